What follows belongs to an exercise in optimizing a design on an open flow for small area; a production flow would make more cautious choices. Function was checked by simulation only, so behaviour that the tests miss may differ from the original. The runs stand in the order in which they began. Some may have run side by side, so a run need not build on the results above it, and the first need not be the original design. Some runs may be left out. An edit can pass the tests and still lose a function that they never use.

--- design/flow/design.v ---
module trace_retire_buffer #(
    parameter int DEPTH = 8,
    parameter int CNT_W = 16
) (
    input  logic             clk,
    input  logic             rst,
    input  logic             trace_en,
    input  logic             ret_valid,
    input  logic [31:0]      ret_pc,
    input  logic [31:0]      ret_insn,
    input  logic [4:0]       ret_rd_addr,
    input  logic [31:0]      ret_rd_wdata,
    input  logic             trc_ready,
    input  logic             cyc_wr,
    input  logic [31:0]      cyc_wdata,
    input  logic             instret_wr,
    input  logic [63:0]      instret_wdata,
    output logic             trc_valid,
    output logic [31:0]      trc_pc,
    output logic [31:0]      trc_insn,
    output logic [4:0]       trc_rd_addr,
    output logic [31:0]      trc_rd_wdata,
    output logic [31:0]      trc_cycle,
    output logic [2:0]       trc_class,
    output logic [63:0]      instret,
    output logic [CNT_W-1:0] drop_cnt,
    output logic             overflow
);
    localparam int PTR_W = $clog2(DEPTH);
    localparam logic [PTR_W:0] FULL = (PTR_W+1)'(DEPTH);
    typedef struct packed {
        logic [31:0] pc;
        logic [31:0] insn;
        logic [4:0]  rd_addr;
        logic [31:0] rd_wdata;
        logic [31:0] cycle;
        logic [2:0]  cls;
    } entry_t;
    localparam int ENTRY_W = 32 + 32 + 5 + 32 + 32 + 3;   
    localparam logic [2:0] CLS_ALU    = 3'd0;
    localparam logic [2:0] CLS_BRANCH = 3'd1;
    localparam logic [2:0] CLS_JUMP   = 3'd2;
    localparam logic [2:0] CLS_LOAD   = 3'd3;
    localparam logic [2:0] CLS_STORE  = 3'd4;
    localparam logic [2:0] CLS_SYSTEM = 3'd5;
    localparam logic [2:0] CLS_UNK    = 3'd7;
    logic [ENTRY_W-1:0]   mem [DEPTH];
    entry_t           head;
    entry_t           new_e;
    logic             head_vld;
    logic [PTR_W-1:0] wr_ptr, rd_ptr, rd_ptr_n;
    logic [PTR_W:0]   count, count_n;
    logic [31:0]      cyc;
    logic [63:0]      instret_q;
    logic [CNT_W-1:0] drop_q;
    logic             overflow_q;
    logic             push, pop, drop;
    function automatic logic [2:0] classify(input logic [31:0] insn);
        logic [6:0] op;
        logic [2:0] f3;
        logic [2:0] c;
        op = insn[6:0];
        f3 = insn[14:12];
        c  = CLS_UNK;
        case (op)
            7'b0110111, 7'b0010111, 7'b0110011, 7'b0010011: c = CLS_ALU;
            7'b1100011: if (f3 != 3'b010 && f3 != 3'b011) c = CLS_BRANCH;
            7'b1101111: c = CLS_JUMP;
            7'b1100111: if (f3 == 3'b000) c = CLS_JUMP;
            7'b0000011: if (f3 == 3'b000 || f3 == 3'b001 || f3 == 3'b010 ||
                            f3 == 3'b100 || f3 == 3'b101) c = CLS_LOAD;
            7'b0100011: if (f3 == 3'b000 || f3 == 3'b001 || f3 == 3'b010) c = CLS_STORE;
            7'b0001111: if (f3 == 3'b000 || f3 == 3'b001) c = CLS_SYSTEM;
            7'b1110011: begin
                if (f3 == 3'b000) begin
                    if (insn == 32'h00000073 || insn == 32'h00100073 ||
                        insn == 32'h30200073 || insn == 32'h10500073)
                        c = CLS_SYSTEM;
                end else if (f3 != 3'b100) begin
                    c = CLS_SYSTEM;
                end
            end
            default: c = CLS_UNK;
        endcase
        classify = c;
    endfunction
    always_comb begin
        pop      = head_vld && trc_ready;
        push     = ret_valid && trace_en && (count != FULL || pop);
        drop     = ret_valid && trace_en && count == FULL && !pop;
        rd_ptr_n = rd_ptr + {{(PTR_W-1){1'b0}}, pop};
        count_n  = count + {{PTR_W{1'b0}}, push} - {{PTR_W{1'b0}}, pop};
    end
    always_comb begin
        new_e          = '0;
        new_e.pc       = ret_pc;
        new_e.insn     = ret_insn;
        new_e.rd_addr  = ret_rd_addr;
        new_e.rd_wdata = (ret_rd_addr == 5'd0) ? 32'd0 : ret_rd_wdata;
        new_e.cycle    = cyc;
        new_e.cls      = classify(ret_insn);
    end
    always_ff @(posedge clk or posedge rst) begin
        if (rst) begin
            cyc        <= '0;
            instret_q  <= '0;
            drop_q     <= '0;
            overflow_q <= 1'b0;
        end else begin
            if (cyc_wr) cyc <= cyc_wdata;
            else        cyc <= cyc + 32'd1;
            if (instret_wr)     instret_q <= instret_wdata;
            else if (ret_valid) instret_q <= instret_q + 64'd1;
            if (drop) begin
                overflow_q <= 1'b1;
                if (drop_q != '1) drop_q <= drop_q + 1'b1;
            end
        end
    end
    always_ff @(posedge clk or posedge rst) begin
        if (rst) begin
            wr_ptr <= '0;
            rd_ptr <= '0;
            count  <= '0;
        end else begin
            if (push) wr_ptr <= wr_ptr + {{(PTR_W-1){1'b0}}, 1'b1};
            rd_ptr <= rd_ptr_n;
            count  <= count_n;
        end
    end
    always_ff @(posedge clk) begin
        if (push) mem[wr_ptr] <= new_e;
    end
    always_ff @(posedge clk or posedge rst) begin
        if (rst) begin
            head     <= '0;
            head_vld <= 1'b0;
        end else begin
            head_vld <= (count_n != '0);
            if (count_n != '0 && (pop || count == '0))
                head <= (push && wr_ptr == rd_ptr_n) ? new_e : mem[rd_ptr_n];
        end
    end
    assign trc_valid    = head_vld;
    assign trc_pc       = head.pc;
    assign trc_insn     = head.insn;
    assign trc_rd_addr  = head.rd_addr;
    assign trc_rd_wdata = head.rd_wdata;
    assign trc_cycle    = head.cycle;
    assign trc_class    = head.cls;
    assign instret      = instret_q;
    assign drop_cnt     = drop_q;
    assign overflow     = overflow_q;
endmodule
--- design/flow/run.sh ---
#!/bin/bash
# synth_recipe.tcl (not shown) runs the flow's synth.tcl, then flattens the netlist and writes it again
# the make line also repeats each setting of config.mk as NAME=value (left out here)
make -C /OpenROAD-flow-scripts/flow DESIGN_CONFIG=/design/flow/config.mk WORK_HOME=/design/flow/orfs CLKGATE_MAP_FILE= SYNTH_SCRIPT=/design/flow/synth_recipe.tcl finish
--- design/flow/config.mk ---
export PLATFORM = sky130hd
export DESIGN_NAME = trace_retire_buffer
export DESIGN_NICKNAME = trace_retire_buffer
export VERILOG_FILES = /design/flow/design.v
export SDC_FILE = /design/flow/constraint.sdc
export NUM_CORES = 4
export LEC_CHECK = 0
export CAP_MARGIN = 20
export CORE_MARGIN = 2
export CORE_UTILIZATION = 40
export PLACE_DENSITY = 0.6
export SLEW_MARGIN = 20
--- design/flow/constraint.sdc ---
create_clock -name core_clock -period 5.0 [get_ports {clk}]
set_input_delay 1.0000 -clock core_clock [delete_from_list [all_inputs] [get_ports {clk}]]
set_output_delay 1.0000 -clock core_clock [all_outputs]
set_load 0.01 [all_outputs]
==> reports/metrics.csv, run 1 <==
stage;metric;value;unit
layout;Finished Core Util;49.13;%
layout;share of cells above drive strength 1;16.41;%
detailed_routing;WL/cell;23.88;um
clock_network;clock slew at reported path FFs;0.06;ns
logic_synthesis;EDFF count, synth;1088;
worst_setup_path;critical path arrival;4.53;ns
worst_setup_path;Worst path depth;14;
floorplan;Die Area;137300;sq um
logic_synthesis;asr flop ratio synth;19.29;%
worst_setup_path;R2R cell count;13;
sta;Peak Freq;258.0;MHz
floorplan;Initial Util;40.28;%
worst_setup_path;most frequent CP cell;inv_1;
worst_setup_path;Slowest cell on crit path;o41ai_2;
detailed_routing;final WL;132900;um
worst_setup_path;critical path buffer and inverter count;7;
worst_setup_path;critical path class;in -> reg;
layout;Sequential Area;39180;sq um
worst_setup_path;Worst setup SP type;primary input;
clock_network;post-CTS resize count;0;
detailed_routing;drc violations;0;
outcome;outcome;complete, no violations;
clock_network;Post-CTS Setup Inserts;0;
logic_synthesis;top_reg_cell synth;edfxtp_1;
grt;global-route wire length before repair;198500;um
worst_setup_path;CP cell instances;clkdlybuf4s50_1 -> a211oi_1 -> a21oi_4 -> inv_1 -> ha_1 -> inv_1 -> ha_1 -> inv_1 -> fa_1 -> inv_1 -> o41ai_2 -> buf_12 -> buf_12 -> o21ai_0;
floorplan;cell row count;134;
detailed_routing;Starting DRT DRC Count;2426;
sta;Slew @ Worst Pin;1.117;ns
floorplan;number of I/O pins;422;
logic_synthesis;synth warn;1;
sta;crit path time final;3.876;ns
worst_setup_path;reg2reg start;count[1];
detailed_routing;DRT antenna net count;0;
logic_synthesis;Post-Syn Nets;3409;
clock_network;CTS tree;built;
sta;final hold violations;0;
clock_network;CTS Buf Count;144;
floorplan;Die Y;370.6;um
worst_setup_path;Max stage delay on crit path;0.50;ns
grt;initial antenna violation count;9;
place;Post-Place Cell Area;60910;sq um
clock_network;clk root buf;clkbuf_16;
clock_network;htree depth;4;
sta;Clock Skew;0.03270;ns
layout;fillers;11343;
worst_setup_path;crit path launch;trc_ready;
grt;via count of the first global-routing pass;30332;
detailed_routing;Pre-antenna DRT Iters;7;
layout;Final Cell Area;65570;sq um
place;Final Wtd Congestion;0.8453;
clock_network;# hold bufs at CTS;0;
logic_synthesis;Mapped Cells;3192;
place;dpl hpwl;76700;um
flow_run;MaxCap Viol Count;0;
worst_setup_path;WP data required;5.65;ns
sta;Final setup viols;0;
layout;NumNets Final;3892;
logic_synthesis;Yosys cell types;53;
grt;GRT Residual Overflow;0;
sta;RSZ-0062 raised after global routing;no;
layout;Multi-input gate area;13970;sq um
worst_setup_path;Largest delay share family, worst path;buffers and inverters;
min_path;Hold WC Path Type;reg -> reg;
logic_synthesis;register area share after synthesis;72.88;%
worst_setup_path;crit end category;flop;
sta;Worst slew margin;25.56;%
place;Port Buf Inserts;421;
floorplan;core area;133500;sq um
detailed_routing;DR vias/cell;5.344;
layout;Synth-to-Final Area Change;21.98;%
logic_synthesis;Cell Area, Synth;53760;sq um
grt;Global Route Usage Sum;19.46;%
clock_network;CTS Sinks;1348;
sta;Max Slew Vio Count;0;
min_path;worst hold path cell count;1;
clock_network;clk latency of the worst-skew pair;0.79;ns
worst_setup_path;CP Max Fanout;61;
logic_synthesis;Syn Area/Cell;16.84;sq um
floorplan;Die Wd;370.6;um
min_path;min-delay src;overflow_q;
logic_synthesis;#FFs+latches synth;1348;
sta;fin crit share;77.53;%
grt;largest net degree at the start of global routing;125;
detailed_routing;via count;29742;
clock_network;CTS max path bufs;3;
-- final cells by class --
cell class,count,area share (%)
inverter,28,0.1775
sequential,1348,59.75
tap,1768,3.374
multi-input combinational,1643,21.31
clock inverter,69,0.9102
clock buffer,198,6.192
antenna,2,0.007633
timing repair buffer,510,8.278
-- per-stage QoR --
stage	hold slack, ns	worst slack (ns)	TNS, ns	cells
3_5_place_dp	0.4669	0.3350	0	5297
2_1_floorplan	0.4751	-2.803	-2111.01	3192
4_1_cts	0.4817	1.173	0	5564
5_1_grt	0.4930	0.9339	0	5565
6_report	0.4759	1.124	0	5566
3_3_place_gp	0.4637	0.4420	0	5295
-- per-layer routing --
metal | share of wire [%] | vias to the layer above | global-route usage, %
met1 | 43 | 15359 | 26.61
li1 | - | 13323 | -
met4 | 2.4 | 12 | 5.800
met3 | 6.2 | 192 | 4.002
met2 | 48 | 856 | 31.50
met5 | 0.053 | - | 0
-- cells in the final DEF (no fill, tap or decap), drive strengths merged, types with 2 or more instances in the layout --
master / instances
nand2: 439
mux4: 272
inv: 34
nand4: 33
nand3: 47
ha: 12
bufinv: 6
nor2b: 34
nor3b: 8
clkdlybuf4s50: 419
and2: 4
o21ai: 323
dfrtp: 260
or3: 7
edfxtp: 1088
xnor2: 63
a21oi: 70
mux2: 15
or4: 8
nor4b: 2
nor4: 26
clkinv: 52
diode: 2
nor2: 52
mux2i: 104
nand2b: 3
buf: 91
clkbuf: 198
and4: 7
xor2: 47
nor3: 29
nand3b: 2
clkinvlp: 5
or2: 2
and3: 16
a31oi: 4
-- synthesized netlist by cell type (all sizes together) (15+ instances only) --
cell / number / area, sq um
dfrtp: 260 / 6506
mux4: 272 / 6126
nor3: 29 / 145.1
edfxtp: 1088 / 32670
o21ai: 323 / 1617
nor4: 26 / 168.9
mux2: 15 / 168.9
nand4: 33 / 212.7
xnor2: 63 / 551.8
inv: 27 / 101.4
buf: 24 / 103.8
nor2b: 34 / 212.7
clkbuf: 149 / 559.3
nor2: 52 / 195.2
nand2: 439 / 1648
a21oi: 70 / 350.3
nand3: 47 / 235.2
mux2i: 104 / 1041
and3: 16 / 100.1
xor2: 47 / 411.6
-- state kept, by name (all words and copies together), names as in the netlist --
name,cells
instret_q,64
count,4
head_vld,1
rd_ptr,3
cyc,32
head,136
wr_ptr,3
overflow_q,1
mem,1088
drop_q,16
-- logic make-up after synthesis --
family,share of synthesized area [%]
DFF,72.88
and+or+nand+nor,6.042
AOI/OAI and AO/OA,3.892
muxes,13.65
buffers and inverters,1.429
xor gates and xnor gates,1.792
adders and majority gates,0.3165
-- worst paths after layout --
check,endpoint,slack (ns)
setup / recovery,head[17],1.12
hold / removal,overflow_q,0.48
setup reg to reg,head[17],1.33
hold reg to reg,overflow_q,0.48
max in group asynchronous,head[125],3.08
min in group asynchronous,instret_q[33],0.76
Power of run 1 is not shown: the default activity estimate is doubtful for this run.
==> run 2: changes to the inputs <==
--- a/design/flow/design.v
+++ b/design/flow/design.v
@@ -28,14 +28,5 @@
 );
     localparam int PTR_W = $clog2(DEPTH);
-    localparam logic [PTR_W:0] FULL = (PTR_W+1)'(DEPTH);
-    typedef struct packed {
-        logic [31:0] pc;
-        logic [31:0] insn;
-        logic [4:0]  rd_addr;
-        logic [31:0] rd_wdata;
-        logic [31:0] cycle;
-        logic [2:0]  cls;
-    } entry_t;
-    localparam int ENTRY_W = 32 + 32 + 5 + 32 + 32 + 3;   
+    localparam int ENTRY_W = 32 + 32 + 5 + 32 + 32;   
     localparam logic [2:0] CLS_ALU    = 3'd0;
     localparam logic [2:0] CLS_BRANCH = 3'd1;
@@ -45,15 +36,12 @@
     localparam logic [2:0] CLS_SYSTEM = 3'd5;
     localparam logic [2:0] CLS_UNK    = 3'd7;
-    logic [ENTRY_W-1:0]   mem [DEPTH];
-    entry_t           head;
-    entry_t           new_e;
-    logic             head_vld;
-    logic [PTR_W-1:0] wr_ptr, rd_ptr, rd_ptr_n;
-    logic [PTR_W:0]   count, count_n;
-    logic [31:0]      cyc;
-    logic [63:0]      instret_q;
-    logic [CNT_W-1:0] drop_q;
-    logic             overflow_q;
-    logic             push, pop, drop;
+    logic [ENTRY_W-1:0] mem [DEPTH];
+    logic [ENTRY_W-1:0] new_e, head;
+    logic [PTR_W:0]     wr_ptr, rd_ptr;    
+    logic [31:0]        cyc;
+    logic [63:0]        instret_q;
+    logic [CNT_W-1:0]   drop_q;
+    logic               overflow_q;
+    logic               empty, full, push, pop, drop;
     function automatic logic [2:0] classify(input logic [31:0] insn);
         logic [6:0] op;
@@ -86,19 +74,12 @@
     endfunction
     always_comb begin
-        pop      = head_vld && trc_ready;
-        push     = ret_valid && trace_en && (count != FULL || pop);
-        drop     = ret_valid && trace_en && count == FULL && !pop;
-        rd_ptr_n = rd_ptr + {{(PTR_W-1){1'b0}}, pop};
-        count_n  = count + {{PTR_W{1'b0}}, push} - {{PTR_W{1'b0}}, pop};
+        empty = (wr_ptr == rd_ptr);
+        full  = (wr_ptr[PTR_W-1:0] == rd_ptr[PTR_W-1:0]) && (wr_ptr[PTR_W] != rd_ptr[PTR_W]);
+        pop   = !empty && trc_ready;
+        push  = ret_valid && trace_en && (!full || pop);
+        drop  = ret_valid && trace_en && full && !pop;
     end
-    always_comb begin
-        new_e          = '0;
-        new_e.pc       = ret_pc;
-        new_e.insn     = ret_insn;
-        new_e.rd_addr  = ret_rd_addr;
-        new_e.rd_wdata = (ret_rd_addr == 5'd0) ? 32'd0 : ret_rd_wdata;
-        new_e.cycle    = cyc;
-        new_e.cls      = classify(ret_insn);
-    end
+    assign new_e = {ret_pc, ret_insn, ret_rd_addr,
+                    (ret_rd_addr == 5'd0) ? 32'd0 : ret_rd_wdata, cyc};
     always_ff @(posedge clk or posedge rst) begin
         if (rst) begin
@@ -122,31 +103,24 @@
             wr_ptr <= '0;
             rd_ptr <= '0;
-            count  <= '0;
         end else begin
-            if (push) wr_ptr <= wr_ptr + {{(PTR_W-1){1'b0}}, 1'b1};
-            rd_ptr <= rd_ptr_n;
-            count  <= count_n;
+            if (push) wr_ptr <= wr_ptr + 1'b1;
+            if (pop)  rd_ptr <= rd_ptr + 1'b1;
         end
     end
     always_ff @(posedge clk) begin
-        if (push) mem[wr_ptr] <= new_e;
+        if (push) mem[wr_ptr[PTR_W-1:0]] <= new_e;
     end
-    always_ff @(posedge clk or posedge rst) begin
-        if (rst) begin
-            head     <= '0;
-            head_vld <= 1'b0;
-        end else begin
-            head_vld <= (count_n != '0);
-            if (count_n != '0 && (pop || count == '0))
-                head <= (push && wr_ptr == rd_ptr_n) ? new_e : mem[rd_ptr_n];
-        end
+    logic [DEPTH-1:0] rsel;
+    logic [ENTRY_W-1:0] g0, g1, g2;
+    always_comb begin
+        for (int i = 0; i < DEPTH; i++) rsel[i] = (rd_ptr[PTR_W-1:0] == PTR_W'(i));
+        g0 = ~((mem[0] & {ENTRY_W{rsel[0]}}) | (mem[1] & {ENTRY_W{rsel[1]}}) | (mem[2] & {ENTRY_W{rsel[2]}}));
+        g1 = ~((mem[3] & {ENTRY_W{rsel[3]}}) | (mem[4] & {ENTRY_W{rsel[4]}}) | (mem[5] & {ENTRY_W{rsel[5]}}));
+        g2 = ~((mem[6] & {ENTRY_W{rsel[6]}}) | (mem[7] & {ENTRY_W{rsel[7]}}));
+        head = ~(g0 & g1 & g2);
     end
-    assign trc_valid    = head_vld;
-    assign trc_pc       = head.pc;
-    assign trc_insn     = head.insn;
-    assign trc_rd_addr  = head.rd_addr;
-    assign trc_rd_wdata = head.rd_wdata;
-    assign trc_cycle    = head.cycle;
-    assign trc_class    = head.cls;
+    assign trc_valid    = !empty;
+    assign {trc_pc, trc_insn, trc_rd_addr, trc_rd_wdata, trc_cycle} = head;
+    assign trc_class    = classify(trc_insn);
     assign instret      = instret_q;
     assign drop_cnt     = drop_q;
==> reports/metrics.csv, run 2 <==
stage;metric;value;unit;change
worst_setup_path;reg2reg start;rd_ptr[2];;
detailed_routing;Pre-antenna DRT Iters;10;;+3
logic_synthesis;Mapped Cells;2521;;-21%
layout;share of cells above drive strength 1;9.556;%;-6.9 points
min_path;Hold WC Path Type;reg -> reg;;
sta;Max Slew Vio Count;0;;unchanged
sta;Slew @ Worst Pin;1.024;ns;-0.09281 ns
min_path;min-delay src;rd_ptr[3];;
sta;fin crit share;96.79;%;+19 points
detailed_routing;DR vias/cell;5.739;;+7.4%
logic_synthesis;register area share after synthesis;78.30;%;+5.4 points
clock_network;CTS Sinks;1185;;-12%
layout;NumNets Final;3180;;-18%
detailed_routing;final WL;119400;um;-10%
detailed_routing;DRT antenna net count;0;;unchanged
detailed_routing;WL/cell;26.19;um;+9.7%
place;Post-Place Cell Area;50910;sq um;-16%
sta;Clock Skew;0.02289;ns;-0.009808 ns
outcome;outcome;complete, no violations;;
logic_synthesis;#FFs+latches synth;1185;;-12%
logic_synthesis;asr flop ratio synth;10.21;%;-9.1 points
clock_network;CTS tree;built;;
floorplan;cell row count;122;;-9.0%
grt;initial antenna violation count;10;;+1
worst_setup_path;crit end category;output pin;;
flow_run;MaxCap Viol Count;0;;unchanged
logic_synthesis;synth warn;1;;unchanged
sta;Final setup viols;0;;unchanged
logic_synthesis;top_reg_cell synth;edfxtp_1;;
grt;Global Route Usage Sum;20.40;%;+0.94 points
logic_synthesis;top cell type's share of synthesized area;71.52;%;+11 points
layout;Synth-to-Final Area Change;23.71;%;
logic_synthesis;top post-synthesis cells by area;edfxtp_1, dfrtp_1, a222oi_1;;
clock_network;CTS Buf Count;119;;-17%
worst_setup_path;critical path arrival;3.84;ns;-0.69 ns
logic_synthesis;EDFF count, synth;1064;;-2.2%
detailed_routing;Starting DRT DRC Count;2816;;+16%
floorplan;Die Area;114400;sq um;-17%
sta;Worst slew margin;31.75;%;+6.2 points
grt;global-route wire length before repair;175300;um;-12%
logic_synthesis;Synth top cells by count;edfxtp_1, a222oi_1, nand2_1, clkbuf_1, mux2i_1;;
grt;largest net degree at the start of global routing;161;;+29%
logic_synthesis;Yosys cell types;49;;-7.5%
min_path;worst hold path cell count;1;;unchanged
clock_network;CTS max path bufs;3;;unchanged
floorplan;core area;110700;sq um;-17%
floorplan;Die Wd;338.2;um;-8.7%
logic_synthesis;Cell Area, Synth;44670;sq um;-17%
worst_setup_path;WP data required;4.00;ns;-1.65 ns
place;Port Buf Inserts;421;;unchanged
worst_setup_path;R2R cell count;8;;-5
sta;crit path time final;4.840;ns;+0.9633 ns
detailed_routing;drc violations;0;;unchanged
layout;commonest non-fill, non-tap cells in the layout;edfxtp_1, clkdlybuf4s50_1, a222oi_1;;
worst_setup_path;critical path class;reg -> out;;
grt;GRT Residual Overflow;0;;unchanged
grt;via count of the first global-routing pass;26843;;-12%
layout;max FFs per register;1064;;-2.2%
clock_network;clk latency of the worst-skew pair;0.70;ns;-0.09 ns
logic_synthesis;top-count cell post-synth;edfxtp_1;;
logic_synthesis;Post-Syn Nets;2735;;-20%
worst_setup_path;CP Max Fanout;24;;-61%
floorplan;number of I/O pins;422;;unchanged
clock_network;# hold bufs at CTS;0;;unchanged
sta;final hold violations;0;;unchanged
clock_network;clock slew at reported path FFs;0.06;ns;about the same
worst_setup_path;Worst setup SP type;flop;;
logic_synthesis;Syn Area/Cell;17.72;sq um;+5.2%
logic_synthesis;post-synth top area cell;edfxtp_1;;
layout;commonest non-fill, non-tap cell in the layout;edfxtp_1;;
floorplan;Die Y;338.2;um;-8.7%
detailed_routing;via count;26172;;-12%
layout;Final Cell Area;55270;sq um;-16%
place;Final Wtd Congestion;0.8286;;-2.0%
worst_setup_path;FF-to-FF setup slack;1.29;ns;-0.04 ns
floorplan;Initial Util;40.37;%;+0.087 points
clock_network;htree depth;3;;-1
clock_network;clk root buf;clkbuf_16;;
sta;Peak Freq;206.6;MHz;-20%
worst_setup_path;crit path launch;rd_ptr[0];;
place;dpl hpwl;63770;um;-17%
[run 2: changes by cell type after synthesis, sizes merged, moves of 24 or more]
cell    change
a21oi      -68
a221o     +125
a222oi    +261
dfrtp     -139
edfxtp     -24
mux2i      +24
mux4      -272
nand2     -282
o21ai     -227
[run 2: path summary, 6_finish.rpt]
kind                                      end
worst max-delay path             trc_class[1]
worst min-delay path                rd_ptr[3]
worst max register to register      drop_q[9]
worst min register to register      rd_ptr[3]
max in group asynchronous       instret_q[10]
min in group asynchronous           drop_q[3]
[run 2: kinds of logic (layout without fill, tap and decap cells)]
group,Yosys count,count (layout),share of synthesized area [%]
XOR/XNOR,117,117,2.294
AO/OA/AOI/OAI,511,511,10.23
AND/OR/NAND/NOR,381,381,4.249
other,0,6,0
adder cells (fa/ha/maj),10,10,0.2801
multiplexers,137,137,3.095
flip-flops,1185,1185,78.30
buffers and inverters,180,725,1.549
[run 2: layout make-up]
cell class / count / area (sq um)
Sequential cell: 1185 / 34980
Fill cell: 9071 / 55400
Inverter: 17 / 73.82
Clock inverter: 83 / 883.3
Timing Repair Buffer: 487 / 5112
Clock buffer: 138 / 3070
Multi-Input combinational cell: 1156 / 9268
Tap cell: 1488 / 1862
Antenna cell: 6 / 15.01
[run 2: worst max-delay path, cell delays in order (launching register included)]
cell and delay, ns:
dfrtp_2 0.44, buf_4 0.15, ha_4 0.19, buf_4 0.23, a222oi_1 0.32, mux2i_1 0.11, a221o_1 0.33, nor4_4 0.32
nand4b_1 0.22, a211oi_4 0.29, buf_4 0.16, o31ai_1 0.07, dlygate4sd1_1 0.28
[run 2: layer usage]
metal | part of all wire [%] | global-route usage (%) | vias up | wire length, um
li1 | - | - | 11501 | -
met1 | 40 | 26.60 | 13425 | 48200
met2 | 49 | 34.15 | 1062 | 58260
met3 | 8.3 | 4.756 | 174 | 9965
met4 | 2.5 | 5.664 | 10 | 2957
met5 | 0.052 | 0 | - | 62
[run 2: what timing repair did]
action,CTS,global route
endpoints found under the setup margin,96,6
gates resized for setup,21,7
endpoints found under the hold margin,0,0
pin swaps,9,7
gates cloned,2,1
setup buffers,11,5
[run 2: through the flow]
step	std cells	util [%]	TNS [ns]	setup slack (ns)	hold slack [ns]
after floorplan	2521	-	-554.24	-1.053	0.4617
after global placement	4314	46.00	-0.03733	-0.03733	0.4750
after detailed placement	4314	46.00	-0.06757	-0.06757	0.4785
after CTS	4548	49.85	-0.02402	-0.02402	0.4878
after global routing	4555	49.93	-0.005747	-0.005747	0.4972
final	4560	49.94	0	0.1603	0.4836
Power of run 2 is not shown: the default activity estimate is doubtful for this run.
==> run 3: changes to the inputs <==
==> design/flow/flow/run.sh (new file) <==
#!/bin/bash
# Standard ORFS layout with smaller port buffers and a clock tree built from
# smaller buffers without dummy loads. Each tool's output goes to its own log.
set -euo pipefail
export BUFFER_PORTS_ARGS="-buffer_cell sky130_fd_sc_hd__buf_1"
export CTS_ARGS="-sink_clustering_enable -repair_clock_nets -dont_use_dummy_load -buf_list sky130_fd_sc_hd__clkbuf_4"
bash standard.sh synth > synth.log 2>&1
bash standard.sh floorplan > floorplan.log 2>&1
bash standard.sh place > place.log 2>&1
bash standard.sh cts > cts.log 2>&1
bash standard.sh route > route.log 2>&1
bash standard.sh finish > finish.log 2>&1
==> design/flow/standard.sh (new file) <==
#!/bin/bash
# synth_recipe.tcl (not shown) runs the flow's synth.tcl, then flattens the netlist and writes it again
# the make line also repeats each setting of config.mk as NAME=value (left out here)
make -C /OpenROAD-flow-scripts/flow DESIGN_CONFIG=/design/flow/config.mk WORK_HOME=/design/flow/orfs CLKGATE_MAP_FILE= SYNTH_SCRIPT=/design/flow/synth_recipe.tcl "${@:-finish}"
removed: design/flow/run.sh
==> reports/metrics.csv, run 3 <==
stage;metric;value;unit;change
logic_synthesis;EDFF count, synth;1064;;unchanged
worst_setup_path;CP cell instances;buf_4 -> ha_1 -> ha_4 -> a222oi_1 -> buf_4 -> nand4_1 -> or4_4 -> o311ai_4 -> buf_2;;
logic_synthesis;post-synth top area cell;edfxtp_1;;
logic_synthesis;Cell Area, Synth;44670;sq um;unchanged
logic_synthesis;asr flop ratio synth;10.21;%;unchanged
logic_synthesis;Mapped Cells;2521;;unchanged
worst_setup_path;critical path class;reg -> out;;
detailed_routing;via count;27837;;+6.4%
detailed_routing;drc violations;0;;unchanged
sta;Peak Freq;201.1;MHz;-2.7%
logic_synthesis;top post-synthesis cells by area;edfxtp_1, dfrtp_1, a222oi_1;;
clock_network;htree depth;5;;+2
logic_synthesis;top-count cell post-synth;edfxtp_1;;
worst_setup_path;CP Max Fanout;12;;-50%
logic_synthesis;top cell type's share of synthesized area;71.52;%;unchanged
worst_setup_path;critical path arrival;3.97;ns;+0.13 ns
detailed_routing;DRT antenna net count;0;;unchanged
logic_synthesis;largest family of logic cells by synthesized area;compound AO/OA/AOI/OAI gates;;
sta;fin crit share;99.43;%;+2.6 points
clock_network;CTS Buf Count;321;;+170%
logic_synthesis;register area share after synthesis;78.30;%;unchanged
logic_synthesis;top_reg_cell synth;edfxtp_1;;
worst_setup_path;WP data required;4.00;ns;about the same
logic_synthesis;post-synthesis simple-gate area fraction;4.249;%;unchanged
grt;largest net degree at the start of global routing;137;;-15%
worst_setup_path;Worst setup SP type;flop;;
logic_synthesis;#FFs+latches synth;1185;;unchanged
worst_setup_path;crit path launch;rd_ptr[0];;
min_path;Hold WC Path Type;in -> reg;;
grt;met2 Usage GRT;35.02;%;+0.87 points
grt;initial antenna violation count;13;;+3
clock_network;CTS max path bufs;4;;+1
sta;final hold violations;0;;unchanged
grt;M1 GR Usage;25.38;%;-1.2 points
flow_run;MaxCap Viol Count;0;;unchanged
detailed_routing;Starting DRT DRC Count;2880;;+2.3%
worst_setup_path;Max stage delay on crit path;0.55;ns;+0.11 ns
detailed_routing;final WL;121200;um;+1.5%
logic_synthesis;Synth top cells by count;edfxtp_1, a222oi_1, nand2_1, clkbuf_1, mux2i_1;;
place;Final Wtd Congestion;0.8906;;+7.5%
grt;global-route wire length before repair;180200;um;+2.8%
grt;via count of the first global-routing pass;29178;;+8.7%
sta;Worst slew margin;30.03;%;-1.7 points
clock_network;CTS tree;built;;
grt;M3 GR Usage;6.480;%;+1.7 points
worst_setup_path;reg2reg start;rd_ptr[2];;
logic_synthesis;Adder-Cell Fraction of Synth Area;0.2801;%;unchanged
logic_synthesis;synth warn;1;;unchanged
sta;Slew @ Worst Pin;1.050;ns;+0.02573 ns
grt;GRT Max-Usage Layer;met2;;
outcome;outcome;complete, no violations;;
floorplan;Die Y;338.2;um;unchanged
worst_setup_path;crit end category;output pin;;
layout;Multi-input gate area;9318;sq um;+0.54%
logic_synthesis;post-synthesis xor/xnor area fraction;2.294;%;unchanged
sta;Final setup viols;0;;unchanged
layout;Final Cell Area;52900;sq um;-4.3%
worst_setup_path;most frequent CP cell;buf_4;;
logic_synthesis;post-synthesis mux area share;3.095;%;unchanged
place;dpl hpwl;64620;um;+1.3%
clock_network;clk latency of the worst-skew pair;1.18;ns;+0.48 ns
min_path;worst hold path cell count;1;;unchanged
logic_synthesis;Syn Area/Cell;17.72;sq um;unchanged
layout;max FFs per register;1064;;unchanged
place;Post-Place Cell Area;48160;sq um;-5.4%
sta;Clock Skew;0.07744;ns;+0.05455 ns
layout;commonest non-fill, non-tap cell in the layout;edfxtp_1;;
layout;Sequential Area;34980;sq um;unchanged
layout;Final Instance Count excl. Fillers;4839;;+6.1%
floorplan;number of I/O pins;422;;unchanged
grt;GRT Residual Overflow;0;;unchanged
layout;Synth-to-Final Area Change;18.42;%;
clock_network;clk root buf;clkbuf_4;;
sta;Max Slew Vio Count;0;;unchanged
floorplan;Initial Util;40.37;%;unchanged
sta;post-route setup TNS;0;ns;unchanged
detailed_routing;DR vias/cell;5.753;;+0.23%
layout;commonest non-fill, non-tap cells in the layout;edfxtp_1, buf_1, clkbuf_4;;
clock_network;clock slew at reported path FFs;0.06;ns;about the same
clock_network;CTS Sinks;1185;;unchanged
worst_setup_path;Slowest cell on crit path;a222oi_1;;
place;Port Buf Inserts;421;;unchanged
sta;crit path time final;4.972;ns;+0.1320 ns
floorplan;core area;110700;sq um;unchanged
grt;Global Route Usage Sum;20.91;%;+0.52 points
floorplan;Die Wd;338.2;um;unchanged
sta;RSZ-0062 raised after global routing;yes;;
detailed_routing;WL/cell;25.05;um;-4.4%
logic_synthesis;Yosys cell types;49;;unchanged
worst_setup_path;R2R cell count;8;;unchanged
floorplan;cell row count;122;;unchanged
place;Cells after DPL;4308;;-0.14%
floorplan;Die Area;114400;sq um;unchanged
layout;share of cells above drive strength 1;13.78;%;+4.2 points
logic_synthesis;compound-gate portion of the synthesized area;10.23;%;unchanged
layout;NumNets Final;3555;;+12%
detailed_routing;Pre-antenna DRT Iters;13;;+3
layout;fillers;9562;;+5.4%
logic_synthesis;Post-Syn Nets;2735;;unchanged
min_path;min-delay src;ret_rd_addr[3];;
==> run 3: cell types whose count changed in the layout (fill, tap and decap cells not counted), moves of 6 or more <==
cell,previous run,this run
clkbuf_4,0,321
clkinv_1,23,0
buf_6,4,11
diode_2,6,12
clkdlybuf4s50_1,417,0
clkinv_2,27,0
clkbuf_16,121,0
clkinvlp_4,6,0
bufinv_16,17,0
dlygate4sd3_1,0,159
clkbuf_1,18,0
buf_1,0,416
==> run 3: timing repair <==
| item | 4_1_cts | 5_1_grt |
|---|---|---|
| gates cloned | 2 | 0 |
| gates resized for setup | 41 | 14 |
| pin swaps | 16 | 15 |
| setup buffers | 27 | 10 |
| hold endpoints to repair | 638 | 0 |
| setup endpoints to repair | 102 | 15 |
| hold buffers | 159 | 0 |
==> run 3: cell families (layout without fill, tap and decap cells) <==
kind of cell / Yosys count / count (layout)
buf+inv: 180 / 998
other cells: 0 / 12
mux: 137 / 137
simple gates: 381 / 381
xor+xnor: 117 / 117
fa+ha+maj: 10 / 10
compound gates: 511 / 511
flops: 1185 / 1185
==> run 3: critical path: cells and delay by family, from the launching register on <==
kind / cells / cell delay [ns]
and+or+nand+nor: 2 / 0.57
DFF: 1 / 0.43
AOI/OAI and AO/OA: 2 / 0.77
buffers and inverters: 3 / 0.53
adders and majority gates: 2 / 0.56
==> run 3: cell type report <==
| cell class | count | share of cell area [%] |
|---|---|---|
| multi-input cells | 1156 | 17.61 |
| well taps | 1488 | 3.519 |
| repair buffers | 660 | 7.987 |
| flip-flops and latches | 1185 | 66.13 |
| diodes | 12 | 0.05676 |
| inverters | 17 | 0.1395 |
| clock buffers | 321 | 4.555 |
==> run 3: worst paths after layout <==
kind                            endpoint  slack, ns
setup reg to reg               drop_q[9]       1.36
min in group asynchronous      drop_q[9]       0.59
hold reg to reg               overflow_q       0.48
max in group asynchronous  instret_q[11]       3.78
setup / recovery            trc_class[2]       0.03
hold / removal                mem[0][67]       0.26
==> run 3: metrics by stage <==
| step | setup slack, ns | utilization, % | hold slack [ns] |
|---|---|---|---|
| 2_1_floorplan | -1.053 | - | 0.4617 |
| 3_3_place_gp | 0.4735 | 43.52 | 0.4565 |
| 3_5_place_dp | 0.4687 | 43.52 | 0.4592 |
| 4_1_cts | -0.1861 | 47.65 | 0.004004 |
| 5_1_grt | -0.2163 | 47.79 | 0.1414 |
| 6_report | 0.02832 | 47.80 | 0.2565 |
==> run 3: per-layer routing <==
| metal | share of wire (%) | wire length (um) |
|---|---|---|
| met1 | 39 | 47180 |
| met2 | 50 | 60880 |
| met3 | 8.6 | 10480 |
| met4 | 2.1 | 2582 |
| met5 | 0.071 | 86 |
Power of run 3 is not shown: the default activity estimate is doubtful for this run.
==> run 4: changes to the inputs <==
==> design/flow/flow/run.sh (replaced) <==
#!/bin/bash
# Standard ORFS layout (standard.sh) with two changes: the port
# buffers are sky130_fd_sc_hd__buf_1, and the clock tree uses clkbuf_16
# with larger sink clusters and no dummy loads. Each step logs to its own file.
set -euo pipefail
export BUFFER_PORTS_ARGS="-buffer_cell sky130_fd_sc_hd__buf_1"
export CTS_ARGS="-sink_clustering_enable -repair_clock_nets -dont_use_dummy_load -buf_list sky130_fd_sc_hd__clkbuf_16 -sink_clustering_size 28 -sink_clustering_max_diameter 100"
bash standard.sh synth > synth.log 2>&1
bash standard.sh floorplan > floorplan.log 2>&1
bash standard.sh place > place.log 2>&1
bash standard.sh cts > cts.log 2>&1
bash standard.sh route > route.log 2>&1
bash standard.sh finish > finish.log 2>&1
==> reports/metrics.csv, run 4 <==
stage;metric;value;unit;change
detailed_routing;via count;25561;;-8.2%
detailed_routing;WL/cell;26.46;um;+5.7%
floorplan;Die Wd;338.2;um;unchanged
layout;NumNets Final;3094;;-13%
clock_network;CTS Buf Count;49;;-85%
sta;Slew @ Worst Pin;1.019;ns;-0.03042 ns
sta;Clock Skew;0.04921;ns;-0.02823 ns
worst_setup_path;Max stage delay on crit path;0.47;ns;-0.08 ns
layout;share of cells above drive strength 1;4.830;%;-8.9 points
logic_synthesis;#FFs+latches synth;1185;;unchanged
place;pre-CTS setup slack;0.4687;ns;unchanged
clock_network;htree depth;2;;-3
floorplan;cell row count;122;;unchanged
sta;final hold violations;0;;unchanged
layout;Finished Core Util;44.82;%;-3.0 points
worst_setup_path;critical path arrival;3.82;ns;-0.15 ns
worst_setup_path;critical path class;reg -> out;;
logic_synthesis;top post-synthesis cells by area;edfxtp_1, dfrtp_1, a222oi_1;;
detailed_routing;drc violations;0;;unchanged
grt;via count of the first global-routing pass;26175;;-10%
layout;max FFs per register;1064;;unchanged
logic_synthesis;top cell type's share of synthesized area;71.52;%;unchanged
outcome;outcome;complete, no violations;;
clock_network;CTS Sinks;1185;;unchanged
layout;commonest non-fill, non-tap cell in the layout;edfxtp_1;;
worst_setup_path;reg2reg start;rd_ptr[2];;
clock_network;CTS tree;built;;
worst_setup_path;WP data required;4.00;ns;about the same
clock_network;clk root buf;clkbuf_16;;
detailed_routing;DRT antenna net count;0;;unchanged
logic_synthesis;top-count cell post-synth;edfxtp_1;;
detailed_routing;DR vias/cell;5.847;;+1.6%
floorplan;Initial Util;40.37;%;unchanged
logic_synthesis;EDFF count, synth;1064;;unchanged
flow_run;MaxCap Viol Count;0;;unchanged
sta;Peak Freq;207.4;MHz;+3.1%
sta;Max Slew Vio Count;0;;unchanged
sta;crit path time final;4.822;ns;-0.1499 ns
min_path;Hold WC Path Type;in -> async;;
worst_setup_path;CP Max Fanout;40;;+28
floorplan;core area;110700;sq um;unchanged
grt;largest net degree at the start of global routing;145;;+5.8%
layout;fillers;9650;;+0.92%
sta;Final setup viols;0;;unchanged
logic_synthesis;Synth top cells by count;edfxtp_1, a222oi_1, nand2_1, clkbuf_1, mux2i_1;;
floorplan;number of I/O pins;422;;unchanged
floorplan;Die Area;114400;sq um;unchanged
worst_setup_path;crit path launch;rd_ptr[0];;
logic_synthesis;top_reg_cell synth;edfxtp_1;;
layout;Multi-input gate area;9211;sq um;-1.1%
place;Final Wtd Congestion;0.8906;;unchanged
worst_setup_path;CP cell instances;ha_1 -> ha_4 -> a222oi_1 -> o2111ai_1 -> nor3_2 -> buf_4 -> nand3_1 -> a211oi_2 -> o31ai_1 -> buf_1;;
worst_setup_path;crit end category;output pin;;
logic_synthesis;Cell Area, Synth;44670;sq um;unchanged
clock_network;clk latency of the worst-skew pair;0.66;ns;-0.52 ns
worst_setup_path;Worst setup SP type;flop;;
clock_network;clock slew at reported path FFs;0.10;ns;+0.04 ns
layout;commonest non-fill, non-tap cells in the layout;edfxtp_1, buf_1, a222oi_1;;
place;Port Buf Inserts;421;;unchanged
detailed_routing;Starting DRT DRC Count;2669;;-7.3%
logic_synthesis;Syn Area/Cell;17.72;sq um;unchanged
grt;GRT Residual Overflow;0;;unchanged
sta;final setup margin;0.1782;ns;+0.1499 ns
grt;Global Route Usage Sum;19.57;%;-1.3 points
sta;Worst slew margin;32.06;%;+2.0 points
worst_setup_path;Slowest cell on crit path;dfrtp_2;;
floorplan;Die Y;338.2;um;unchanged
logic_synthesis;Yosys cell types;49;;unchanged
logic_synthesis;asr flop ratio synth;10.21;%;unchanged
logic_synthesis;register area share after synthesis;78.30;%;unchanged
grt;global-route wire length before repair;169700;um;-5.8%
sta;fin crit share;96.44;%;-3.0 points
logic_synthesis;Post-Syn Nets;2735;;unchanged
clock_network;CTS max path bufs;3;;-1
layout;Sequential Area;34980;sq um;unchanged
detailed_routing;final WL;115700;um;-4.5%
logic_synthesis;synth warn;1;;unchanged
place;dpl hpwl;64620;um;unchanged
clock_network;# hold bufs at CTS;0;;-100%
grt;initial antenna violation count;19;;+6
layout;Synth-to-Final Area Change;11.04;%;
detailed_routing;Pre-antenna DRT Iters;14;;+1
logic_synthesis;post-synth top area cell;edfxtp_1;;
logic_synthesis;Mapped Cells;2521;;unchanged
[run 4: timing repair]
action	in CTS	in global routing
endpoints found under the hold margin	0	0
setup buffers	3	6
pin swaps	3	4
gates resized for setup	3	3
endpoints found under the setup margin	3	8
[run 4: critical path: cells and delay by family (launching register included)]
| family | cells | cell delay, ns |
|---|---|---|
| compound gates | 4 | 1.30 |
| fa+ha+maj | 2 | 0.69 |
| buf+inv | 2 | 0.31 |
| flops | 1 | 0.47 |
| simple gates | 2 | 0.36 |
[run 4: worst paths after layout]
check | to | slack [ns] | depth (start not counted)
worst max-delay path | trc_class[1] | 0.18 | 10
worst min-delay path | drop_q[9] | 0.46 | 3
worst max register to register | drop_q[15] | 1.25 | 8
worst min register to register | overflow_q | 0.49 | 1
max in group asynchronous | cyc[27] | 3.89 | 3
min in group core_clock | overflow_q | 0.49 | 1
[run 4: stage by stage]
stage                     hold slack (ns)  instance area (sq um)  setup TNS (ns)  cells
after floorplan                    0.4617                  44810         -554.24   2521
after global placement             0.4565                  48160               0   4308
after detailed placement           0.4592                  48160               0   4308
after CTS                          0.4815                  49470               0   4360
after global routing               0.4895                  49600       -0.003158   4370
final                              0.4588                  49610               0   4372
[run 4: final cells by class]
cell class              instances  share of cell area [%]
diodes                          6                 0.03027
well taps                    1488                   3.753
repair buffers                471                   4.505
inverters                      17                  0.1488
multi-input cells            1156                   18.57
flip-flops and latches       1185                   70.52
clock buffers                  49                   2.472
[run 4: routing by layer]
metal,part of all wire [%],global-route usage (%),vias to the layer above
met5,0.15,0,-
met1,40,24.66,13222
met4,2.4,5.599,26
li1,-,-,11164
met2,49,33.33,997
met3,8.7,5.009,152
[run 4: cells by family after synthesis]
kind of cell	share of synthesized area, %
DFF	78.30
AOI/OAI and AO/OA	10.23
and+or+nand+nor	4.249
buffers and inverters	1.549
muxes	3.095
xor gates and xnor gates	2.294
adders and majority gates	0.2801
Power of run 4 is not shown: the default activity estimate is doubtful for this run.
==> run 5: changes to the inputs <==
--- a/design/flow/design.v
+++ b/design/flow/design.v
@@ -38,5 +38,6 @@
     logic [ENTRY_W-1:0] mem [DEPTH];
     logic [ENTRY_W-1:0] new_e, head;
-    logic [PTR_W:0]     wr_ptr, rd_ptr;    
+    logic [DEPTH-1:0]   wr_sel, rd_sel;    
+    logic [PTR_W:0]     count;             
     logic [31:0]        cyc;
     logic [63:0]        instret_q;
@@ -74,6 +75,6 @@
     endfunction
     always_comb begin
-        empty = (wr_ptr == rd_ptr);
-        full  = (wr_ptr[PTR_W-1:0] == rd_ptr[PTR_W-1:0]) && (wr_ptr[PTR_W] != rd_ptr[PTR_W]);
+        empty = (count == '0);
+        full  = count[PTR_W];
         pop   = !empty && trc_ready;
         push  = ret_valid && trace_en && (!full || pop);
@@ -101,22 +102,25 @@
     always_ff @(posedge clk or posedge rst) begin
         if (rst) begin
-            wr_ptr <= '0;
-            rd_ptr <= '0;
+            wr_sel <= DEPTH'(1);
+            rd_sel <= DEPTH'(1);
+            count  <= '0;
         end else begin
-            if (push) wr_ptr <= wr_ptr + 1'b1;
-            if (pop)  rd_ptr <= rd_ptr + 1'b1;
+            if (push) wr_sel <= {wr_sel[DEPTH-2:0], wr_sel[DEPTH-1]};
+            if (pop)  rd_sel <= {rd_sel[DEPTH-2:0], rd_sel[DEPTH-1]};
+            if (push != pop) count <= push ? count + 1'b1 : count - 1'b1;
         end
     end
     always_ff @(posedge clk) begin
-        if (push) mem[wr_ptr[PTR_W-1:0]] <= new_e;
+        for (int i = 0; i < DEPTH; i++)
+            if (push && wr_sel[i]) mem[i] <= new_e;
     end
-    logic [DEPTH-1:0] rsel;
-    logic [ENTRY_W-1:0] g0, g1, g2;
-    always_comb begin
-        for (int i = 0; i < DEPTH; i++) rsel[i] = (rd_ptr[PTR_W-1:0] == PTR_W'(i));
-        g0 = ~((mem[0] & {ENTRY_W{rsel[0]}}) | (mem[1] & {ENTRY_W{rsel[1]}}) | (mem[2] & {ENTRY_W{rsel[2]}}));
-        g1 = ~((mem[3] & {ENTRY_W{rsel[3]}}) | (mem[4] & {ENTRY_W{rsel[4]}}) | (mem[5] & {ENTRY_W{rsel[5]}}));
-        g2 = ~((mem[6] & {ENTRY_W{rsel[6]}}) | (mem[7] & {ENTRY_W{rsel[7]}}));
-        head = ~(g0 & g1 & g2);
+    logic [ENTRY_W-1:0] g0, g1;
+    for (genvar b = 0; b < ENTRY_W; b++) begin : g_rd
+        trb_aoi3 u_g0 (.a0(mem[0][b]), .a1(mem[1][b]), .a2(mem[2][b]),
+                       .s0(rd_sel[0]), .s1(rd_sel[1]), .s2(rd_sel[2]), .y(g0[b]));
+        trb_aoi3 u_g1 (.a0(mem[3][b]), .a1(mem[4][b]), .a2(mem[5][b]),
+                       .s0(rd_sel[3]), .s1(rd_sel[4]), .s2(rd_sel[5]), .y(g1[b]));
+        trb_fin2 u_g2 (.g0(g0[b]), .g1(g1[b]), .a0(mem[6][b]), .a1(mem[7][b]),
+                       .s0(rd_sel[6]), .s1(rd_sel[7]), .y(head[b]));
     end
     assign trc_valid    = !empty;
@@ -127,2 +131,15 @@
     assign overflow     = overflow_q;
 endmodule
+module trb_aoi3 #(parameter int W = 1) (
+    input  logic [W-1:0] a0, a1, a2,
+    input  logic         s0, s1, s2,
+    output logic [W-1:0] y
+);
+    assign y = ~((a0 & {W{s0}}) | (a1 & {W{s1}}) | (a2 & {W{s2}}));
+endmodule
+module trb_fin2 (
+    input  logic g0, g1, a0, a1, s0, s1,
+    output logic y
+);
+    assign y = ~(g0 & g1 & ~((a0 & s0) | (a1 & s1)));
+endmodule
--- a/design/flow/flow/run.sh
+++ b/design/flow/flow/run.sh
@@ -5,5 +5,5 @@
 set -euo pipefail
 export BUFFER_PORTS_ARGS="-buffer_cell sky130_fd_sc_hd__buf_1"
-export CTS_ARGS="-sink_clustering_enable -repair_clock_nets -dont_use_dummy_load -buf_list sky130_fd_sc_hd__clkbuf_16 -sink_clustering_size 28 -sink_clustering_max_diameter 100"
+export CTS_ARGS="-sink_clustering_enable -repair_clock_nets -dont_use_dummy_load -buf_list sky130_fd_sc_hd__clkbuf_16 -sink_clustering_size 30 -sink_clustering_max_diameter 120"
 bash standard.sh synth > synth.log 2>&1
 bash standard.sh floorplan > floorplan.log 2>&1
--- a/design/flow/config.mk
+++ b/design/flow/config.mk
@@ -11,2 +11,3 @@
 export PLACE_DENSITY = 0.6
 export SLEW_MARGIN = 20
+export SYNTH_HIERARCHICAL = 1
==> reports/metrics.csv, run 5 <==
stage;metric;value;unit;change
sta;Max Slew Vio Count;0;;unchanged
sta;Peak Freq;205.7;MHz;-0.84%
clock_network;clk latency of the worst-skew pair;0.68;ns;+0.02 ns
detailed_routing;max layer used;met5;;
worst_setup_path;Max stage delay on crit path;0.89;ns;+0.42 ns
clock_network;CTS tree;built;;
worst_setup_path;reg2reg start;instret_q[21];;
logic_synthesis;top cell type's share of synthesized area;72.61;%;+1.1 points
worst_setup_path;FF-to-FF setup slack;2.19;ns;+0.94 ns
clock_network;CTS Buf Count;48;;-2.0%
clock_network;clock slew at reported path FFs;0.11;ns;about the same
logic_synthesis;#FFs+latches synth;1197;;+1.0%
place;dpl hpwl;69990;um;+8.3%
layout;Synth-to-Final Area Change;11.54;%;
detailed_routing;DRT antenna net count;0;;unchanged
logic_synthesis;register area share after synthesis;80.18;%;+1.9 points
sta;Clock Skew;0.07840;ns;+0.02918 ns
detailed_routing;DR vias/cell;6.079;;+4.0%
sta;Final setup viols;0;;unchanged
logic_synthesis;post-synth top area cell;edfxtp_1;;
grt;global-route wire length before repair;177500;um;+4.6%
logic_synthesis;Cell Area, Synth;44000;sq um;-1.5%
worst_setup_path;most frequent CP cell;buf_4;;
logic_synthesis;Synth top cells by count;edfxtp_1, a222oi_1, nand3_1, a22oi_1, dfrtp_1;;
sta;fin crit share;97.25;%;+0.81 points
floorplan;cell row count;121;;-0.82%
worst_setup_path;Largest delay share family, worst path;buffers and inverters;;
logic_synthesis;Post-Syn Nets;2677;;-2.1%
layout;Finished Core Util;45.03;%;+0.20 points
worst_setup_path;Slowest cell on crit path;dfrtp_4;;
outcome;outcome;complete, no violations;;
layout;commonest non-fill, non-tap cells in the layout;edfxtp_1, buf_1, a222oi_1;;
grt;GRT Residual Overflow;0;;unchanged
worst_setup_path;critical path buffer and inverter count;3;;+1
sta;crit path time final;4.862;ns;+0.04072 ns
logic_synthesis;Yosys cell types;59;;+20%
detailed_routing;Starting DRT DRC Count;3379;;+27%
worst_setup_path;critical path arrival;3.86;ns;+0.04 ns
logic_synthesis;top-count cell post-synth;edfxtp_1;;
detailed_routing;M1 wire length;49120;um;+7.1%
flow_run;MaxCap Viol Count;0;;unchanged
logic_synthesis;synth warn;9;;+8
floorplan;Die Y;335.7;um;-0.75%
place;Post-Place Cell Area;47860;sq um;-0.63%
grt;via count of the first global-routing pass;26734;;+2.1%
logic_synthesis;asr flop ratio synth;11.11;%;+0.90 points
detailed_routing;via count;26590;;+4.0%
floorplan;number of I/O pins;422;;unchanged
grt;initial antenna violation count;25;;+6
worst_setup_path;R2R Path End;instret_q[61];;
floorplan;Die Area;112700;sq um;-1.5%
clock_network;Post-CTS Setup Inserts;0;;-3
detailed_routing;WL/cell;27.99;um;+5.7%
logic_synthesis;top post-synthesis cells by area;edfxtp_1, dfrtp_1, a222oi_1;;
floorplan;Die Wd;335.7;um;-0.75%
worst_setup_path;Worst setup SP type;flop;;
layout;max FFs per register;1064;;unchanged
place;Port Buf Inserts;421;;unchanged
logic_synthesis;top_reg_cell synth;edfxtp_1;;
clock_network;htree depth;2;;unchanged
layout;Final Cell Area;49080;sq um;-1.1%
clock_network;CTS max path bufs;3;;unchanged
floorplan;Initial Util;40.37;%;about the same
worst_setup_path;CP cell instances;buf_4 -> buf_4 -> a222oi_1 -> nand3_1 -> buf_1;;
layout;Final Instance Count excl. Fillers;4374;;+0.046%
grt;Global Route Usage Sum;21.20;%;+1.6 points
layout;commonest non-fill, non-tap cell in the layout;edfxtp_1;;
detailed_routing;met2 wire len;58810;um;+3.4%
clock_network;CTS Sinks;1197;;+1.0%
min_path;Hold WC Path Type;in -> async;;
worst_setup_path;WP data required;4.00;ns;about the same
logic_synthesis;Syn Area/Cell;17.84;sq um;+0.65%
sta;final hold violations;0;;unchanged
sta;Worst slew margin;24.74;%;-7.3 points
floorplan;core area;109000;sq um;-1.5%
detailed_routing;WL met3;11880;um;+18%
layout;share of cells above drive strength 1;5.042;%;+0.21 points
clock_network;clk root buf;clkbuf_16;;
grt;largest net degree at the start of global routing;95;;-34%
layout;NumNets Final;3167;;+2.4%
worst_setup_path;crit end category;output pin;;
place;Cells after DPL;4321;;+0.30%
sta;RSZ-0062 raised after global routing;no;;
detailed_routing;final WL;122400;um;+5.8%
worst_setup_path;critical path class;reg -> out;;
detailed_routing;drc violations;0;;unchanged
worst_setup_path;R2R cell count;5;;-3
logic_synthesis;EDFF count, synth;1064;;unchanged
sta;Slew @ Worst Pin;1.126;ns;+0.1071 ns
worst_setup_path;CP Max Fanout;51;;+28%
logic_synthesis;Mapped Cells;2467;;-2.1%
place;Final Wtd Congestion;0.8399;;-5.7%
sta;post-route setup TNS;0;ns;unchanged
detailed_routing;Pre-antenna DRT Iters;12;;-2
[run 5: area by class of cell]
class                           count  area [sq um]
Fill cell                        9491         59930
Sequential cell                  1197         35310
Multi-Input combinational cell   1215          8502
Timing Repair Buffer              478          2215
Tap cell                         1414          1769
Clock buffer                       48          1201
Inverter                           17         68.82
Antenna cell                        5         12.51
[run 5: cells by family after synthesis]
group	Yosys count	synth area share (%)
buffers and inverters	55	0.5573
DFF	1197	80.18
adders and majority gates	6	0.1877
and+or+nand+nor	563	6.771
AOI/OAI and AO/OA	552	10.36
muxes	13	0.3299
xor gates and xnor gates	81	1.612
[run 5: through the flow]
step / hold slack, ns / setup WS (ns)
after floorplan: 0.4413 / 0.1657
after global placement: 0.4562 / 0.8842
after detailed placement: 0.4618 / 0.8819
after CTS: 0.4204 / 0.09044
after global routing: 0.4531 / 0.01398
final: 0.4527 / 0.1375
[run 5: repair_timing]
| action | 4_1_cts | 5_1_grt |
|---|---|---|
| resized for setup | 0 | 1 |
| endpoints found under the setup margin | 0 | 1 |
| hold buffers | 0 | 0 |
| endpoints found under the hold margin | 0 | 0 |
[run 5: worst reg2reg max path, stage by stage, from the launching register on]
cell and delay [ns]:
dfrtp_1 0.46, nand3_1 0.31, nor4_2 0.69, nand4_1 0.50
or4_1 0.63, a31oi_1 0.17
[run 5: layer usage]
| layer | vias to the layer above | GRT usage (%) |
|---|---|---|
| met4 | 38 | 4.608 |
| met3 | 156 | 4.597 |
| met1 | 13589 | 28.77 |
| li1 | 11463 | - |
| met5 | - | 0 |
| met2 | 1344 | 35.11 |
[run 5: how the worst max path moves through the flow]
stage	startpoint	slack, ns	end	depth (start not counted)
after floorplan	rd_sel[7]	0.17	trc_class[1]	7
after global placement	rd_sel[3]	0.88	trc_cycle[5]	5
after detailed placement	rd_sel[3]	0.88	trc_cycle[5]	5
after CTS	rd_sel[3]	0.09	trc_cycle[5]	5
after global routing	rd_sel[3]	0.01	trc_cycle[5]	5
final	rd_sel[3]	0.14	trc_cycle[7]	5
[run 5: modules after synthesis (local to each module, per instance)]
| module | cells | copies in the design | cell area, sq um | flip-flops and latches |
|---|---|---|---|---|
| trace_retire_buffer | 1935 | 1 | 39670 | 1197 |
| trb_aoi3 | 1 | 266 | 10.01 | 0 |
| trb_fin2 | 2 | 133 | 12.51 | 0 |
Power of run 5 is not shown: the default activity estimate is doubtful for this run.
==> run 6: changes to the inputs <==
--- a/design/flow/design.v
+++ b/design/flow/design.v
@@ -74,4 +74,32 @@
         classify = c;
     endfunction
+    function automatic logic [63:0] inc_carry64(input logic [63:0] q, input logic cin);
+        logic [15:0] g;
+        logic [16:0] gc;
+        logic [63:0] c;
+        for (int k = 0; k < 16; k++) g[k] = &q[4*k +: 4];
+        gc[0] = cin;
+        for (int k = 0; k < 16; k++) gc[k+1] = gc[k] & g[k];
+        for (int k = 0; k < 16; k++) begin
+            c[4*k]   = gc[k];
+            c[4*k+1] = gc[k] & q[4*k];
+            c[4*k+2] = gc[k] & q[4*k] & q[4*k+1];
+            c[4*k+3] = gc[k] & q[4*k] & q[4*k+1] & q[4*k+2];
+        end
+        inc_carry64 = c;
+    endfunction
+    logic [63:0] cyc_c, instret_c, drop_c;
+    logic [31:0] cyc_d;
+    logic [63:0] instret_d;
+    assign cyc_c     = inc_carry64({32'd0, cyc}, 1'b1);
+    assign instret_c = inc_carry64(instret_q, ret_valid);
+    assign drop_c    = inc_carry64({48'd0, drop_q}, drop && (drop_q != '1));
+    for (genvar i = 0; i < 32; i++) begin : g_cyc
+        trb_cbit u_b (.q(cyc[i]), .c(cyc_c[i]), .wr(cyc_wr), .w(cyc_wdata[i]), .d(cyc_d[i]));
+    end
+    for (genvar i = 0; i < 64; i++) begin : g_ins
+        trb_cbit u_b (.q(instret_q[i]), .c(instret_c[i]), .wr(instret_wr), .w(instret_wdata[i]),
+                      .d(instret_d[i]));
+    end
     always_comb begin
         empty = (count == '0);
@@ -90,12 +118,8 @@
             overflow_q <= 1'b0;
         end else begin
-            if (cyc_wr) cyc <= cyc_wdata;
-            else        cyc <= cyc + 32'd1;
-            if (instret_wr)     instret_q <= instret_wdata;
-            else if (ret_valid) instret_q <= instret_q + 64'd1;
-            if (drop) begin
-                overflow_q <= 1'b1;
-                if (drop_q != '1) drop_q <= drop_q + 1'b1;
-            end
+            cyc       <= cyc_d;
+            instret_q <= instret_d;
+            drop_q    <= drop_q ^ drop_c[CNT_W-1:0];
+            if (drop) overflow_q <= 1'b1;
         end
     end
@@ -144,2 +168,8 @@
     assign y = ~(g0 & g1 & ~((a0 & s0) | (a1 & s1)));
 endmodule
+module trb_cbit (
+    input  logic q, c, wr, w,
+    output logic d
+);
+    assign d = wr ? w : (q ^ c);
+endmodule
--- a/design/flow/flow/run.sh
+++ b/design/flow/flow/run.sh
@@ -5,5 +5,5 @@
 set -euo pipefail
 export BUFFER_PORTS_ARGS="-buffer_cell sky130_fd_sc_hd__buf_1"
-export CTS_ARGS="-sink_clustering_enable -repair_clock_nets -dont_use_dummy_load -buf_list sky130_fd_sc_hd__clkbuf_16 -sink_clustering_size 30 -sink_clustering_max_diameter 120"
+export CTS_ARGS="-sink_clustering_enable -repair_clock_nets -dont_use_dummy_load -buf_list sky130_fd_sc_hd__clkbuf_16 -sink_clustering_size 28 -sink_clustering_max_diameter 100"
 bash standard.sh synth > synth.log 2>&1
 bash standard.sh floorplan > floorplan.log 2>&1
==> reports/metrics.csv, run 6 <==
stage;metric;value;unit;change
outcome;outcome;complete, no violations;;
worst_setup_path;R2R Path End;count[3];;
detailed_routing;max layer used;met5;;
detailed_routing;via count;25488;;-4.1%
worst_setup_path;crit end category;output pin;;
clock_network;# hold bufs at CTS;0;;unchanged
detailed_routing;WL met3;11450;um;-3.6%
sta;Max Slew Vio Count;0;;unchanged
min_path;min-delay src;wr_sel[7];;
clock_network;CTS Buf Count;54;;+13%
logic_synthesis;register area share after synthesis;81.40;%;+1.2 points
worst_setup_path;Worst setup SP type;flop;;
place;dpl hpwl;70340;um;+0.50%
clock_network;clk latency of the worst-skew pair;0.67;ns;about the same
sta;Peak Freq;204.4;MHz;-0.60%
floorplan;core area;107200;sq um;-1.7%
detailed_routing;Pre-antenna DRT Iters;10;;-2
detailed_routing;final WL;118900;um;-2.9%
min_path;worst hold path cell count;1;;
floorplan;Initial Util;40.43;%;+0.067 points
detailed_routing;WL/cell;27.73;um;-0.90%
min_path;Hold WC Path Type;reg -> reg;;
clock_network;CTS tree;built;;
logic_synthesis;post-synth top area cell;edfxtp_1;;
grt;global-route wire length before repair;172500;um;-2.8%
grt;Global Route Usage Sum;20.80;%;-0.39 points
detailed_routing;M1 wire length;49330;um;+0.42%
grt;via count of the first global-routing pass;25340;;-5.2%
sta;final hold violations;0;;unchanged
place;Final Wtd Congestion;0.8778;;+4.5%
logic_synthesis;top-count cell post-synth;edfxtp_1;;
clock_network;clk root buf;clkbuf_16;;
layout;Synth-to-Final Area Change;12.67;%;
worst_setup_path;critical path class;reg -> out;;
sta;post-route setup TNS;0;ns;unchanged
logic_synthesis;Yosys cell types;56;;-5.1%
sta;Final setup viols;0;;unchanged
worst_setup_path;reg2reg start;count[3];;
sta;RSZ-0062 raised after global routing;no;;
clock_network;CTS Sinks;1197;;unchanged
logic_synthesis;top_reg_cell synth;edfxtp_1;;
logic_synthesis;EDFF count, synth;1064;;unchanged
detailed_routing;DR vias/cell;5.945;;-2.2%
sta;Clock Skew;0.07536;ns;-0.003036 ns
logic_synthesis;Post-Syn Nets;2562;;-4.3%
layout;share of cells above drive strength 1;5.799;%;+0.76 points
floorplan;cell row count;120;;-0.83%
clock_network;CTS max path bufs;3;;unchanged
sta;fin crit share;97.84;%;+0.59 points
logic_synthesis;top cell type's share of synthesized area;73.71;%;+1.1 points
floorplan;number of I/O pins;422;;unchanged
detailed_routing;drc violations;0;;unchanged
clock_network;htree depth;2;;unchanged
sta;Worst slew margin;27.89;%;+3.1 points
sta;crit path time final;4.892;ns;+0.02942 ns
logic_synthesis;Cell Area, Synth;43350;sq um;-1.5%
flow_run;MaxCap Viol Count;0;;unchanged
detailed_routing;DRT antenna net count;0;;unchanged
logic_synthesis;Mapped Cells;2343;;-5.0%
detailed_routing;Starting DRT DRC Count;3254;;-3.7%
floorplan;Die Y;333.2;um;-0.74%
logic_synthesis;top post-synthesis cells by area;edfxtp_1, dfrtp_1, a222oi_1;;
clock_network;clock slew at reported path FFs;0.10;ns;about the same
min_path;Hold Path End;wr_sel[7];;
worst_setup_path;CP Max Fanout;26;;-49%
floorplan;Die Wd;333.2;um;-0.74%
layout;commonest non-fill, non-tap cells in the layout;edfxtp_1, buf_1, a222oi_1;;
logic_synthesis;#FFs+latches synth;1197;;unchanged
grt;largest net degree at the start of global routing;106;;+12%
worst_setup_path;WP data required;4.00;ns;about the same
place;Port Buf Inserts;421;;unchanged
detailed_routing;met2 wire len;56350;um;-4.2%
logic_synthesis;synth warn;9;;unchanged
layout;fillers;9315;;-1.9%
worst_setup_path;R2R cell count;8;;+3
logic_synthesis;Synth top cells by count;edfxtp_1, a222oi_1, nand3_1, a22oi_1, dfrtp_1;;
layout;commonest non-fill, non-tap cell in the layout;edfxtp_1;;
worst_setup_path;FF-to-FF setup slack;1.84;ns;-0.35 ns
worst_setup_path;critical path arrival;3.89;ns;+0.03 ns
logic_synthesis;Syn Area/Cell;18.50;sq um;+3.7%
floorplan;Die Area;111000;sq um;-1.5%
layout;max FFs per register;1064;;unchanged
layout;NumNets Final;3101;;-2.1%
grt;GRT Residual Overflow;0;;unchanged
sta;Slew @ Worst Pin;1.082;ns;-0.04456 ns
grt;initial antenna violation count;15;;-40%
logic_synthesis;asr flop ratio synth;11.11;%;unchanged
run 6: cell families (layout without fill, tap and decap cells):
kind of cell,after synthesis,in the layout,share of synthesized area [%]
other,1,5,0.008651
adder cells (fa/ha/maj),15,15,0.4503
multiplexers,10,10,0.2598
XOR/XNOR,102,102,2.061
AO/OA/AOI/OAI,526,526,10.04
AND/OR/NAND/NOR,463,463,5.490
buffers and inverters,29,566,0.2915
flip-flops,1197,1197,81.40
run 6: worst max-delay path by stage:
stage               cells after the start       from           end
detailed placement                      8  rd_sel[2]  trc_class[1]
finish                                  8  rd_sel[2]  trc_class[1]
global placement                        9  rd_sel[0]  trc_class[1]
CTS                                     8  rd_sel[2]  trc_class[1]
global route                            9  rd_sel[3]  trc_class[1]
floorplan                               3  ret_valid     mem[1][0]
run 6: worst max-delay path, cell delays in order, from the launching register on:
cell      delay, ns
dfrtp_4        0.68
a222oi_1       0.43
nand3_1        0.19
nor4_1         0.41
nand4_1        0.24
nor4_1         0.54
o211ai_1       0.27
a31o_2         0.31
buf_1          0.13
run 6: area by class of cell:
cell class | instances | area (sq um) | area share [%]
flip-flops and latches | 1197 | 35310 | 72.30
multi-input cells | 1117 | 7965 | 16.31
repair buffers | 492 | 2360 | 4.832
well taps | 1403 | 1755 | 3.594
clock buffers | 54 | 1351 | 2.767
inverters | 20 | 83.83 | 0.1717
diodes | 4 | 10.01 | 0.02050
run 6: per-module statistics from Yosys (local to each module, per instance):
| module | flip-flops and latches | area (sq um) | copies in the design | cells inside |
|---|---|---|---|---|
| trb_aoi3 | 0 | 10.01 | 266 | 1 |
| trace_retire_buffer | 1197 | 37340 | 1 | 1523 |
| trb_fin2 | 0 | 12.51 | 133 | 2 |
| trb_cbit | 0 | 17.52 | 96 | 3 |
run 6: what timing repair did:
action                                  in CTS  in global routing
resized for setup                            0                  1
endpoints found under the setup margin       0                  1
setup buffers                                0                  0
run 6: per-stage QoR:
| step | instances | hold slack (ns) | utilization, % | instance area (sq um) | setup slack, ns |
|---|---|---|---|---|---|
| 5_1_grt | 4283 | 0.4863 | 45.55 | 48830 | 0.02169 |
| 2_1_floorplan | 2343 | 0.4414 | - | 43350 | 0.0002323 |
| 6_report | 4287 | 0.4844 | 45.56 | 48840 | 0.1081 |
| 3_5_place_dp | 4229 | 0.4632 | 44.28 | 47470 | 0.8341 |
| 3_3_place_gp | 4229 | 0.4583 | 44.28 | 47470 | 0.8770 |
| 4_1_cts | 4283 | 0.4687 | 45.54 | 48820 | 0.07500 |
run 6: routing by layer:
layer / global-route usage (%) / vias to the layer above
li1: - / 10976
met4: 3.225 / 18
met5: 0 / -
met1: 29.17 / 13159
met2: 33.99 / 1214
met3: 4.587 / 121
Power of run 6 is not shown: the default activity estimate is doubtful for this run.
==> run 7: changes to the inputs <==
--- a/design/flow/design.v
+++ b/design/flow/design.v
@@ -38,6 +38,9 @@
     logic [ENTRY_W-1:0] mem [DEPTH];
     logic [ENTRY_W-1:0] new_e, head;
-    logic [DEPTH-1:0]   wr_sel, rd_sel;    
-    logic [PTR_W:0]     count;             
+    logic [PTR_W-1:0]   wr_ptr;            
+    logic [DEPTH-1:0]   wr_dec;            
+    logic [DEPTH-1:0]   rd_sel;            
+    logic               last_push;         
+    logic               match;             
     logic [31:0]        cyc;
     logic [63:0]        instret_q;
@@ -103,6 +106,8 @@
     end
     always_comb begin
-        empty = (count == '0);
-        full  = count[PTR_W];
+        for (int i = 0; i < DEPTH; i++) wr_dec[i] = (wr_ptr == PTR_W'(i));
+        match = |(rd_sel & wr_dec);
+        empty = match && !last_push;
+        full  = match && last_push;
         pop   = !empty && trc_ready;
         push  = ret_valid && trace_en && (!full || pop);
@@ -126,16 +131,16 @@
     always_ff @(posedge clk or posedge rst) begin
         if (rst) begin
-            wr_sel <= DEPTH'(1);
-            rd_sel <= DEPTH'(1);
-            count  <= '0;
+            wr_ptr    <= '0;
+            rd_sel    <= DEPTH'(1);
+            last_push <= 1'b0;
         end else begin
-            if (push) wr_sel <= {wr_sel[DEPTH-2:0], wr_sel[DEPTH-1]};
+            if (push) wr_ptr <= wr_ptr + 1'b1;
             if (pop)  rd_sel <= {rd_sel[DEPTH-2:0], rd_sel[DEPTH-1]};
-            if (push != pop) count <= push ? count + 1'b1 : count - 1'b1;
+            if (push != pop) last_push <= push;
         end
     end
     always_ff @(posedge clk) begin
         for (int i = 0; i < DEPTH; i++)
-            if (push && wr_sel[i]) mem[i] <= new_e;
+            if (push && wr_dec[i]) mem[i] <= new_e;
     end
     logic [ENTRY_W-1:0] g0, g1;
==> design/flow/flow/run.sh (replaced) <==
#!/bin/bash
# Standard ORFS layout (standard.sh) with two changes: the port
# buffers are sky130_fd_sc_hd__buf_1, and the clock tree uses clkbuf_8
# with larger sink clusters and no dummy loads. Each step logs to its own file.
set -euo pipefail
export BUFFER_PORTS_ARGS="-buffer_cell sky130_fd_sc_hd__buf_1"
export CTS_ARGS="-sink_clustering_enable -repair_clock_nets -dont_use_dummy_load -buf_list sky130_fd_sc_hd__clkbuf_8 -sink_clustering_size 18 -sink_clustering_max_diameter 70"
bash standard.sh synth > synth.log 2>&1
bash standard.sh floorplan > floorplan.log 2>&1
bash standard.sh place > place.log 2>&1
bash standard.sh cts > cts.log 2>&1
bash standard.sh route > route.log 2>&1
bash standard.sh finish > finish.log 2>&1
==> reports/metrics.csv, run 7 <==
stage;metric;value;unit;change
sta;post-route setup TNS;0;ns;unchanged
place;Post-Place Cell Area;47290;sq um;-0.39%
clock_network;CTS max path bufs;3;;unchanged
sta;final hold violations;0;;unchanged
logic_synthesis;Mapped Cells;2333;;-0.43%
sta;Max Slew Vio Count;0;;unchanged
layout;NumNets Final;3117;;+0.52%
logic_synthesis;asr flop ratio synth;10.51;%;-0.60 points
worst_setup_path;CP Max Fanout;34;;+31%
sta;fin crit share;96.63;%;-1.2 points
logic_synthesis;Synth top cells by count;edfxtp_1, a222oi_1, nand3_1, a22oi_1, dfrtp_1;;
sta;Final setup viols;0;;unchanged
layout;commonest non-fill, non-tap cells in the layout;edfxtp_1, buf_1, a222oi_1;;
floorplan;cell row count;120;;unchanged
sta;RSZ-0062 raised after global routing;no;;
clock_network;post-CTS resize count;0;;unchanged
worst_setup_path;WP data required;4.00;ns;about the same
worst_setup_path;FF-to-FF setup slack;1.41;ns;-0.43 ns
grt;global-route wire length before repair;175300;um;+1.6%
clock_network;clk root buf;clkbuf_8;;
floorplan;Die Y;332.6;um;-0.17%
outcome;outcome;complete, no violations;;
layout;share of cells above drive strength 1;6.602;%;+0.80 points
logic_synthesis;post-synth top area cell;edfxtp_1;;
detailed_routing;DR vias/cell;5.913;;-0.55%
clock_network;clock slew at reported path FFs;0.11;ns;about the same
detailed_routing;final WL;120300;um;+1.2%
clock_network;CTS tree;built;;
detailed_routing;Starting DRT DRC Count;3200;;-1.7%
place;dpl hpwl;69870;um;-0.66%
grt;GRT Max-Usage Layer;met2;;
grt;initial antenna violation count;31;;+16
logic_synthesis;top post-synthesis cells by area;edfxtp_1, dfrtp_1, a222oi_1;;
clock_network;CTS Sinks;1189;;-0.67%
sta;Peak Freq;207.0;MHz;+1.2%
detailed_routing;via count;25455;;-0.13%
logic_synthesis;top-count cell post-synth;edfxtp_1;;
grt;Global Route Usage Sum;21.32;%;+0.52 points
layout;commonest non-fill, non-tap cell in the layout;edfxtp_1;;
worst_setup_path;critical path arrival;3.83;ns;-0.06 ns
logic_synthesis;Yosys cell types;56;;unchanged
layout;max FFs per register;1064;;unchanged
layout;Final Cell Area;48510;sq um;-0.68%
grt;largest net degree at the start of global routing;93;;-12%
floorplan;Die Wd;332.6;um;-0.17%
worst_setup_path;crit end category;output pin;;
floorplan;Initial Util;40.35;%;-0.085 points
clock_network;Post-CTS Setup Inserts;0;;unchanged
min_path;Hold WC Path Type;in -> async;;
sta;crit path time final;4.832;ns;-0.06018 ns
logic_synthesis;Post-Syn Nets;2555;;-0.27%
detailed_routing;drc violations;0;;unchanged
worst_setup_path;Worst setup SP type;flop;;
clock_network;# hold bufs at CTS;0;;unchanged
logic_synthesis;synth warn;9;;unchanged
place;Final Wtd Congestion;0.9157;;+4.3%
detailed_routing;Pre-antenna DRT Iters;10;;unchanged
grt;GRT Residual Overflow;0;;unchanged
grt;M1 GR Usage;29.14;%;about the same
place;Port Buf Inserts;421;;unchanged
clock_network;clk latency of the worst-skew pair;0.76;ns;+0.09 ns
grt;met2 Usage GRT;34.74;%;+0.75 points
layout;Synth-to-Final Area Change;12.30;%;
sta;Slew @ Worst Pin;1.046;ns;-0.03603 ns
sta;Worst slew margin;30.29;%;+2.4 points
floorplan;number of I/O pins;422;;unchanged
logic_synthesis;top_reg_cell synth;edfxtp_1;;
sta;Clock Skew;0.09140;ns;+0.01604 ns
logic_synthesis;top cell type's share of synthesized area;73.97;%;+0.26 points
logic_synthesis;Syn Area/Cell;18.51;sq um;about the same
clock_network;CTS Buf Count;87;;+61%
logic_synthesis;register area share after synthesis;81.21;%;-0.18 points
grt;via count of the first global-routing pass;25662;;+1.3%
grt;M3 GR Usage;5.276;%;+0.69 points
logic_synthesis;#FFs+latches synth;1189;;-0.67%
floorplan;Die Area;110600;sq um;-0.35%
logic_synthesis;EDFF count, synth;1064;;unchanged
flow_run;MaxCap Viol Count;0;;unchanged
clock_network;htree depth;3;;+1
floorplan;core area;107100;sq um;-0.14%
worst_setup_path;critical path class;reg -> out;;
detailed_routing;DRT antenna net count;0;;unchanged
logic_synthesis;Cell Area, Synth;43190;sq um;-0.35%
detailed_routing;WL/cell;27.95;um;+0.77%
## run 7: changes by cell type in the layout (fill, tap and decap cells not counted), sizes merged, moves of 5 or more
| cell | previous run | this run |
|---|---|---|
| a21o | 10 | 1 |
| and2 | 31 | 26 |
| and3 | 28 | 45 |
| buf | 490 | 477 |
| clkbuf | 56 | 89 |
| dfrtp | 131 | 124 |
| diode | 4 | 9 |
| nand2 | 117 | 123 |
| nand3 | 157 | 151 |
| nor2 | 31 | 23 |
| nor2b | 38 | 33 |
## run 7: stage by stage
| step | std cells | hold WS (ns) | worst slack (ns) | utilization, % |
|---|---|---|---|---|
| 2_1_floorplan | 2333 | 0.5122 | 0.2243 | - |
| 3_3_place_gp | 4209 | 0.4610 | 1.076 | 44.17 |
| 3_5_place_dp | 4209 | 0.4761 | 1.057 | 44.17 |
| 4_1_cts | 4296 | 0.3870 | 0.2154 | 45.29 |
| 5_1_grt | 4297 | 0.4241 | 0.01893 | 45.29 |
| 6_report | 4305 | 0.4574 | 0.1683 | 45.31 |
## run 7: Yosys stat by module, one instance, submodules excluded
| module | times used | area, sq um | flip-flops and latches | cells inside |
|---|---|---|---|---|
| trb_cbit | 96 | 17.52 | 0 | 3 |
| trace_retire_buffer | 1 | 37190 | 1189 | 1513 |
| trb_aoi3 | 266 | 10.01 | 0 | 1 |
| trb_fin2 | 133 | 12.51 | 0 | 2 |
## run 7: cell families after synthesis
group | after synthesis | share of synthesized area, %
DFF | 1189 | 81.21
AOI/OAI and AO/OA | 520 | 10.02
and+or+nand+nor | 465 | 5.646
xor gates and xnor gates | 101 | 2.048
buffers and inverters | 29 | 0.2839
adders and majority gates | 18 | 0.5214
muxes | 10 | 0.2578
other | 1 | 0.008682
## run 7: path summary, 6_finish.rpt
| check | from | endpoint | depth (start not counted) |
|---|---|---|---|
| max | rd_sel[3] | trc_class[1] | 9 |
| min | rst | cyc[11] | 2 |
| max reg2reg | wr_ptr[2] | mem[1][74] | 8 |
| min reg2reg | overflow_q | overflow_q | 1 |
| max in group asynchronous | rst | cyc[29] | 3 |
| min in group core_clock | cyc_wdata[4] | cyc[4] | 3 |
## run 7: worst max-delay path, cell delays in order (launching register included)
cell and delay (ns):
dfrtp_4 0.70, buf_4 0.38, a222oi_1 0.67, nand3_1 0.38, and4bb_2 0.38, nand2_1 0.10, o22ai_1 0.11, nand3_1 0.11
a21o_1 0.11, buf_1 0.17
## run 7: layout make-up
class	instances	area, sq um
fill	9315	58550
sequential	1189	35110
multi-input combinational	1115	8034
timing repair buffer	479	2296
tap	1403	1755
clock buffer	87	1197
inverter	23	90.09
antenna	9	22.52
## run 7: per-layer routing
layer | vias to the layer above | routed length (um) | share of wire [%]
met1 | 13011 | 48800 | 41
met4 | 42 | 2164 | 1.8
met3 | 169 | 11790 | 9.8
li1 | 10998 | - | -
met5 | - | 275 | 0.23
met2 | 1235 | 57290 | 48
Power of run 7 is not shown: the default activity estimate is doubtful for this run.
==> run 8: changes to the inputs <==
--- a/design/flow/design.v
+++ b/design/flow/design.v
@@ -114,6 +114,5 @@
         drop  = ret_valid && trace_en && full && !pop;
     end
-    assign new_e = {ret_pc, ret_insn, ret_rd_addr,
-                    (ret_rd_addr == 5'd0) ? 32'd0 : ret_rd_wdata, cyc};
+    assign new_e = {ret_pc, ret_insn, ret_rd_addr, ret_rd_wdata, cyc};
     always_ff @(posedge clk or posedge rst) begin
         if (rst) begin
@@ -145,4 +144,6 @@
     end
     logic [ENTRY_W-1:0] g0, g1;
+    logic               rd_zero;    
+    assign rd_zero = (trc_rd_addr == 5'd0);
     for (genvar b = 0; b < ENTRY_W; b++) begin : g_rd
         trb_aoi3 u_g0 (.a0(mem[0][b]), .a1(mem[1][b]), .a2(mem[2][b]),
@@ -150,6 +151,11 @@
         trb_aoi3 u_g1 (.a0(mem[3][b]), .a1(mem[4][b]), .a2(mem[5][b]),
                        .s0(rd_sel[3]), .s1(rd_sel[4]), .s2(rd_sel[5]), .y(g1[b]));
-        trb_fin2 u_g2 (.g0(g0[b]), .g1(g1[b]), .a0(mem[6][b]), .a1(mem[7][b]),
-                       .s0(rd_sel[6]), .s1(rd_sel[7]), .y(head[b]));
+        if (b >= 32 && b < 64) begin : g_wd
+            trb_fin2z u_g2 (.g0(g0[b]), .g1(g1[b]), .a0(mem[6][b]), .a1(mem[7][b]),
+                            .s0(rd_sel[6]), .s1(rd_sel[7]), .z(rd_zero), .y(head[b]));
+        end else begin : g_nz
+            trb_fin2 u_g2 (.g0(g0[b]), .g1(g1[b]), .a0(mem[6][b]), .a1(mem[7][b]),
+                           .s0(rd_sel[6]), .s1(rd_sel[7]), .y(head[b]));
+        end
     end
     assign trc_valid    = !empty;
@@ -173,4 +179,10 @@
     assign y = ~(g0 & g1 & ~((a0 & s0) | (a1 & s1)));
 endmodule
+module trb_fin2z (
+    input  logic g0, g1, a0, a1, s0, s1, z,
+    output logic y
+);
+    assign y = ~(g0 & g1 & ~((a0 & s0) | (a1 & s1))) & ~z;
+endmodule
 module trb_cbit (
     input  logic q, c, wr, w,
==> reports/metrics.csv, run 8 <==
stage;metric;value;unit;change
logic_synthesis;post-synthesis simple-gate area fraction;4.635;%;-1.0 points
sta;Peak Freq;210.3;MHz;+1.6%
logic_synthesis;Mapped Cells;2295;;-1.6%
clock_network;clock slew at reported path FFs;0.10;ns;about the same
layout;Synth-to-Final Area Change;12.75;%;
outcome;outcome;complete, no violations;;
detailed_routing;via count;25130;;-1.3%
clock_network;CTS tree;built;;
logic_synthesis;largest family of logic cells by synthesized area;compound AO/OA/AOI/OAI gates;;
grt;GRT Residual Overflow;0;;unchanged
grt;initial antenna violation count;15;;-52%
place;Final Wtd Congestion;0.9089;;-0.74%
detailed_routing;DRT antenna net count;0;;unchanged
logic_synthesis;post-synthesis mux area share;0.2827;%;+0.025 points
floorplan;cell row count;120;;unchanged
logic_synthesis;synth warn;9;;unchanged
floorplan;Die Area;109900;sq um;-0.61%
detailed_routing;final WL;115700;um;-3.8%
detailed_routing;WL/cell;27.01;um;-3.3%
grt;largest net degree at the start of global routing;107;;+15%
logic_synthesis;register area share after synthesis;81.72;%;+0.51 points
clock_network;clk latency of the worst-skew pair;0.78;ns;+0.02 ns
logic_synthesis;post-synthesis xor/xnor area fraction;2.061;%;+0.013 points
place;dpl hpwl;68550;um;-1.9%
layout;share of cells above drive strength 1;6.834;%;+0.23 points
flow_run;MaxCap Viol Count;0;;unchanged
detailed_routing;drc violations;0;;unchanged
min_path;Hold WC Path Type;in -> reg;;
logic_synthesis;Cell Area, Synth;42920;sq um;-0.62%
min_path;worst hold path cell count;3;;
logic_synthesis;asr flop ratio synth;10.51;%;unchanged
detailed_routing;DR vias/cell;5.867;;-0.77%
grt;global-route wire length before repair;169200;um;-3.5%
logic_synthesis;post-synth top area cell;edfxtp_1;;
worst_setup_path;CP Max Fanout;32;;-5.9%
clock_network;CTS max path bufs;3;;unchanged
logic_synthesis;Adder-Cell Fraction of Synth Area;0.5247;%;+0.0033 points
floorplan;Die Y;331.6;um;-0.31%
sta;Final setup viols;0;;unchanged
detailed_routing;Starting DRT DRC Count;3120;;-2.5%
logic_synthesis;compound-gate portion of the synthesized area;10.48;%;+0.47 points
layout;commonest non-fill, non-tap cells in the layout;edfxtp_1, buf_1, a222oi_1;;
sta;Slew @ Worst Pin;0.9319;ns;-0.1138 ns
clock_network;htree depth;3;;unchanged
clock_network;# hold bufs at CTS;0;;unchanged
layout;Final Instance Count excl. Fillers;4283;;-0.51%
floorplan;number of I/O pins;422;;unchanged
sta;crit path time final;4.756;ns;-0.07550 ns
place;Port Buf Inserts;421;;unchanged
clock_network;clk root buf;clkbuf_8;;
logic_synthesis;Post-Syn Nets;2517;;-1.5%
logic_synthesis;Yosys cell types;50;;-11%
sta;Worst slew margin;37.88;%;+7.6 points
floorplan;core area;106800;sq um;-0.28%
sta;Clock Skew;0.1274;ns;+0.03595 ns
place;Cells after DPL;4181;;-0.67%
layout;commonest non-fill, non-tap cell in the layout;edfxtp_1;;
layout;max FFs per register;1064;;unchanged
logic_synthesis;Syn Area/Cell;18.70;sq um;+1.0%
sta;Max Slew Vio Count;0;;unchanged
logic_synthesis;#FFs+latches synth;1189;;unchanged
sta;RSZ-0062 raised after global routing;no;;
logic_synthesis;Synth top cells by count;edfxtp_1, a222oi_1, a22oi_1, dfrtp_1, nand2_1;;
detailed_routing;Pre-antenna DRT Iters;10;;unchanged
logic_synthesis;top-count cell post-synth;edfxtp_1;;
grt;Global Route Usage Sum;20.45;%;-0.87 points
logic_synthesis;top post-synthesis cells by area;edfxtp_1, dfrtp_1, a222oi_1;;
worst_setup_path;Worst setup SP type;flop;;
logic_synthesis;top_reg_cell synth;edfxtp_1;;
clock_network;CTS Sinks;1189;;unchanged
sta;final hold violations;0;;unchanged
grt;via count of the first global-routing pass;25685;;+0.090%
logic_synthesis;EDFF count, synth;1064;;unchanged
worst_setup_path;critical path class;reg -> out;;
worst_setup_path;WP data required;4.00;ns;about the same
floorplan;Initial Util;40.21;%;-0.14 points
floorplan;Die Wd;331.6;um;-0.31%
worst_setup_path;R2R cell count;7;;-1
layout;NumNets Final;3092;;-0.80%
worst_setup_path;critical path arrival;3.76;ns;-0.07 ns
worst_setup_path;crit end category;output pin;;
sta;WHS;0.4684;ns;+0.01101 ns
logic_synthesis;top cell type's share of synthesized area;74.43;%;+0.46 points
sta;fin crit share;95.12;%;-1.5 points
clock_network;CTS Buf Count;87;;unchanged
-- run 8: cell count changes in the layout (fill, tap and decap cells not counted), sizes merged, moves of 3 or more --
cell | before | now
nor2 | 23 | 29
and3 | 45 | 35
a31oi | 1 | 33
o211ai | 3 | 0
nand3 | 151 | 120
or4 | 1 | 6
buf | 477 | 489
inv | 22 | 25
nor2b | 33 | 1
diode | 9 | 12
a222oi | 266 | 269
-- run 8: Yosys stat by module, one instance, submodules excluded --
module | cells | flip-flops and latches | area, sq um
trb_aoi3 | 1 | 0 | 10.01
trb_cbit | 3 | 0 | 17.52
trb_fin2 | 2 | 0 | 12.51
trb_fin2z | 2 | 0 | 13.76
trace_retire_buffer | 1475 | 1189 | 36880
-- run 8: logic make-up after synthesis --
| logic type | after synthesis |
|---|---|
| AO/OA/AOI/OAI | 548 |
| adder cells (fa/ha/maj) | 18 |
| multiplexers | 11 |
| XOR/XNOR | 101 |
| other | 1 |
| AND/OR/NAND/NOR | 397 |
| buffers and inverters | 30 |
| flip-flops | 1189 |
-- run 8: stage by stage --
step | setup slack, ns | setup TNS [ns] | area, sq um | utilization [%]
after floorplan | -0.2716 | -288.12 | 42930 | -
after global placement | 0.9156 | 0 | 47100 | 44.12
after detailed placement | 0.7109 | 0 | 47100 | 44.12
after CTS | 0.01439 | 0 | 48320 | 45.26
after global routing | 0.04442 | 0 | 48380 | 45.32
final | 0.2438 | 0 | 48400 | 45.34
-- run 8: area by class of cell --
class	instances	area (sq um)
Antenna cell	12	30.03
Fill cell	9183	58360
Inverter	25	98.84
Timing Repair Buffer	491	2436
Clock buffer	87	1197
Multi-Input combinational cell	1076	7769
Tap cell	1403	1755
Sequential cell	1189	35110
-- run 8: final timing paths --
path                       slack, ns            end          from
max                             0.24   trc_class[1]     rd_sel[2]
min                             0.47         cyc[7]  cyc_wdata[7]
max reg2reg                     1.08     mem[0][58]     rd_sel[5]
min reg2reg                     0.49     overflow_q    overflow_q
max in group asynchronous       3.41  instret_q[43]           rst
min in group asynchronous       0.50      rd_sel[2]           rst
-- run 8: worst max-delay path, stage by stage (launching register included) --
cell and delay (ns):
dfrtp_4 0.72, buf_4 0.35, a222oi_1 0.38, nand3_1 0.19, nor4_2 0.45, nand2_1 0.17
nor3_1 0.36, o21ai_0 0.19, buf_1 0.17
-- run 8: what timing repair did --
action | in CTS | in global routing
endpoints found under the setup margin | 1 | 1
gates resized for setup | 0 | 1
gates cloned | 0 | 0
setup buffers | 1 | 2
-- run 8: metal layers --
layer | part of all wire, % | GRT usage, % | routed length, um
met3 | 8.6 | 4.735 | 9918
met1 | 40 | 26.78 | 46640
met4 | 1.9 | 4.615 | 2236
met2 | 49 | 34.72 | 56840
met5 | 0.053 | 0 | 61
Power of run 8 is not shown: the default activity estimate is doubtful for this run.
==> run 9: changes to the inputs <==
--- a/design/flow/flow/run.sh
+++ b/design/flow/flow/run.sh
@@ -5,5 +5,5 @@
 set -euo pipefail
 export BUFFER_PORTS_ARGS="-buffer_cell sky130_fd_sc_hd__buf_1"
-export CTS_ARGS="-sink_clustering_enable -repair_clock_nets -dont_use_dummy_load -buf_list sky130_fd_sc_hd__clkbuf_8 -sink_clustering_size 18 -sink_clustering_max_diameter 70"
+export CTS_ARGS="-sink_clustering_enable -repair_clock_nets -dont_use_dummy_load -buf_list sky130_fd_sc_hd__clkbuf_8 -sink_clustering_size 16 -sink_clustering_max_diameter 60"
 bash standard.sh synth > synth.log 2>&1
 bash standard.sh floorplan > floorplan.log 2>&1
--- a/design/flow/config.mk
+++ b/design/flow/config.mk
@@ -8,6 +8,6 @@
 export CAP_MARGIN = 20
 export CORE_MARGIN = 2
-export CORE_UTILIZATION = 40
-export PLACE_DENSITY = 0.6
+export CORE_UTILIZATION = 55
+export PLACE_DENSITY = 0.65
 export SLEW_MARGIN = 20
 export SYNTH_HIERARCHICAL = 1
==> reports/metrics.csv, run 9 <==
stage;metric;value;unit;change
logic_synthesis;Post-Syn Nets;2517;;unchanged
place;Cells after DPL;3801;;-9.1%
sta;fin crit share;91.45;%;-3.7 points
floorplan;Die Wd;283.4;um;-15%
layout;max FFs per register;1064;;unchanged
floorplan;number of I/O pins;422;;unchanged
grt;M3 GR Usage;4.412;%;-0.32 points
layout;Synth-to-Final Area Change;11.25;%;
logic_synthesis;asr flop ratio synth;10.51;%;unchanged
sta;Final setup viols;0;;unchanged
worst_setup_path;R2R Path End;mem[7][49];;
grt;M1 GR Usage;35.84;%;+9.1 points
floorplan;cell row count;102;;-15%
worst_setup_path;reg2reg start;rd_sel[2];;
place;Final Wtd Congestion;0.8449;;-7.0%
grt;Global Route Usage Sum;25.94;%;+5.5 points
floorplan;core area;77340;sq um;-28%
layout;share of cells above drive strength 1;6.276;%;-0.56 points
logic_synthesis;top cell type's share of synthesized area;74.43;%;unchanged
sta;Worst slew margin;28.46;%;-9.4 points
worst_setup_path;R2R cell count;6;;-1
place;Port Buf Inserts;421;;unchanged
logic_synthesis;post-synth top area cell;edfxtp_1;;
detailed_routing;via count;25251;;+0.48%
logic_synthesis;synth warn;9;;unchanged
clock_network;CTS Sinks;1189;;unchanged
detailed_routing;DRT antenna net count;0;;unchanged
grt;GRT Residual Overflow;0;;unchanged
layout;NumNets Final;3076;;-0.52%
worst_setup_path;WP data required;4.00;ns;about the same
layout;commonest non-fill, non-tap cells in the layout;edfxtp_1, buf_1, a222oi_1;;
worst_setup_path;Worst setup SP type;flop;;
place;Post-Place Cell Area;46470;sq um;-1.3%
detailed_routing;drc violations;0;;unchanged
clock_network;clock slew at reported path FFs;0.08;ns;-0.02 ns
worst_setup_path;FF-to-FF setup slack;1.08;ns;about the same
clock_network;clk root buf;clkbuf_8;;
place;dpl hpwl;59920;um;-13%
clock_network;htree depth;3;;unchanged
logic_synthesis;Synth top cells by count;edfxtp_1, a222oi_1, a22oi_1, dfrtp_1, nand2_1;;
worst_setup_path;crit path launch;rd_sel[2];;
grt;largest net degree at the start of global routing;103;;-3.7%
detailed_routing;Pre-antenna DRT Iters;12;;+2
floorplan;Die Area;80300;sq um;-27%
grt;initial antenna violation count;13;;-2
logic_synthesis;top_reg_cell synth;edfxtp_1;;
logic_synthesis;Mapped Cells;2295;;unchanged
worst_setup_path;Critical Path End;trc_rd_wdata[22];;
logic_synthesis;#FFs+latches synth;1189;;unchanged
layout;Final Instance Count excl. Fillers;3899;;-9.0%
grt;via count of the first global-routing pass;25385;;-1.2%
grt;met2 Usage GRT;43.52;%;+8.8 points
flow_run;MaxCap Viol Count;0;;unchanged
detailed_routing;DR vias/cell;6.476;;+10%
clock_network;post-CTS resize count;0;;unchanged
worst_setup_path;critical path class;reg -> out;;
outcome;outcome;complete, no violations;;
clock_network;Post-CTS Setup Inserts;0;;-1
clock_network;CTS max path bufs;3;;unchanged
worst_setup_path;crit end category;output pin;;
sta;Slew @ Worst Pin;1.073;ns;+0.1412 ns
sta;crit path time final;4.572;ns;-0.1838 ns
detailed_routing;final WL;105500;um;-8.8%
min_path;Hold WC Path Type;in -> async;;
layout;commonest non-fill, non-tap cell in the layout;edfxtp_1;;
logic_synthesis;Syn Area/Cell;18.70;sq um;unchanged
logic_synthesis;register area share after synthesis;81.72;%;unchanged
logic_synthesis;top post-synthesis cells by area;edfxtp_1, dfrtp_1, a222oi_1;;
grt;GRT Max-Usage Layer;met2;;
worst_setup_path;critical path arrival;3.57;ns;-0.19 ns
layout;Final Cell Area;47750;sq um;-1.3%
logic_synthesis;EDFF count, synth;1064;;unchanged
grt;global-route wire length before repair;158300;um;-6.4%
sta;RSZ-0062 raised after global routing;no;;
clock_network;# hold bufs at CTS;0;;unchanged
clock_network;CTS Buf Count;90;;+3.4%
floorplan;Die Y;283.4;um;-15%
worst_setup_path;CP Max Fanout;57;;+78%
floorplan;Initial Util;55.50;%;+15 points
sta;Clock Skew;0.06267;ns;-0.06468 ns
logic_synthesis;Yosys cell types;50;;unchanged
sta;final hold violations;0;;unchanged
clock_network;CTS tree;built;;
detailed_routing;Starting DRT DRC Count;3539;;+13%
logic_synthesis;top-count cell post-synth;edfxtp_1;;
clock_network;clk latency of the worst-skew pair;0.70;ns;-0.08 ns
detailed_routing;WL/cell;27.06;um;+0.17%
sta;Max Slew Vio Count;0;;unchanged
sta;Peak Freq;218.7;MHz;+4.0%
logic_synthesis;Cell Area, Synth;42920;sq um;unchanged
run 9: cell count changes in the layout (fill, tap and decap cells not counted):
cell / change
buf_4: -13
nor4_2: -1
clkbuf_8: +3
buf_16: +1
nor4_1: +1
buf_12: -7
diode_2: -5
run 9: cell families (layout without fill, tap and decap cells):
| group | count (synthesis) | in the layout | share of synthesized area [%] |
|---|---|---|---|
| and+or+nand+nor | 397 | 397 | 4.635 |
| adders and majority gates | 18 | 18 | 0.5247 |
| DFF | 1189 | 1189 | 81.72 |
| AOI/OAI and AO/OA | 548 | 548 | 10.48 |
| muxes | 11 | 11 | 0.2827 |
| other | 1 | 8 | 0.008736 |
| xor gates and xnor gates | 101 | 101 | 2.061 |
| buffers and inverters | 30 | 587 | 0.2798 |
run 9: worst min-delay path by stage:
stage                     slack [ns]    endpoint    startpoint  cells past startpoint
after floorplan                 0.50  overflow_q    overflow_q                      1
after global placement          0.48  overflow_q    overflow_q                      1
after detailed placement        0.48  overflow_q    overflow_q                      1
after CTS                       0.42      cyc[4]  cyc_wdata[4]                      3
after global routing            0.24      cyc[2]           rst                      2
final                           0.25      cyc[2]           rst                      2
run 9: critical path, cell delays in order, from the launching register on:
cell      delay, ns
dfrtp_4        0.81
buf_4          0.34
a222oi_1       0.33
nand3_1        0.17
or4_1          0.52
nor2_2         0.13
buf_4          0.26
a31oi_1        0.12
buf_1          0.17
run 9: area by class of cell:
type                            instances  area (sq um)
Sequential cell                      1189         35110
Clock buffer                           90          1239
Timing Repair Buffer                  472          2226
Fill cell                            5700         29580
Antenna cell                            7         17.52
Tap cell                             1040          1301
Inverter                               25         98.84
Multi-Input combinational cell       1076          7762
run 9: routing by layer:
metal  vias up  part of all wire [%]
li1      10901                     -
met1     13019                    40
met2      1177                    50
met3       142                   8.4
met4        12                   1.8
met5         -                 0.065
run 9: stage by stage:
| step | hold WS, ns | setup TNS [ns] | setup slack [ns] | utilization [%] |
|---|---|---|---|---|
| 3_3_place_gp | 0.4765 | 0 | 1.164 | 60.09 |
| 6_report | 0.2525 | 0 | 0.4275 | 61.75 |
| 2_1_floorplan | 0.5041 | -288.12 | -0.2716 | - |
| 5_1_grt | 0.2400 | 0 | 0.2272 | 61.74 |
| 3_5_place_dp | 0.4821 | 0 | 1.131 | 60.09 |
| 4_1_cts | 0.4243 | 0 | 0.3887 | 61.69 |
run 9: per-module statistics from Yosys (local to each module, per instance):
module / times used / cell area, sq um
trb_fin2: 101 / 12.51
trb_aoi3: 266 / 10.01
trb_fin2z: 32 / 13.76
trace_retire_buffer: 1 / 36880
trb_cbit: 96 / 17.52
Power of run 9 is not shown: the default activity estimate is doubtful for this run.

==> port drivers added, routing unchanged <==
How much do the figures lean on ideal ports? The routed layouts below were timed once more, with nothing changed but the port constraints.
Step 1, drivers: a clkbuf_16 drives clk and a buf_2 each remaining input, both assumed.
Step 2 times the ports against the registers' clock, not the clock port: input delays grow and output delays shrink by t, the midpoint of the rising clock arrivals with the driver on.
Slacks: ideal / step 1 / step 2; pairs: ideal / step 1.
| run | t, ns | setup WS [ns] | clock arrival spread, ns | worst register clock-pin slew, ns |
|---|---|---|---|---|
| run 1 | 0.843 | 1.124 / 1.159 / 0.316 | 0.035 / 0.035 | 0.06 / 0.06 |
| run 2 | 0.767 | 0.160 / 0.088 / 0.855 | 0.026 / 0.026 | 0.07 / 0.07 |
| run 3 | 1.187 | 0.028 / -0.035 / 1.152 | 0.117 / 0.116 | 0.07 / 0.07 |
| run 4 | 0.714 | 0.178 / 0.106 / 0.820 | 0.059 / 0.059 | 0.11 / 0.11 |
| run 5 | 0.712 | 0.138 / 0.072 / 0.783 | 0.087 / 0.087 | 0.11 / 0.11 |
| run 6 | 0.713 | 0.108 / 0.044 / 0.756 | 0.108 / 0.107 | 0.11 / 0.11 |
| run 7 | 0.781 | 0.168 / 0.104 / 0.885 | 0.095 / 0.094 | 0.11 / 0.11 |
| run 8 | 0.770 | 0.244 / 0.185 / 0.955 | 0.139 / 0.139 | 0.11 / 0.11 |
| run 9 | 0.756 | 0.428 / 0.356 / 1.084 | 0.088 / 0.089 | 0.10 / 0.10 |
After both steps every run listed still meets setup and hold. The setup slack of run 1, which loses most, moves by +0.035 ns with the drivers and by -0.808 ns with both steps.
